From an optimization exercise on the open Yosys and OpenROAD flow, aimed at small area and a short achievable clock period; shortcuts taken in it are not production practice.
The RTL was checked by simulation tests, not by an equivalence proof against the original design.
Order is by start time. A run may have started before the one above it ended, and the first run may already hold edits.
The series may have gaps, and a smaller design here may also do less where the tests do not look.
Power and IR drop assume default switching activity.

File: design/flow/config.mk
export PLATFORM = sky130hd
export DESIGN_NAME = itch_book_builder
export DESIGN_NICKNAME = itch_book_builder
export VERILOG_FILES = /design/flow/design.v
export SDC_FILE = /design/flow/constraint.sdc
export NUM_CORES = 4
export LEC_CHECK = 0
export CAP_MARGIN = 20
export CORE_MARGIN = 2
export CORE_UTILIZATION = 40
export SLEW_MARGIN = 20
File: design/flow/run.sh
#!/bin/bash
# synth_recipe.tcl (not shown) runs the flow's synth.tcl, then flattens the netlist and writes it again
# the make line also repeats each setting of config.mk as NAME=value (left out here)
make -C /OpenROAD-flow-scripts/flow DESIGN_CONFIG=/design/flow/config.mk WORK_HOME=/design/flow/orfs CLKGATE_MAP_FILE= SYNTH_SCRIPT=/design/flow/synth_recipe.tcl finish
File: design/flow/design.v
module itch_book_builder #(
  parameter logic [15:0] LOCATE = 16'h0001,
  parameter int          DEPTH  = 8
) (
  input  logic        clkIn,
  input  logic        rstIn,
  input  logic        msgValidIn,
  input  logic [1:0]  msgTypeIn,
  input  logic [15:0] locateIn,
  input  logic        buySellIn,
  input  logic [31:0] sharesIn,
  input  logic [31:0] priceIn,
  input  logic        clearIn,
  output logic        bidValidOut,
  output logic [31:0] bidPriceOut,
  output logic [31:0] bidSharesOut,
  output logic        askValidOut,
  output logic [31:0] askPriceOut,
  output logic [31:0] askSharesOut,
  output logic        topUpdateOut,
  output logic        dropOut,
  output logic        missOut
);
  localparam logic [1:0] MSG_ADD = 2'b00;
  logic [DEPTH-1:0][31:0] bid_px_q;
  logic [DEPTH-1:0][31:0] bid_px_d;
  logic [DEPTH-1:0][31:0] bid_sh_q;
  logic [DEPTH-1:0][31:0] bid_sh_d;
  logic [DEPTH-1:0] bid_v_q, bid_v_d;
  logic [DEPTH-1:0][31:0] ask_px_q;
  logic [DEPTH-1:0][31:0] ask_px_d;
  logic [DEPTH-1:0][31:0] ask_sh_q;
  logic [DEPTH-1:0][31:0] ask_sh_d;
  logic [DEPTH-1:0] ask_v_q, ask_v_d;
  logic [DEPTH-1:0][31:0] cur_px;
  logic [DEPTH-1:0][31:0] cur_sh;
  logic [DEPTH-1:0] cur_v;
  logic [DEPTH-1:0][31:0] new_px;
  logic [DEPTH-1:0][31:0] new_sh;
  logic [DEPTH-1:0] new_v;
  logic        accept;
  logic        hit;
  logic [31:0] hit_sh;
  logic [32:0] add_sum;
  int          pos;
  logic        drop_evt_d, drop_evt_q;
  logic        miss_evt_d, miss_evt_q;
  logic        bid_out_v_q, ask_out_v_q;
  logic [31:0] bid_out_px_q, bid_out_sh_q, ask_out_px_q, ask_out_sh_q;
  logic        bid_out_v_d, ask_out_v_d;
  logic [31:0] bid_out_px_d, bid_out_sh_d, ask_out_px_d, ask_out_sh_d;
  logic        top_upd_q, top_upd_d;
  logic        drop_q, miss_q;
  assign accept = msgValidIn && (locateIn == LOCATE) && !clearIn;
  always_comb begin
    for (int i = 0; i < DEPTH; i++) begin
      cur_px[i] = buySellIn ? bid_px_q[i] : ask_px_q[i];
      cur_sh[i] = buySellIn ? bid_sh_q[i] : ask_sh_q[i];
    end
    cur_v  = buySellIn ? bid_v_q : ask_v_q;
    new_px = cur_px;
    new_sh = cur_sh;
    new_v  = cur_v;
    hit    = 1'b0;
    hit_sh = '0;
    pos    = 0;
    drop_evt_d = 1'b0;
    miss_evt_d = 1'b0;
    for (int i = 0; i < DEPTH; i++) begin
      if (cur_v[i] && cur_px[i] == priceIn) begin
        hit    = 1'b1;
        hit_sh = cur_sh[i];
      end
      if (cur_v[i] && (buySellIn ? (cur_px[i] > priceIn) : (cur_px[i] < priceIn)))
        pos = pos + 1;
    end
    add_sum = {1'b0, hit_sh} + {1'b0, sharesIn};
    if (msgTypeIn == MSG_ADD) begin
      if (hit) begin
        for (int i = 0; i < DEPTH; i++)
          if (i == pos) new_sh[i] = add_sum[32] ? 32'hFFFF_FFFF : add_sum[31:0];
      end else if (cur_v[DEPTH-1] && pos == DEPTH) begin
        drop_evt_d = accept;
      end else begin
        drop_evt_d = accept && cur_v[DEPTH-1];
        for (int i = 1; i < DEPTH; i++) begin
          if (i > pos) begin
            new_px[i] = cur_px[i-1];
            new_sh[i] = cur_sh[i-1];
            new_v[i]  = cur_v[i-1];
          end
        end
        for (int i = 0; i < DEPTH; i++) begin
          if (i == pos) begin
            new_px[i] = priceIn;
            new_sh[i] = sharesIn;
            new_v[i]  = 1'b1;
          end
        end
      end
    end else begin
      if (!hit) begin
        miss_evt_d = accept;
      end else if (sharesIn >= hit_sh) begin
        miss_evt_d = accept && (sharesIn > hit_sh);
        for (int i = 0; i < DEPTH - 1; i++) begin
          if (i >= pos) begin
            new_px[i] = cur_px[i+1];
            new_sh[i] = cur_sh[i+1];
            new_v[i]  = cur_v[i+1];
          end
        end
        new_v[DEPTH-1] = 1'b0;
      end else begin
        for (int i = 0; i < DEPTH; i++)
          if (i == pos) new_sh[i] = hit_sh - sharesIn;
      end
    end
  end
  always_comb begin
    bid_px_d = bid_px_q;
    bid_sh_d = bid_sh_q;
    bid_v_d  = bid_v_q;
    ask_px_d = ask_px_q;
    ask_sh_d = ask_sh_q;
    ask_v_d  = ask_v_q;
    if (clearIn) begin
      bid_v_d = '0;
      ask_v_d = '0;
    end else if (accept && buySellIn) begin
      bid_px_d = new_px;
      bid_sh_d = new_sh;
      bid_v_d  = new_v;
    end else if (accept) begin
      ask_px_d = new_px;
      ask_sh_d = new_sh;
      ask_v_d  = new_v;
    end
  end
  always_comb begin
    bid_out_v_d  = bid_v_q[0];
    bid_out_px_d = bid_v_q[0] ? bid_px_q[0] : 32'd0;
    bid_out_sh_d = bid_v_q[0] ? bid_sh_q[0] : 32'd0;
    ask_out_v_d  = ask_v_q[0];
    ask_out_px_d = ask_v_q[0] ? ask_px_q[0] : 32'd0;
    ask_out_sh_d = ask_v_q[0] ? ask_sh_q[0] : 32'd0;
    top_upd_d = (bid_out_v_d != bid_out_v_q) || (bid_out_px_d != bid_out_px_q) ||
                (bid_out_sh_d != bid_out_sh_q) || (ask_out_v_d != ask_out_v_q) ||
                (ask_out_px_d != ask_out_px_q) || (ask_out_sh_d != ask_out_sh_q);
  end
  always_ff @(posedge clkIn) begin
    if (rstIn) begin
      for (int i = 0; i < DEPTH; i++) begin
        bid_px_q[i] <= '0;
        bid_sh_q[i] <= '0;
        ask_px_q[i] <= '0;
        ask_sh_q[i] <= '0;
      end
      bid_v_q      <= '0;
      ask_v_q      <= '0;
      drop_evt_q   <= 1'b0;
      miss_evt_q   <= 1'b0;
      bid_out_v_q  <= 1'b0;
      bid_out_px_q <= '0;
      bid_out_sh_q <= '0;
      ask_out_v_q  <= 1'b0;
      ask_out_px_q <= '0;
      ask_out_sh_q <= '0;
      top_upd_q    <= 1'b0;
      drop_q       <= 1'b0;
      miss_q       <= 1'b0;
    end else begin
      bid_px_q     <= bid_px_d;
      bid_sh_q     <= bid_sh_d;
      bid_v_q      <= bid_v_d;
      ask_px_q     <= ask_px_d;
      ask_sh_q     <= ask_sh_d;
      ask_v_q      <= ask_v_d;
      drop_evt_q   <= drop_evt_d;
      miss_evt_q   <= miss_evt_d;
      bid_out_v_q  <= bid_out_v_d;
      bid_out_px_q <= bid_out_px_d;
      bid_out_sh_q <= bid_out_sh_d;
      ask_out_v_q  <= ask_out_v_d;
      ask_out_px_q <= ask_out_px_d;
      ask_out_sh_q <= ask_out_sh_d;
      top_upd_q    <= top_upd_d;
      drop_q       <= drop_evt_q;
      miss_q       <= miss_evt_q;
    end
  end
  assign bidValidOut  = bid_out_v_q;
  assign bidPriceOut  = bid_out_px_q;
  assign bidSharesOut = bid_out_sh_q;
  assign askValidOut  = ask_out_v_q;
  assign askPriceOut  = ask_out_px_q;
  assign askSharesOut = ask_out_sh_q;
  assign topUpdateOut = top_upd_q;
  assign dropOut      = drop_q;
  assign missOut      = miss_q;
endmodule
File: design/flow/constraint.sdc
create_clock -name core_clock -period 12.5 [get_ports {clkIn}]
set_input_delay 2.5000 -clock core_clock [delete_from_list [all_inputs] [get_ports {clkIn}]]
set_output_delay 2.5000 -clock core_clock [all_outputs]
set_load 0.01 [all_outputs]
==> impl_metrics.prom, run 1 <==
# TYPE chip_impl_metric gauge
chip_impl_metric{name="shortest_period_the_worst_path_allows",unit="ns"} 12.27
chip_impl_metric{name="floorplan.core_area",unit="mm2"} 0.200
chip_impl_metric{name="final_setup_violation_count",unit=""} 0
chip_impl_metric{name="detail_route.iter0.violations",unit=""} 12900
chip_impl_metric{name="cp.required",unit="ns"} 13.26
chip_impl_metric{name="grt_pass1_vias",unit=""} 91600
chip_impl_metric{name="dr_total_vias",unit=""} 96700
chip_impl_metric{name="pwr_density_cell",unit="mW/mm2"} 90.9
chip_impl_metric{name="path_max_fanout",unit=""} 23
chip_impl_metric{name="fraction_of_the_cycle_the_final_worst_path_needs",unit="%"} 98.1
chip_impl_metric{name="clkSinkCount",unit=""} 1175
chip_impl_metric{name="drt-vias-per-instance",unit=""} 6.74
chip_impl_info{name="critPathLaunch",value="buySellIn"} 1
chip_impl_metric{name="synth-seq-cells",unit=""} 1175
chip_impl_metric{name="comb_power_share",unit="%"} 9.8
chip_impl_metric{name="place.detailed.hpwl",unit="um"} 380000
chip_impl_metric{name="placedCellCount",unit=""} 14100
chip_impl_metric{name="fraction_of_layout_cells_with_a_size_suffix_above_1",unit="%"} 20.2
chip_impl_metric{name="cp.arrival",unit="ns"} 13.03
chip_impl_metric{name="die_width",unit="um"} 453
chip_impl_metric{name="design.portCount",unit=""} 220
chip_impl_info{name="synth.cells.most_frequent",value="sky130_fd_sc_hd__nor2_1 (1405), sky130_fd_sc_hd__dfxtp_1 (1175), sky130_fd_sc_hd__a211oi_1 (863)"} 1
chip_impl_metric{name="fp.dieH",unit="um"} 453
chip_impl_metric{name="instance_area_at_placement",unit="mm2"} 0.0972
chip_impl_metric{name="hold_buffers",unit=""} 0
chip_impl_metric{name="fmax",unit="MHz"} 81.5
chip_impl_metric{name="static_leakage",unit="nW"} 39.4
chip_impl_metric{name="synth-edff-count",unit=""} 0
chip_impl_metric{name="syn_area",unit="mm2"} 0.0807
chip_impl_metric{name="fin_cells",unit=""} 14300
chip_impl_info{name="min-delay-path-class",value="flop to flop"} 1
chip_impl_metric{name="number_of_routed_nets_with_antenna_violations",unit=""} 0
chip_impl_metric{name="power.share.sequential",unit="%"} 40.2
chip_impl_metric{name="drc",unit=""} 0
chip_impl_metric{name="r2r.worst_path.cells",unit=""} 46
chip_impl_metric{name="setup_tns",unit="ns"} 0
chip_impl_metric{name="async_reset_ff_share",unit="%"} 0
chip_impl_info{name="path_common_cell",value="sky130_fd_sc_hd__buf_4"} 1
chip_impl_metric{name="netSwitchingPower",unit="mW"} 2.57
chip_impl_metric{name="syn_inst_count",unit=""} 10500
chip_impl_metric{name="worst_slew_pin_slew",unit="ns"} 1.30
chip_impl_metric{name="first_pass_iters",unit=""} 10
chip_impl_metric{name="routed_wire_length_per_instance",unit="um"} 35.4
chip_impl_info{name="synth.largest_area_cell",value="sky130_fd_sc_hd__dfxtp_1"} 1
chip_impl_metric{name="global_route.overflow_total",unit=""} 0
chip_impl_metric{name="pwr-share-clk",unit="%"} 50.0
chip_impl_metric{name="cpPeakStageDelay",unit="ns"} 0.64
chip_impl_info{name="critical_path_class",value="primary input to flop"} 1
chip_impl_metric{name="ctsLongestPathBuffers",unit=""} 3
chip_impl_metric{name="globalplace.congestion",unit=""} 1.07
chip_impl_info{name="crit_path_end_kind",value="flop"} 1
chip_impl_metric{name="totalPowerFinal",unit="mW"} 9.30
chip_impl_info{name="setup_repair_after_global_routing_missed_its_margin",value="false"} 1
chip_impl_metric{name="post-route-cell-area",unit="mm2"} 0.102
chip_impl_metric{name="finalHoldWorstSlack",unit="ns"} 0.442
chip_impl_info{name="slowest_stage_cell_cp",value="sky130_fd_sc_hd__or4_1"} 1
chip_impl_info{name="worst_setup_path_start_kind",value="primary input"} 1
chip_impl_metric{name="num-nets-final",unit=""} 12000
chip_impl_info{name="synth_top_cells_by_area",value="sky130_fd_sc_hd__dfxtp_1 (29%), sky130_fd_sc_hd__a211oi_1 (8.0%), sky130_fd_sc_hd__nor2_1 (6.5%), sky130_fd_sc_hd__ha_1 (5.1%), sky130_fd_sc_hd__a21oi_1 (5.0%)"} 1
chip_impl_info{name="post-synth-top-count-cell",value="sky130_fd_sc_hd__nor2_1"} 1
chip_impl_metric{name="irDropWorstVdd",unit="V"} 0.000143
chip_impl_metric{name="synth_largest_type_area_fraction",unit="%"} 29.1
chip_impl_info{name="critical_path.endpoint",value="ask_sh_q[1]$_SDFFE_PP0P_"} 1
chip_impl_metric{name="effective_utilization_at_floorplan",unit="%"} 40.4
chip_impl_metric{name="core.rowCount",unit=""} 164
chip_impl_info{name="crit-reg2reg-capture",value="ask_sh_q[158]$_SDFFE_PP0P_"} 1
chip_impl_info{name="ys.flop_type",value="sky130_fd_sc_hd__dfxtp_1"} 1
chip_impl_metric{name="cap_violations",unit=""} 0
chip_impl_metric{name="clock_insertion_delay_worst_skew",unit="ns"} 0.87
chip_impl_metric{name="cts_setup_buffers",unit=""} 0
chip_impl_metric{name="syn_avg_cell_area",unit="um2"} 7.67
chip_impl_metric{name="layout.core_utilization",unit="%"} 51.2
chip_impl_metric{name="finalMaxSlewViolations",unit=""} 0
chip_impl_metric{name="post_cts_resize_count",unit=""} 0
chip_impl_metric{name="grt_start_max_net_pins",unit=""} 217
chip_impl_metric{name="internal-power",unit="mW"} 6.74
chip_impl_metric{name="worst_slack",unit="ns"} 0.232
chip_impl_metric{name="yosysWarningCount",unit=""} 1
chip_impl_metric{name="synth_cell_type_count",unit=""} 121
chip_impl_metric{name="grt_antenna_before_repair",unit=""} 33
chip_impl_metric{name="pre_cts_ws",unit="ns"} -0.289
chip_impl_metric{name="switching_power_as_a_share_of_total_power",unit="%"} 27.6
chip_impl_info{name="clk_root_buffer_cell",value="sky130_fd_sc_hd__clkbuf_16"} 1
chip_impl_metric{name="timing.final.hold_violations",unit=""} 0
chip_impl_metric{name="port_buffers",unit=""} 219
chip_impl_info{name="run_status",value="finished clean"} 1
chip_impl_metric{name="fp.dieArea",unit="mm2"} 0.205
chip_impl_metric{name="drt-total-wl",unit="um"} 508000
chip_impl_metric{name="filler_cell_count",unit=""} 19400
chip_impl_metric{name="clk_transition_reported_paths",unit="ns"} 0.06
chip_impl_metric{name="synth-seq-area-share",unit="%"} 29.1
chip_impl_info{name="regToRegStartpoint",value="bid_px_q[8]$_SDFFE_PP0P_"} 1
chip_impl_info{name="tritoncts",value="done"} 1
chip_impl_metric{name="grt_pass1_wl",unit="um"} 701000
chip_impl_metric{name="syn-num-nets",unit=""} 10900
chip_impl_metric{name="final.setup_skew",unit="ns"} 0.0424
chip_impl_metric{name="timing.slew.headroom",unit="%"} 13.4
chip_impl_metric{name="r2r_setup_slack",unit="ns"} 2.16
chip_impl_metric{name="overall_track_demand_over_capacity_in_global_routing",unit="%"} 47.5
chip_impl_metric{name="area_growth",unit="%"} 26.8
chip_impl_metric{name="clock_tree.htree_level_count",unit=""} 4
chip_impl_metric{name="tritoncts.num_buffers",unit=""} 146
kinds of logic (layout without fill, tap and decap cells):
kind of cell	after synthesis	in the layout	share of synthesized area (%)
compound gates	3822	3822	31.9
other cells	0	19	0
flops	1175	1175	29.1
mux	603	603	7.95
buf+inv	1254	2392	6.12
fa+ha+maj	329	329	5.12
simple gates	3248	3248	18.6
xor+xnor	97	97	1.12
power groups by stage:
stage                     logic (mW)  clock network [mW]  registers, mW
final                          0.907                4.65           3.74
after detailed placement       0.858                   0           3.83
after floorplan                0.371                   0           3.83
after CTS                      0.860                4.65           3.74
after global placement         0.854                   0           3.83
after global routing           0.910                4.79           3.74
per-layer routing:
layer | share of wire, % | global-route usage, % | wire length, um | up-vias
met5 | 0.021 | 0.0233 | 106 | -
met4 | 11 | 43.6 | 57500 | 18
met3 | 10 | 11.2 | 50700 | 2210
met2 | 43 | 72.5 | 216000 | 6439
met1 | 36 | 55.1 | 184000 | 46600
li1 | - | - | - | 41400
worst max-delay path: cells and delay by family:
kind                     cells  cell delay, ns
buffers and inverters       15            2.92
AO/OA/AOI/OAI               17            4.45
adder cells (fa/ha/maj)      3            0.87
AND/OR/NAND/NOR              8            1.88
multiplexers                 1            0.27
area by class of cell:
cell class	count	area, um2	area share, %
clock inverters	55	792	0.774
well taps	2656	3320	3.25
inverters	299	1120	1.10
diodes	19	47.5	0.0464
clock buffers	213	4340	4.24
multi-input cells	8099	52800	51.6
flip-flops and latches	1175	23500	23.0
repair buffers	1825	16400	16.0
flip-flops by register name (all words and copies together), names as in the netlist, 8 cells and up:
register	count
ask_out_px_q	32
ask_out_sh_q	32
ask_px_q	256
ask_sh_q	256
ask_v_q	8
bid_out_px_q	32
bid_out_sh_q	32
bid_px_q	256
bid_sh_q	256
bid_v_q	8
how the worst min path moves through the flow:
stage,to,slack [ns],startpoint,cells past startpoint
finish,miss_q$_SDFF_PP0_,0.44,miss_evt_q$_SDFF_PP0_,1
global route,drop_q$_SDFF_PP0_,0.46,drop_evt_q$_SDFF_PP0_,1
CTS,drop_q$_SDFF_PP0_,0.44,drop_evt_q$_SDFF_PP0_,1
detailed placement,miss_q$_SDFF_PP0_,0.43,miss_evt_q$_SDFF_PP0_,1
global placement,miss_q$_SDFF_PP0_,0.42,miss_evt_q$_SDFF_PP0_,1
floorplan,drop_q$_SDFF_PP0_,0.41,drop_evt_q$_SDFF_PP0_,1
placed cells by master, fill, tap and decap left out, drive strengths merged, types with 156 or more instances in the layout:
cell / n
a211oi: 868
a21oi: 804
a221oi: 200
a22oi: 157
buf: 1609
clkbuf: 213
clkdlybuf4s50: 216
dfxtp: 1175
ha: 327
inv: 304
mux2: 305
mux2i: 298
nand2: 769
nand3: 156
nand3b: 271
nor2: 1417
o21ai: 747
o22ai: 197
==> run 2, diff against run 1 <==
==> design/flow/design.v (replaced) <==
module itch_book_builder #(
  parameter logic [15:0] LOCATE = 16'h0001,
  parameter int          DEPTH  = 8
) (
  input  logic        clkIn,
  input  logic        rstIn,
  input  logic        msgValidIn,
  input  logic [1:0]  msgTypeIn,
  input  logic [15:0] locateIn,
  input  logic        buySellIn,
  input  logic [31:0] sharesIn,
  input  logic [31:0] priceIn,
  input  logic        clearIn,
  output logic        bidValidOut,
  output logic [31:0] bidPriceOut,
  output logic [31:0] bidSharesOut,
  output logic        askValidOut,
  output logic [31:0] askPriceOut,
  output logic [31:0] askSharesOut,
  output logic        topUpdateOut,
  output logic        dropOut,
  output logic        missOut
);
  logic        ev_acc_q, ev_clr_q, ev_add_q, ev_bid_q;
  logic [31:0] ev_key_q, ev_sh_q;
  logic [DEPTH-1:0][31:0] key_q [2];
  logic [DEPTH-1:0][31:0] sh_q  [2];
  logic [DEPTH-1:0]       v_q   [2];
  logic [DEPTH-1:0][31:0] key_d [2];
  logic [DEPTH-1:0][31:0] sh_d  [2];
  logic [DEPTH-1:0]       v_d   [2];
  logic top_upd_q, drop_q, miss_q;
  logic top_upd_d, drop_d, miss_d;
  always_ff @(posedge clkIn) begin
    if (rstIn) begin
      ev_acc_q <= 1'b0;
      ev_clr_q <= 1'b0;
    end else begin
      ev_acc_q <= msgValidIn && (locateIn == LOCATE) && !clearIn;
      ev_clr_q <= clearIn;
    end
    ev_add_q <= (msgTypeIn == 2'b00);
    ev_bid_q <= buySellIn;
    ev_key_q <= buySellIn ? ~priceIn : priceIn;
    ev_sh_q  <= sharesIn;
  end
  logic [DEPTH-1:0][31:0] cur_key, cur_sh;
  logic [DEPTH-1:0]       cur_v;
  logic [DEPTH-1:0]       lt, eq, pos1h, gtpos, gepos;
  logic        hit, full_worse;
  logic [31:0] hit_sh, mod_sh, wr_sh;
  logic [32:0] add_sum, sub_dif;
  logic        sh_gt, sh_ge;
  logic        ins, rem, modf;
  always_comb begin
    for (int i = 0; i < DEPTH; i++) begin
      cur_key[i] = ev_bid_q ? key_q[1][i] : key_q[0][i];
      cur_sh[i]  = ev_bid_q ? sh_q[1][i]  : sh_q[0][i];
    end
    cur_v = ev_bid_q ? v_q[1] : v_q[0];
    hit_sh = '0;
    for (int i = 0; i < DEPTH; i++) begin
      lt[i] = cur_v[i] && (cur_key[i] < ev_key_q);
      eq[i] = cur_v[i] && (cur_key[i] == ev_key_q);
      hit_sh = hit_sh | (cur_sh[i] & {32{eq[i]}});
    end
    hit = |eq;
    for (int i = 0; i < DEPTH; i++) begin
      pos1h[i] = (i == 0 ? 1'b1 : lt[i-1]) && !lt[i];
      gtpos[i] = (i == 0 ? 1'b0 : !lt[i-1]);
      gepos[i] = !lt[i];
    end
    full_worse = cur_v[DEPTH-1] && lt[DEPTH-1];
    add_sum = {1'b0, hit_sh} + {1'b0, ev_sh_q};
    sub_dif = {1'b0, hit_sh} - {1'b0, ev_sh_q};
    sh_gt   = sub_dif[32];
    sh_ge   = sh_gt || (ev_sh_q == hit_sh);
    mod_sh  = ev_add_q ? (add_sum[32] ? 32'hFFFF_FFFF : add_sum[31:0]) : sub_dif[31:0];
    ins  = ev_add_q && !hit && !full_worse;
    rem  = !ev_add_q && hit && sh_ge;
    modf = hit && (ev_add_q || !sh_ge);
    wr_sh = ins ? ev_sh_q : mod_sh;
    drop_d = ev_acc_q && ev_add_q && !hit && cur_v[DEPTH-1];
    miss_d = ev_acc_q && !ev_add_q && (!hit || sh_gt);
  end
  always_comb begin
    for (int s = 0; s < 2; s++) begin
      key_d[s] = key_q[s];
      sh_d[s]  = sh_q[s];
      v_d[s]   = v_q[s];
      if (ev_clr_q) begin
        v_d[s] = '0;
      end else if (ev_acc_q && (ev_bid_q == s[0])) begin
        for (int i = 0; i < DEPTH; i++) begin
          if (ins && gtpos[i]) begin
            key_d[s][i] = key_q[s][i-1];
            sh_d[s][i]  = sh_q[s][i-1];
            v_d[s][i]   = v_q[s][i-1];
          end else if (ins && pos1h[i]) begin
            key_d[s][i] = ev_key_q;
            sh_d[s][i]  = wr_sh;
            v_d[s][i]   = 1'b1;
          end else if (modf && pos1h[i]) begin
            sh_d[s][i]  = wr_sh;
          end else if (rem && gepos[i]) begin
            if (i < DEPTH - 1) begin
              key_d[s][i] = key_q[s][i+1];
              sh_d[s][i]  = sh_q[s][i+1];
              v_d[s][i]   = v_q[s][i+1];
            end else begin
              v_d[s][i]   = 1'b0;
            end
          end
        end
      end
    end
    if (ev_clr_q)
      top_upd_d = v_q[0][0] || v_q[1][0];
    else
      top_upd_d = ev_acc_q && ((ins && pos1h[0]) || (rem && eq[0]) ||
                               (modf && eq[0] && (|ev_sh_q) && !(ev_add_q && (&hit_sh))));
  end
  always_ff @(posedge clkIn) begin
    if (rstIn) begin
      v_q[0]    <= '0;
      v_q[1]    <= '0;
      top_upd_q <= 1'b0;
      drop_q    <= 1'b0;
      miss_q    <= 1'b0;
    end else begin
      v_q[0]    <= v_d[0];
      v_q[1]    <= v_d[1];
      top_upd_q <= top_upd_d;
      drop_q    <= drop_d;
      miss_q    <= miss_d;
    end
    key_q[0] <= key_d[0];
    key_q[1] <= key_d[1];
    sh_q[0]  <= sh_d[0];
    sh_q[1]  <= sh_d[1];
  end
  assign bidValidOut  = v_q[1][0];
  assign bidPriceOut  = ~key_q[1][0] & {32{v_q[1][0]}};
  assign bidSharesOut = sh_q[1][0] & {32{v_q[1][0]}};
  assign askValidOut  = v_q[0][0];
  assign askPriceOut  = key_q[0][0] & {32{v_q[0][0]}};
  assign askSharesOut = sh_q[0][0] & {32{v_q[0][0]}};
  assign topUpdateOut = top_upd_q;
  assign dropOut      = drop_q;
  assign missOut      = miss_q;
endmodule
==> run 2 against run 1 <==
  * Clock power is 15% lower
  * Sequential share of layout area is 19 points higher
  * Clock skew is 0.0018 ns higher
  * Core utilization is 5.6 points lower
  * Final cell count is 35% lower
  * Global-route usage is 17 points lower
  * Via count is 37% lower
  * Synthesized area is 15% lower
  * Worst setup slack better by 2.9 ns
  * Hold slack better by 0.045 ns
  * Combinational power is 5.3% higher
  * Sequential power is 11% higher
==> impl_metrics.prom, run 2 <==
# TYPE chip_impl_metric gauge
chip_impl_metric{name="r2r_setup_slack",unit="ns"} 3.16
chip_impl_metric{name="syn_avg_cell_area",unit="um2"} 9.77
chip_impl_metric{name="cp.arrival",unit="ns"} 9.82
chip_impl_metric{name="syn_area",unit="mm2"} 0.0684
chip_impl_metric{name="post_cts_resize_count",unit=""} 0
chip_impl_metric{name="irDropWorstVdd",unit="V"} 0.000140
chip_impl_metric{name="hold_buffers",unit=""} 0
chip_impl_metric{name="cpPeakStageDelay",unit="ns"} 0.93
chip_impl_metric{name="fp.dieH",unit="um"} 418
chip_impl_metric{name="grt_start_max_net_pins",unit=""} 128
chip_impl_info{name="tritoncts",value="done"} 1
chip_impl_info{name="crit_path_end_kind",value="flop"} 1
chip_impl_metric{name="synth-seq-cells",unit=""} 1111
chip_impl_metric{name="finalHoldWorstSlack",unit="ns"} 0.487
chip_impl_metric{name="synth-compound-area-share",unit="%"} 20.0
chip_impl_info{name="hp_start",value="v_q[1][7]$_SDFFE_PP0P_"} 1
chip_impl_metric{name="r2r.worst_path.cells",unit=""} 23
chip_impl_metric{name="fp.dieArea",unit="mm2"} 0.174
chip_impl_metric{name="yosysWarningCount",unit=""} 13
chip_impl_metric{name="grt_util_met1",unit="%"} 41.5
chip_impl_info{name="combinational_family_with_the_most_area_after_synthesis",value="compound AO/OA/AOI/OAI gates"} 1
chip_impl_metric{name="shortest_period_the_worst_path_allows",unit="ns"} 9.34
chip_impl_metric{name="async_reset_ff_share",unit="%"} 0
chip_impl_info{name="run_status",value="finished clean"} 1
chip_impl_metric{name="die_width",unit="um"} 418
chip_impl_metric{name="cap_violations",unit=""} 0
chip_impl_metric{name="design.portCount",unit=""} 220
chip_impl_metric{name="port_buffers",unit=""} 219
chip_impl_metric{name="fraction_of_the_cycle_the_final_worst_path_needs",unit="%"} 74.7
chip_impl_metric{name="floorplan.core_area",unit="mm2"} 0.170
chip_impl_metric{name="pwr_density_cell",unit="mW/mm2"} 117
chip_impl_metric{name="clkSinkCount",unit=""} 1111
chip_impl_info{name="post-synth-top-count-cell",value="sky130_fd_sc_hd__edfxtp_1"} 1
chip_impl_metric{name="worst_slew_pin_slew",unit="ns"} 1.33
chip_impl_metric{name="grt_pass1_vias",unit=""} 58300
chip_impl_metric{name="synth_largest_type_area_fraction",unit="%"} 44.9
chip_impl_metric{name="core.rowCount",unit=""} 151
chip_impl_metric{name="setup_tns",unit="ns"} 0
chip_impl_metric{name="synth-edff-count",unit=""} 1024
chip_impl_metric{name="clk_transition_reported_paths",unit="ns"} 0.06
chip_impl_metric{name="finalMaxSlewViolations",unit=""} 0
chip_impl_info{name="min-delay-path-class",value="flop to flop"} 1
chip_impl_metric{name="global_route.overflow_total",unit=""} 0
chip_impl_metric{name="effective_utilization_at_floorplan",unit="%"} 40.3
chip_impl_info{name="min_to",value="v_q[1][7]$_SDFFE_PP0P_"} 1
chip_impl_metric{name="yosys-mux-area-fraction",unit="%"} 8.08
chip_impl_metric{name="fraction_of_layout_cells_with_a_size_suffix_above_1",unit="%"} 10.5
chip_impl_metric{name="post_synth_fa_ha_maj_area_fraction",unit="%"} 5.95
chip_impl_info{name="setup_repair_after_global_routing_missed_its_margin",value="false"} 1
chip_impl_info{name="synth.largest_area_cell",value="sky130_fd_sc_hd__edfxtp_1"} 1
chip_impl_metric{name="hold-path-cell-count",unit=""} 2
chip_impl_metric{name="synth_xor_xnor_area_share",unit="%"} 0.806
chip_impl_metric{name="drt-total-wl",unit="um"} 278000
chip_impl_metric{name="cp.required",unit="ns"} 12.98
chip_impl_info{name="crit_path_cell_trace",value="buf_12 -> mux2_2 -> ha_1 -> nand4_1 -> nor4_2 -> buf_4 -> nand3_2 -> buf_4 -> o22ai_1 -> nor4_1 -> o21ai_0 -> ha_1 -> a21o_1 -> a21oi_1 -> o21bai_1 -> a311oi_1 -> o311ai_2 -> nand2_1 -> a21oi_2 -> o21a_1 -> o21a_1 -> nor2_4 -> buf_4"} 1
chip_impl_metric{name="syn_inst_count",unit=""} 7005
chip_impl_metric{name="first_pass_iters",unit=""} 8
chip_impl_metric{name="synth-simple-area-share",unit="%"} 13.8
chip_impl_metric{name="overall_track_demand_over_capacity_in_global_routing",unit="%"} 30.9
chip_impl_metric{name="number_of_routed_nets_with_antenna_violations",unit=""} 0
chip_impl_metric{name="routed_wire_length_per_instance",unit="um"} 29.8
chip_impl_metric{name="timing.final.hold_violations",unit=""} 0
chip_impl_metric{name="clock_tree.htree_level_count",unit=""} 4
chip_impl_metric{name="final.setup_skew",unit="ns"} 0.0442
chip_impl_info{name="ys.flop_type",value="sky130_fd_sc_hd__edfxtp_1"} 1
chip_impl_metric{name="fmax",unit="MHz"} 107
chip_impl_metric{name="area_growth",unit="%"} 13.1
chip_impl_metric{name="layout.core_utilization",unit="%"} 45.6
chip_impl_metric{name="globalplace.congestion",unit=""} 0.966
chip_impl_info{name="worst_setup_path_start_kind",value="flop"} 1
chip_impl_metric{name="drt-vias-per-instance",unit=""} 6.50
chip_impl_info{name="clk_root_buffer_cell",value="sky130_fd_sc_hd__clkbuf_16"} 1
chip_impl_metric{name="grt_antenna_before_repair",unit=""} 5
chip_impl_metric{name="grt.met3_usage",unit="%"} 5.79
chip_impl_info{name="layout.cells.most_common_list",value="sky130_fd_sc_hd__edfxtp_1 (1024), sky130_fd_sc_hd__a21oi_1 (909), sky130_fd_sc_hd__nor2_1 (740)"} 1
chip_impl_metric{name="synth-seq-area-share",unit="%"} 47.5
chip_impl_metric{name="grtUsageMet2",unit="%"} 48.2
chip_impl_info{name="globalRoute.busiestLayer",value="met2"} 1
chip_impl_info{name="path_common_cell",value="sky130_fd_sc_hd__buf_4"} 1
chip_impl_metric{name="path_max_fanout",unit=""} 62
chip_impl_metric{name="dr_total_vias",unit=""} 60600
chip_impl_metric{name="num-nets-final",unit=""} 7401
chip_impl_metric{name="detail_route.iter0.violations",unit=""} 8012
chip_impl_metric{name="ctsLongestPathBuffers",unit=""} 3
chip_impl_metric{name="syn-num-nets",unit=""} 7416
chip_impl_info{name="regToRegStartpoint",value="ev_bid_q$_DFF_P_"} 1
chip_impl_metric{name="tritoncts.num_buffers",unit=""} 134
chip_impl_metric{name="grt_pass1_wl",unit="um"} 402000
chip_impl_info{name="layout.cells.most_common",value="sky130_fd_sc_hd__edfxtp_1"} 1
chip_impl_metric{name="place.detailed.hpwl",unit="um"} 184000
chip_impl_metric{name="timing.slew.headroom",unit="%"} 10.8
chip_impl_info{name="critical_path_class",value="flop to flop"} 1
chip_impl_metric{name="drc",unit=""} 0
chip_impl_metric{name="static_leakage",unit="nW"} 28.6
chip_impl_info{name="slowest_stage_cell_cp",value="sky130_fd_sc_hd__nor2_4"} 1
chip_impl_info{name="synth_top_cells_by_area",value="sky130_fd_sc_hd__edfxtp_1 (45%), sky130_fd_sc_hd__a21oi_1 (6.7%), sky130_fd_sc_hd__ha_1 (5.9%), sky130_fd_sc_hd__nor2_1 (4.3%), sky130_fd_sc_hd__mux2_2 (4.1%)"} 1
chip_impl_metric{name="filler_cell_count",unit=""} 16100
chip_impl_info{name="synth.cells.most_frequent",value="sky130_fd_sc_hd__edfxtp_1 (1024), sky130_fd_sc_hd__a21oi_1 (911), sky130_fd_sc_hd__nor2_1 (776)"} 1
chip_impl_metric{name="cts_setup_buffers",unit=""} 0
chip_impl_metric{name="synth_cell_type_count",unit=""} 99
chip_impl_metric{name="clock_insertion_delay_worst_skew",unit="ns"} 0.83
chip_impl_metric{name="final_setup_violation_count",unit=""} 0
chip_impl_info{name="crit-reg2reg-capture",value="sh_q[0][138]$_DFFE_PP_"} 1
## run 2: changes by cell type after synthesis, moves of 269 or more
cell / change
sky130_fd_sc_hd__clkbuf_1: -374
sky130_fd_sc_hd__a211oi_1: -845
sky130_fd_sc_hd__o21ai_0: -393
sky130_fd_sc_hd__edfxtp_1: +1024
sky130_fd_sc_hd__nand3b_1: -269
sky130_fd_sc_hd__dfxtp_1: -1088
sky130_fd_sc_hd__nor2_1: -629
## run 2: per-stage QoR
step | setup slack, ns | total power [mW] | cells | instance area, um2
after floorplan | 3.31 | 4.81 | 7005 | 68400
after global placement | 3.46 | 5.12 | 9067 | 72900
after detailed placement | 3.39 | 5.14 | 9070 | 73000
after CTS | 3.42 | 9.04 | 9315 | 77300
after global routing | 2.94 | 9.29 | 9317 | 77400
final | 3.16 | 9.05 | 9320 | 77400
## run 2: worst max-delay path, delay by kind of cell, from the launching register on
kind	cells	cell delay (ns)
adder cells (fa/ha/maj)	2	0.85
buffers and inverters	4	1.57
AND/OR/NAND/NOR	6	2.72
flip-flops	1	0.68
multiplexers	1	0.39
AO/OA/AOI/OAI	10	2.58
## run 2: worst max path at each step
stage / end / cells after the start / startpoint / slack [ns]
floorplan: sh_q[0][224]$_DFFE_PP_ / 29 / ev_bid_q$_DFF_P_ / 3.31
CTS: sh_q[1][142]$_DFFE_PP_ / 22 / ev_bid_q$_DFF_P_ / 3.42
global placement: sh_q[1][71]$_DFFE_PP_ / 22 / ev_bid_q$_DFF_P_ / 3.46
finish: sh_q[0][138]$_DFFE_PP_ / 23 / ev_bid_q$_DFF_P_ / 3.16
global route: sh_q[0][138]$_DFFE_PP_ / 22 / ev_bid_q$_DFF_P_ / 2.94
detailed placement: sh_q[1][63]$_DFFE_PP_ / 22 / ev_bid_q$_DFF_P_ / 3.39
## run 2: cells by family after synthesis
| family | Yosys count |
|---|---|
| xor gates and xnor gates | 63 |
| DFF | 1111 |
| AOI/OAI and AO/OA | 2230 |
| muxes | 521 |
| and+or+nand+nor | 2117 |
| adders and majority gates | 324 |
| buffers and inverters | 639 |
## run 2: layout make-up
| class | instances | area [um2] | area share [%] |
|---|---|---|---|
| clock inverters | 74 | 667 | 0.862 |
| inverters | 109 | 409 | 0.529 |
| multi-input cells | 5255 | 33800 | 43.7 |
| well taps | 2218 | 2780 | 3.59 |
| diodes | 3 | 7.51 | 0.00970 |
| flip-flops and latches | 1111 | 32500 | 42.0 |
| clock buffers | 171 | 3660 | 4.73 |
| repair buffers | 379 | 3520 | 4.55 |
## run 2: where the power goes
part / internal (mW) / switching, mW / total [mW]
registers: 4.07 / 0.0669 / 4.14
clock network: 2.22 / 1.74 / 3.96
logic: 0.336 / 0.618 / 0.955
## run 2: metal layers
layer | up-vias | part of all wire [%]
met1 | 29800 | 40
li1 | 26200 | -
met2 | 3829 | 45
met4 | 6 | 5.3
met3 | 728 | 10
met5 | - | 0.017
==> run 3, diff against run 2 <==
==> design/flow/design.v (replaced) <==
module itch_book_builder #(
  parameter logic [15:0] LOCATE = 16'h0001,
  parameter int          DEPTH  = 8
) (
  input  logic        clkIn,
  input  logic        rstIn,
  input  logic        msgValidIn,
  input  logic [1:0]  msgTypeIn,
  input  logic [15:0] locateIn,
  input  logic        buySellIn,
  input  logic [31:0] sharesIn,
  input  logic [31:0] priceIn,
  input  logic        clearIn,
  output logic        bidValidOut,
  output logic [31:0] bidPriceOut,
  output logic [31:0] bidSharesOut,
  output logic        askValidOut,
  output logic [31:0] askPriceOut,
  output logic [31:0] askSharesOut,
  output logic        topUpdateOut,
  output logic        dropOut,
  output logic        missOut
);
  logic [DEPTH-1:0][31:0] px_q [2];
  logic [DEPTH-1:0][31:0] sh_q [2];
  logic [1:0][DEPTH-1:0]  v_q, v_d;
  logic [1:0][DEPTH-1:0]  best_q, best_d;
  logic [1:0][DEPTH-1:0][DEPTH-1:0] ord_q, ord_d;
  logic        ev_acc_q, ev_clr_q, ev_add_q, ev_bid_q;
  logic [31:0] ev_px_q, ev_sh_q;
  logic [1:0][DEPTH-1:0] raw_lt_q, raw_eq_q;
  logic        prv_lt_q, prv_eq_q;
  logic [1:0][DEPTH-1:0] prv_new_q;
  logic top_upd_q, drop_q, miss_q;
  logic top_upd_d, drop_d, miss_d;
  function automatic logic less(input logic [31:0] a, input logic [31:0] b);
    logic r;
    r = 1'b0;
    for (int k = 0; k < 32; k++)
      r = (a[k] ^ b[k]) ? b[k] : r;
    less = r;
  endfunction
  function automatic logic [32:0] add33(input logic [31:0] a, input logic [31:0] b,
                                       input logic cin);
    logic [31:0] p, g, gg, pp, gn, pn;
    logic [31:0] c;
    p  = a ^ b;
    g  = a & b;
    gg = g;
    pp = p;
    for (int w = 1; w < 32; w = w * 2) begin
      gn = gg;
      pn = pp;
      for (int k = 0; k < 32; k++)
        if ((k / w) % 2 == 1) begin
          gn[k] = gg[k] | (pp[k] & gg[(k / w) * w - 1]);
          pn[k] = pp[k] & pp[(k / w) * w - 1];
        end
      gg = gn;
      pp = pn;
    end
    c[0] = cin;
    for (int k = 1; k < 32; k++)
      c[k] = gg[k-1] | (pp[k-1] & cin);
    add33 = {gg[31] | (pp[31] & cin), p ^ c};
  endfunction
  logic [1:0][DEPTH-1:0] in_lt, in_eq;
  logic                  in_prv_lt, in_prv_eq;
  always_comb begin
    for (int i = 0; i < DEPTH; i++) begin
      in_lt[1][i] = buySellIn && less(priceIn, px_q[1][i]);
      in_eq[1][i] = buySellIn && (px_q[1][i] == priceIn);
      in_lt[0][i] = !buySellIn && less(px_q[0][i], priceIn);
      in_eq[0][i] = !buySellIn && (px_q[0][i] == priceIn);
    end
    in_prv_eq = (ev_bid_q == buySellIn) && (ev_px_q == priceIn);
    in_prv_lt = (ev_bid_q == buySellIn) &&
                (ev_bid_q ? less(priceIn, ev_px_q) : less(ev_px_q, priceIn));
  end
  logic [1:0][DEPTH-1:0] new_slot;
  always_ff @(posedge clkIn) begin
    if (rstIn) begin
      ev_acc_q <= 1'b0;
      ev_clr_q <= 1'b0;
    end else begin
      ev_acc_q <= msgValidIn && (locateIn == LOCATE) && !clearIn;
      ev_clr_q <= clearIn;
    end
    ev_add_q  <= (msgTypeIn == 2'b00);
    ev_bid_q  <= buySellIn;
    ev_px_q   <= priceIn;
    ev_sh_q   <= sharesIn;
    raw_lt_q  <= in_lt;
    raw_eq_q  <= in_eq;
    prv_lt_q  <= in_prv_lt;
    prv_eq_q  <= in_prv_eq;
    prv_new_q <= new_slot;
  end
  function automatic logic better(input logic [DEPTH-1:0][DEPTH-1:0] o, input int a,
                                  input int b);
    better = (a < b) ? o[a][b] : !o[b][a];
  endfunction
  logic [1:0][DEPTH-1:0] lt, eq, free1h, worst1h, second1h, target;
  logic [1:0]  sel, full, lt_worst, any_lt;
  logic        hit, hit_best, ins, new_best, rem, modf;
  logic [31:0] hit_sh, mod_sh, wr_sh;
  logic [32:0] add_sum, sub_dif;
  logic        sh_gt, sh_ge;
  logic        found;
  always_comb begin
    sel[1] = ev_acc_q && ev_bid_q;
    sel[0] = ev_acc_q && !ev_bid_q;
    for (int s = 0; s < 2; s++) begin
      for (int i = 0; i < DEPTH; i++) begin
        lt[s][i] = v_q[s][i] && (prv_new_q[s][i] ? prv_lt_q : raw_lt_q[s][i]);
        eq[s][i] = v_q[s][i] && (prv_new_q[s][i] ? prv_eq_q : raw_eq_q[s][i]);
      end
      free1h[s] = '0;
      found = 1'b0;
      for (int i = 0; i < DEPTH; i++) begin
        free1h[s][i] = !v_q[s][i] && !found;
        found = found || !v_q[s][i];
      end
      full[s] = &v_q[s];
      for (int a = 0; a < DEPTH; a++) begin
        worst1h[s][a]  = 1'b1;
        second1h[s][a] = v_q[s][a] && !best_q[s][a];
        for (int b = 0; b < DEPTH; b++) begin
          if (b != a) begin
            worst1h[s][a]  = worst1h[s][a] && better(ord_q[s], b, a);
            second1h[s][a] = second1h[s][a] &&
                             (!v_q[s][b] || best_q[s][b] || better(ord_q[s], a, b));
          end
        end
      end
      target[s]   = full[s] ? worst1h[s] : free1h[s];
      lt_worst[s] = |(lt[s] & worst1h[s]);
      any_lt[s]   = |lt[s];
    end
    hit_sh = '0;
    for (int s = 0; s < 2; s++)
      for (int i = 0; i < DEPTH; i++)
        hit_sh = hit_sh | (sh_q[s][i] & {32{eq[s][i]}});
    hit      = |eq;
    hit_best = |(eq & best_q);
    add_sum = add33(hit_sh, ev_sh_q, 1'b0);
    sub_dif = add33(hit_sh, ~ev_sh_q, 1'b1);
    sh_gt   = !sub_dif[32];
    sh_ge   = sh_gt || (ev_sh_q == hit_sh);
    mod_sh  = ev_add_q ? (add_sum[32] ? 32'hFFFF_FFFF : add_sum[31:0]) : sub_dif[31:0];
    ins      = ev_acc_q && ev_add_q && !hit &&
               !(ev_bid_q ? (full[1] && lt_worst[1]) : (full[0] && lt_worst[0]));
    new_best = !(ev_bid_q ? any_lt[1] : any_lt[0]);
    rem      = ev_acc_q && !ev_add_q && hit && sh_ge;
    modf     = ev_acc_q && hit && (ev_add_q || !sh_ge);
    wr_sh    = hit ? mod_sh : ev_sh_q;
    new_slot = target & {{DEPTH{ins && ev_bid_q}}, {DEPTH{ins && !ev_bid_q}}};
    drop_d   = ev_acc_q && ev_add_q && !hit && (ev_bid_q ? full[1] : full[0]);
    miss_d   = ev_acc_q && !ev_add_q && (!hit || sh_gt);
  end
  always_comb begin
    for (int s = 0; s < 2; s++) begin
      v_d[s]    = v_q[s];
      best_d[s] = best_q[s];
      ord_d[s]  = ord_q[s];
      if (ev_clr_q) begin
        v_d[s]    = '0;
        best_d[s] = '0;
      end else begin
        v_d[s] = (v_q[s] | new_slot[s]) & ~(eq[s] & {DEPTH{rem}});
        if (sel[s] && ins && new_best)
          best_d[s] = target[s];
        else if (sel[s] && rem && hit_best)
          best_d[s] = second1h[s];
        for (int a = 0; a < DEPTH; a++)
          for (int b = a + 1; b < DEPTH; b++) begin
            if (new_slot[s][a])
              ord_d[s][a][b] = !lt[s][b];
            else if (new_slot[s][b])
              ord_d[s][a][b] = lt[s][a];
          end
      end
    end
    if (ev_clr_q)
      top_upd_d = (|best_q[0]) || (|best_q[1]);
    else
      top_upd_d = (ins && new_best) || (rem && hit_best) ||
                  (modf && hit_best && (|ev_sh_q) && !(ev_add_q && (&hit_sh)));
  end
  always_ff @(posedge clkIn) begin
    if (rstIn) begin
      v_q       <= '0;
      best_q    <= '0;
      top_upd_q <= 1'b0;
      drop_q    <= 1'b0;
      miss_q    <= 1'b0;
    end else begin
      v_q       <= v_d;
      best_q    <= best_d;
      top_upd_q <= top_upd_d;
      drop_q    <= drop_d;
      miss_q    <= miss_d;
    end
    ord_q <= ord_d;
    for (int s = 0; s < 2; s++)
      for (int i = 0; i < DEPTH; i++) begin
        if (new_slot[s][i])
          px_q[s][i] <= ev_px_q;
        if (new_slot[s][i] || (ev_acc_q && eq[s][i]))
          sh_q[s][i] <= wr_sh;
      end
  end
  always_comb begin
    bidPriceOut  = '0;
    bidSharesOut = '0;
    askPriceOut  = '0;
    askSharesOut = '0;
    for (int i = 0; i < DEPTH; i++) begin
      bidPriceOut  = bidPriceOut  | (px_q[1][i] & {32{best_q[1][i]}});
      bidSharesOut = bidSharesOut | (sh_q[1][i] & {32{best_q[1][i]}});
      askPriceOut  = askPriceOut  | (px_q[0][i] & {32{best_q[0][i]}});
      askSharesOut = askSharesOut | (sh_q[0][i] & {32{best_q[0][i]}});
    end
  end
  assign bidValidOut  = |best_q[1];
  assign askValidOut  = |best_q[0];
  assign topUpdateOut = top_upd_q;
  assign dropOut      = drop_q;
  assign missOut      = miss_q;
endmodule
==> design/flow/flow/run.sh (new file) <==
#!/bin/bash
set -euo pipefail
bash standard.sh SETUP_SLACK_MARGIN=7 finish > standard_flow.log 2>&1
==> design/flow/standard.sh (new file) <==
#!/bin/bash
# synth_recipe.tcl (not shown) runs the flow's synth.tcl, then flattens the netlist and writes it again
# the make line also repeats each setting of config.mk as NAME=value (left out here)
make -C /OpenROAD-flow-scripts/flow DESIGN_CONFIG=/design/flow/config.mk WORK_HOME=/design/flow/orfs CLKGATE_MAP_FILE= SYNTH_SCRIPT=/design/flow/synth_recipe.tcl "${@:-finish}"
removed: design/flow/run.sh
==> run 3 against run 2 <==
  * Still clean
  * Critical path depth is 14 lower
  * Register-to-register slack better by 3.8 ns
  * Hold slack improved by 0.076 ns
  * Highest routed layer unchanged
==> impl_metrics.prom, run 3 <==
# TYPE chip_impl_metric gauge
chip_impl_metric{name="final_setup_violation_count",unit=""} 0
chip_impl_metric{name="final.setup_skew",unit="ns"} 0.0442
chip_impl_info{name="worst_setup_path_start_kind",value="primary input"} 1
chip_impl_metric{name="drt-total-wl",unit="um"} 282000
chip_impl_info{name="crit_path_end_kind",value="flop"} 1
chip_impl_metric{name="drt-vias-per-instance",unit=""} 7.13
chip_impl_metric{name="grt_antenna_before_repair",unit=""} 17
chip_impl_info{name="setup_repair_after_global_routing_missed_its_margin",value="true"} 1
chip_impl_metric{name="clkSinkCount",unit=""} 1233
chip_impl_metric{name="hold_buffers",unit=""} 0
chip_impl_metric{name="dr_total_vias",unit=""} 53200
chip_impl_metric{name="shortest_period_the_worst_path_allows",unit="ns"} 5.59
chip_impl_metric{name="irDropWorstVdd",unit="V"} 0.000121
chip_impl_metric{name="async_reset_ff_share",unit="%"} 0
chip_impl_metric{name="fraction_of_layout_cells_with_a_size_suffix_above_1",unit="%"} 11.5
chip_impl_info{name="post-synth-top-count-cell",value="sky130_fd_sc_hd__edfxtp_1"} 1
chip_impl_metric{name="path_max_fanout",unit=""} 33
chip_impl_metric{name="grt_util_met1",unit="%"} 49.8
chip_impl_metric{name="pwr_density_cell",unit="mW/mm2"} 129
chip_impl_metric{name="fp.dieH",unit="um"} 392
chip_impl_metric{name="drc",unit=""} 0
chip_impl_metric{name="synth_largest_type_area_fraction",unit="%"} 54.0
chip_impl_metric{name="clk_transition_reported_paths",unit="ns"} 0.06
chip_impl_metric{name="worst_slew_pin_slew",unit="ns"} 1.26
chip_impl_metric{name="cp.required",unit="ns"} 13.11
chip_impl_metric{name="fp.dieArea",unit="mm2"} 0.153
chip_impl_metric{name="syn-num-nets",unit=""} 5233
chip_impl_metric{name="fmax",unit="MHz"} 179
chip_impl_metric{name="die_width",unit="um"} 392
chip_impl_metric{name="clock_insertion_delay_worst_skew",unit="ns"} 0.81
chip_impl_metric{name="detail_route.iter0.violations",unit=""} 10800
chip_impl_info{name="combinational_family_with_the_most_area_after_synthesis",value="compound AO/OA/AOI/OAI gates"} 1
chip_impl_metric{name="grt_pass1_vias",unit=""} 47700
chip_impl_metric{name="finalMaxSlewViolations",unit=""} 0
chip_impl_metric{name="synth-seq-area-share",unit="%"} 59.1
chip_impl_metric{name="globalplace.congestion",unit=""} 1.07
chip_impl_metric{name="global_route.overflow_total",unit=""} 0
chip_impl_info{name="synth.largest_area_cell",value="sky130_fd_sc_hd__edfxtp_1"} 1
chip_impl_metric{name="syn_area",unit="mm2"} 0.0601
chip_impl_metric{name="r2r_setup_slack",unit="ns"} 7.01
chip_impl_metric{name="num-nets-final",unit=""} 5504
chip_impl_metric{name="grt.met3_usage",unit="%"} 16.3
chip_impl_info{name="globalRoute.busiestLayer",value="met1"} 1
chip_impl_metric{name="cap_violations",unit=""} 0
chip_impl_metric{name="grt_pass1_wl",unit="um"} 379000
chip_impl_metric{name="timing.slew.headroom",unit="%"} 15.4
chip_impl_metric{name="synth-compound-area-share",unit="%"} 22.1
chip_impl_info{name="run_status",value="finished clean"} 1
chip_impl_metric{name="yosysWarningCount",unit=""} 3
chip_impl_metric{name="number_of_routed_nets_with_antenna_violations",unit=""} 0
chip_impl_metric{name="floorplan.core_area",unit="mm2"} 0.149
chip_impl_metric{name="yosys-mux-area-fraction",unit="%"} 0.648
chip_impl_metric{name="fraction_of_the_cycle_the_final_worst_path_needs",unit="%"} 44.7
chip_impl_info{name="clk_root_buffer_cell",value="sky130_fd_sc_hd__clkbuf_16"} 1
chip_impl_metric{name="filler_cell_count",unit=""} 13200
chip_impl_info{name="layout.cells.most_common",value="sky130_fd_sc_hd__edfxtp_1"} 1
chip_impl_metric{name="timing.final.hold_violations",unit=""} 0
chip_impl_info{name="min-delay-path-class",value="flop to flop"} 1
chip_impl_metric{name="syn_avg_cell_area",unit="um2"} 11.9
chip_impl_metric{name="post_synth_fa_ha_maj_area_fraction",unit="%"} 3.14
chip_impl_metric{name="design.portCount",unit=""} 220
chip_impl_metric{name="multiInputGateArea",unit="mm2"} 0.0233
chip_impl_metric{name="setup_tns",unit="ns"} 0
chip_impl_metric{name="synth_xor_xnor_area_share",unit="%"} 1.37
chip_impl_metric{name="area_growth",unit="%"} 19.4
chip_impl_metric{name="static_leakage",unit="nW"} 23.5
chip_impl_info{name="synth_top_cells_by_area",value="sky130_fd_sc_hd__edfxtp_1 (54%), sky130_fd_sc_hd__a22oi_1 (7.8%), sky130_fd_sc_hd__dfxtp_1 (5.1%), sky130_fd_sc_hd__a22o_1 (2.6%), sky130_fd_sc_hd__a221oi_1 (2.5%)"} 1
chip_impl_info{name="ys.flop_type",value="sky130_fd_sc_hd__edfxtp_1"} 1
chip_impl_metric{name="synth_cell_type_count",unit=""} 85
chip_impl_metric{name="first_pass_iters",unit=""} 6
chip_impl_metric{name="syn_inst_count",unit=""} 5059
chip_impl_metric{name="synth-seq-cells",unit=""} 1233
chip_impl_metric{name="register_area",unit="mm2"} 0.0356
chip_impl_metric{name="totalPowerFinal",unit="mW"} 9.26
chip_impl_metric{name="core.rowCount",unit=""} 142
chip_impl_metric{name="grtUsageMet2",unit="%"} 46.4
chip_impl_metric{name="cp.arrival",unit="ns"} 6.20
chip_impl_metric{name="routed_wire_length_per_instance",unit="um"} 37.8
chip_impl_info{name="tritoncts",value="done"} 1
chip_impl_info{name="critical_path_class",value="primary input to flop"} 1
chip_impl_metric{name="effective_utilization_at_floorplan",unit="%"} 40.2
chip_impl_metric{name="overall_track_demand_over_capacity_in_global_routing",unit="%"} 35.2
chip_impl_info{name="layout.cells.most_common_list",value="sky130_fd_sc_hd__edfxtp_1 (1080), sky130_fd_sc_hd__a22oi_1 (620), sky130_fd_sc_hd__nor2_1 (221)"} 1
chip_impl_metric{name="port_buffers",unit=""} 219
chip_impl_metric{name="synth-simple-area-share",unit="%"} 10.3
chip_impl_metric{name="grt_start_max_net_pins",unit=""} 60
chip_impl_metric{name="ctsLongestPathBuffers",unit=""} 3
chip_impl_metric{name="place.detailed.hpwl",unit="um"} 181000
chip_impl_metric{name="synth-edff-count",unit=""} 1080
chip_impl_info{name="synth.cells.most_frequent",value="sky130_fd_sc_hd__edfxtp_1 (1080), sky130_fd_sc_hd__a22oi_1 (624), sky130_fd_sc_hd__clkbuf_1 (239)"} 1
chip_impl_metric{name="clock_tree.htree_level_count",unit=""} 4
chip_impl_metric{name="tritoncts.num_buffers",unit=""} 136
==> run 3: changes by cell type after synthesis, sizes merged, moves of 181 or more <==
cell and change:
mux2i -250, mux2 -234, o22ai -213, nand2 -516, nor2 -539, a21oi -695
a22oi +608, o22a -181, ha -240
==> run 3: area by class of cell <==
cell class	instances	area share [%]
multi-input combinational	3292	32.4
clock buffer	186	5.31
timing repair buffer	449	6.75
clock inverter	67	1.25
timing repair inverter	2	0.0139
tap	2016	3.52
inverter	216	1.16
antenna	5	0.0174
sequential	1233	49.6
==> run 3: what timing repair did <==
item | in CTS | in global routing
endpoints found under the setup margin | 670 | 543
setup buffers | 55 | 43
pin swaps | 27 | 18
gates resized for setup | 110 | 86
gates cloned | 3 | 6
==> run 3: power by group <==
group          switching, mW  internal (mW)  leakage [nW]  total [mW]
Sequential            0.0525           4.48          10.9        4.53
Combinational          0.311          0.157          10.3       0.468
Clock                   1.76           2.49          2.29        4.26
==> run 3: cells by family after synthesis <==
family,count (synthesis)
DFF,1233
and+or+nand+nor,1153
buffers and inverters,536
xor gates and xnor gates,94
adders and majority gates,163
muxes,37
AOI/OAI and AO/OA,1843
==> run 3: stage by stage <==
| stage | instances | area (um2) | hold WS, ns | utilization [%] | worst slack [ns] |
|---|---|---|---|---|---|
| after floorplan | 5059 | 60100 | 0.521 | - | 7.01 |
| after global placement | 7100 | 64700 | 0.671 | 43.3 | 5.67 |
| after detailed placement | 7101 | 64700 | 0.673 | 43.3 | 5.58 |
| after CTS | 7412 | 70900 | 0.680 | 47.5 | 7.00 |
| after global routing | 7461 | 71700 | 0.601 | 48.0 | 6.96 |
| final | 7466 | 71800 | 0.563 | 48.0 | 6.91 |
==> run 3: final timing paths <==
kind,from,endpoint,cells past startpoint
setup / recovery,priceIn[30],prv_eq_q$_DFF_P_,9
hold / removal,best_q[8]$_SDFFE_PP0P_,best_q[8]$_SDFFE_PP0P_,2
setup reg to reg,prv_new_q[8]$_DFF_P_,sh_q[0][177]$_DFFE_PP_,16
hold reg to reg,best_q[8]$_SDFFE_PP0P_,best_q[8]$_SDFFE_PP0P_,2
==> run 3: worst max-delay path, stage by stage <==
cell and delay (ns):
sky130_fd_sc_hd__clkdlybuf4s50_1 0.61, sky130_fd_sc_hd__inv_1 0.12, sky130_fd_sc_hd__buf_4 0.35, sky130_fd_sc_hd__nor2_1 0.14, sky130_fd_sc_hd__nor3_1 0.90, sky130_fd_sc_hd__nand4_1 0.43
sky130_fd_sc_hd__nor3_1 0.23, sky130_fd_sc_hd__nand4_1 0.11, sky130_fd_sc_hd__nor4_1 0.79
==> run 3: routing by layer <==
layer  wire, um  up-vias
li1           -    21100
met1     108000    26200
met2     109000     5178
met3      51100      813
met4      12900       18
met5        120        -
==> run 4, diff against run 3 <==
==> design/flow/flow/run.sh (replaced) <==
#!/bin/bash
set -euo pipefail
bash standard.sh SETUP_SLACK_MARGIN=7.5 \
  "BUFFER_PORTS_ARGS=-buffer_cell sky130_fd_sc_hd__buf_4" finish > standard_flow.log 2>&1
--- a/design/flow/config.mk
+++ b/design/flow/config.mk
@@ -7,5 +7,5 @@
 export LEC_CHECK = 0
 export CAP_MARGIN = 20
 export CORE_MARGIN = 2
-export CORE_UTILIZATION = 40
+export CORE_UTILIZATION = 55
 export SLEW_MARGIN = 20
==> run 4 against run 3 <==
  * Still clean on timing, DRC and antenna
  * Maximum frequency grew 3.1%
  * Synthesized area did not move
  * Cell area increased by 1.8%
  * Hold slack better by 0.0058 ns
  * Clock power is 3% lower
  * Register-to-register slack better by 0.07 ns
  * Combinational power up 14%
  * First-iteration DRC count rose by 27%
  * Flip-flop and latch count is the same
  * Highest routed layer unchanged
==> impl_metrics.prom, run 4 <==
# TYPE chip_impl_metric gauge
chip_impl_info{name="run_status",value="finished clean"} 1
chip_impl_metric{name="drc",unit=""} 0
chip_impl_metric{name="cp.required",unit="ns"} 13.16
chip_impl_metric{name="fmax",unit="MHz"} 184
chip_impl_metric{name="yosysWarningCount",unit=""} 3
chip_impl_metric{name="yosys-mux-area-fraction",unit="%"} 0.648
chip_impl_info{name="tritoncts",value="done"} 1
chip_impl_info{name="clk_root_buffer_cell",value="sky130_fd_sc_hd__clkbuf_16"} 1
chip_impl_metric{name="synth_cell_type_count",unit=""} 85
chip_impl_metric{name="shortest_period_the_worst_path_allows",unit="ns"} 5.42
chip_impl_info{name="synth.largest_area_cell",value="sky130_fd_sc_hd__edfxtp_1"} 1
chip_impl_metric{name="path_max_fanout",unit=""} 8
chip_impl_metric{name="pwr-share-clk",unit="%"} 44.9
chip_impl_metric{name="final_setup_violation_count",unit=""} 0
chip_impl_metric{name="timing.final.hold_violations",unit=""} 0
chip_impl_info{name="crit_path_end_kind",value="flop"} 1
chip_impl_metric{name="final.setup_skew",unit="ns"} 0.0390
chip_impl_metric{name="hold-path-cell-count",unit=""} 1
chip_impl_info{name="critPathLaunch",value="prv_eq_q$_DFF_P_"} 1
chip_impl_metric{name="port_buffers",unit=""} 219
chip_impl_metric{name="r2r_setup_slack",unit="ns"} 7.08
chip_impl_metric{name="setup_tns",unit="ns"} 0
chip_impl_metric{name="internal-power",unit="mW"} 6.97
chip_impl_metric{name="dr_total_vias",unit=""} 57600
chip_impl_metric{name="synth_xor_xnor_area_share",unit="%"} 1.37
chip_impl_metric{name="synth-simple-area-share",unit="%"} 10.3
chip_impl_metric{name="pre_cts_ws",unit="ns"} 5.78
chip_impl_info{name="layout.cells.most_common_list",value="sky130_fd_sc_hd__edfxtp_1 (1080), sky130_fd_sc_hd__a22oi_1 (617), sky130_fd_sc_hd__buf_4 (432)"} 1
chip_impl_metric{name="instance_area_at_placement",unit="mm2"} 0.0637
chip_impl_info{name="synth.cells.most_frequent",value="sky130_fd_sc_hd__edfxtp_1 (1080), sky130_fd_sc_hd__a22oi_1 (624), sky130_fd_sc_hd__clkbuf_1 (239)"} 1
chip_impl_info{name="ys.flop_type",value="sky130_fd_sc_hd__edfxtp_1"} 1
chip_impl_metric{name="fraction_of_layout_cells_with_a_size_suffix_above_1",unit="%"} 19.3
chip_impl_metric{name="cp.arrival",unit="ns"} 6.08
chip_impl_metric{name="filler_cell_count",unit=""} 7748
chip_impl_metric{name="fp.dieArea",unit="mm2"} 0.112
chip_impl_metric{name="power.share.sequential",unit="%"} 49.3
chip_impl_metric{name="async_reset_ff_share",unit="%"} 0
chip_impl_metric{name="fraction_of_the_cycle_the_final_worst_path_needs",unit="%"} 43.4
chip_impl_metric{name="synth_largest_type_area_fraction",unit="%"} 54.0
chip_impl_metric{name="drt-total-wl",unit="um"} 317000
chip_impl_metric{name="grt_start_max_net_pins",unit=""} 60
chip_impl_info{name="worst_setup_path_start_kind",value="flop"} 1
chip_impl_metric{name="grt_antenna_before_repair",unit=""} 42
chip_impl_metric{name="tritoncts.num_buffers",unit=""} 134
chip_impl_metric{name="core.rowCount",unit=""} 121
chip_impl_metric{name="syn_area",unit="mm2"} 0.0601
chip_impl_metric{name="floorplan.core_area",unit="mm2"} 0.109
chip_impl_metric{name="ctsLongestPathBuffers",unit=""} 3
chip_impl_info{name="min-delay-path-class",value="flop to flop"} 1
chip_impl_metric{name="design.portCount",unit=""} 220
chip_impl_info{name="hp_start",value="px_q[0][127]$_DFFE_PP_"} 1
chip_impl_metric{name="detail_route.iter0.violations",unit=""} 13700
chip_impl_metric{name="first_pass_iters",unit=""} 11
chip_impl_info{name="critical_path.endpoint",value="sh_q[0][49]$_DFFE_PP_"} 1
chip_impl_metric{name="clock_insertion_delay_worst_skew",unit="ns"} 0.80
chip_impl_metric{name="die_width",unit="um"} 335
chip_impl_metric{name="worst_slew_pin_slew",unit="ns"} 1.38
chip_impl_metric{name="syn-num-nets",unit=""} 5233
chip_impl_metric{name="syn_avg_cell_area",unit="um2"} 11.9
chip_impl_metric{name="clkSinkCount",unit=""} 1233
chip_impl_metric{name="netSwitchingPower",unit="mW"} 2.23
chip_impl_metric{name="area_growth",unit="%"} 21.5
chip_impl_metric{name="clk_transition_reported_paths",unit="ns"} 0.07
chip_impl_info{name="synth_top_cells_by_area",value="sky130_fd_sc_hd__edfxtp_1 (54%), sky130_fd_sc_hd__a22oi_1 (7.8%), sky130_fd_sc_hd__dfxtp_1 (5.1%), sky130_fd_sc_hd__a22o_1 (2.6%), sky130_fd_sc_hd__a221oi_1 (2.5%)"} 1
chip_impl_metric{name="hold_buffers",unit=""} 0
chip_impl_metric{name="worst_slack",unit="ns"} 7.08
chip_impl_metric{name="synth-compound-area-share",unit="%"} 22.1
chip_impl_metric{name="grt_pass1_vias",unit=""} 51500
chip_impl_info{name="post-synth-top-count-cell",value="sky130_fd_sc_hd__edfxtp_1"} 1
chip_impl_info{name="layout.cells.most_common",value="sky130_fd_sc_hd__edfxtp_1"} 1
chip_impl_metric{name="num-nets-final",unit=""} 5619
chip_impl_metric{name="comb_power_share",unit="%"} 5.8
chip_impl_info{name="setup_repair_after_global_routing_missed_its_margin",value="true"} 1
chip_impl_metric{name="clock_tree.htree_level_count",unit=""} 4
chip_impl_metric{name="layout.core_utilization",unit="%"} 67.3
chip_impl_metric{name="finalMaxSlewViolations",unit=""} 0
chip_impl_metric{name="timing.slew.headroom",unit="%"} 7.43
chip_impl_metric{name="drt-vias-per-instance",unit=""} 8.24
chip_impl_metric{name="cap_violations",unit=""} 0
chip_impl_metric{name="irDropWorstVdd",unit="V"} 0.000150
chip_impl_metric{name="synth-edff-count",unit=""} 1080
chip_impl_metric{name="post_synth_fa_ha_maj_area_fraction",unit="%"} 3.14
chip_impl_metric{name="synth-seq-cells",unit=""} 1233
chip_impl_metric{name="post-route-cell-area",unit="mm2"} 0.0730
chip_impl_metric{name="synth-seq-area-share",unit="%"} 59.1
chip_impl_info{name="combinational_family_with_the_most_area_after_synthesis",value="compound AO/OA/AOI/OAI gates"} 1
chip_impl_metric{name="pwr_density_cell",unit="mW/mm2"} 126
chip_impl_metric{name="switching_power_as_a_share_of_total_power",unit="%"} 24.2
chip_impl_metric{name="global_route.overflow_total",unit=""} 0
chip_impl_info{name="regToRegStartpoint",value="prv_eq_q$_DFF_P_"} 1
chip_impl_metric{name="number_of_routed_nets_with_antenna_violations",unit=""} 0
chip_impl_metric{name="effective_utilization_at_floorplan",unit="%"} 55.3
chip_impl_metric{name="overall_track_demand_over_capacity_in_global_routing",unit="%"} 53.2
chip_impl_info{name="crit-reg2reg-capture",value="sh_q[0][49]$_DFFE_PP_"} 1
chip_impl_metric{name="fp.dieH",unit="um"} 335
chip_impl_metric{name="globalplace.congestion",unit=""} 1.15
chip_impl_metric{name="r2r.worst_path.cells",unit=""} 24
chip_impl_metric{name="routed_wire_length_per_instance",unit="um"} 45.3
chip_impl_metric{name="syn_inst_count",unit=""} 5059
chip_impl_metric{name="static_leakage",unit="nW"} 24.8
chip_impl_metric{name="grt_pass1_wl",unit="um"} 412000
chip_impl_info{name="critical_path_class",value="flop to flop"} 1
chip_impl_metric{name="place.detailed.hpwl",unit="um"} 195000
[run 4: cells by family (layout without fill, tap and decap cells)]
| group | after synthesis | after routing |
|---|---|---|
| xor+xnor | 94 | 94 |
| flops | 1233 | 1233 |
| other cells | 0 | 21 |
| buf+inv | 536 | 1035 |
| simple gates | 1153 | 1154 |
| fa+ha+maj | 163 | 163 |
| compound gates | 1843 | 1843 |
| mux | 37 | 37 |
[run 4: cell type report]
cell class / count / area [um2] / area share (%)
well taps: 1414 / 1770 / 2.42
repair inverters: 3 / 15.0 / 0.0206
clock inverters: 67 / 793 / 1.09
clock buffers: 183 / 3770 / 5.17
flip-flops and latches: 1233 / 35600 / 48.7
repair buffers: 566 / 6050 / 8.29
diodes: 21 / 52.6 / 0.0720
inverters: 216 / 840 / 1.15
multi-input cells: 3291 / 24200 / 33.1
[run 4: worst max-delay path, cell delays in order (launching register included)]
cell and delay [ns]:
sky130_fd_sc_hd__dfxtp_4 0.46, sky130_fd_sc_hd__buf_12 0.21, sky130_fd_sc_hd__mux2i_4 0.10, sky130_fd_sc_hd__nor2_4 0.34
sky130_fd_sc_hd__buf_12 0.22, sky130_fd_sc_hd__a22o_1 0.20, sky130_fd_sc_hd__a221oi_2 0.05, sky130_fd_sc_hd__nand3_1 0.10
sky130_fd_sc_hd__nor2_2 0.07, sky130_fd_sc_hd__inv_2 0.07, sky130_fd_sc_hd__ha_2 0.20, sky130_fd_sc_hd__fa_2 0.26
sky130_fd_sc_hd__nand2b_4 0.08, sky130_fd_sc_hd__a221oi_4 0.37, sky130_fd_sc_hd__nor4_4 0.09, sky130_fd_sc_hd__o21a_1 0.23
sky130_fd_sc_hd__or3_4 0.37, sky130_fd_sc_hd__a211oi_4 0.27, sky130_fd_sc_hd__nor2_2 0.07, sky130_fd_sc_hd__or4b_4 0.52
sky130_fd_sc_hd__and2_4 0.18, sky130_fd_sc_hd__buf_6 0.12, sky130_fd_sc_hd__buf_12 0.13, sky130_fd_sc_hd__a31oi_4 0.29
sky130_fd_sc_hd__clkbuf_16 0.21
[run 4: how the worst min path moves through the flow]
stage / end / slack, ns
after floorplan: raw_lt_q[3]$_DFF_P_ / 0.52
after global placement: raw_lt_q[3]$_DFF_P_ / 0.58
after detailed placement: raw_lt_q[3]$_DFF_P_ / 0.57
after CTS: raw_lt_q[3]$_DFF_P_ / 0.55
after global routing: raw_lt_q[3]$_DFF_P_ / 0.56
final: raw_lt_q[3]$_DFF_P_ / 0.57
[run 4: per-layer routing]
layer	GRT usage, %	share of wire, %	vias up	routed length, um
met1	68.6	33	27500	106000
met5	2.61	0.30	-	961
met3	30.8	21	1798	66300
met2	68.3	37	6966	116000
met4	30.8	8.8	58	27800
li1	-	-	21300	-
[run 4: repair_timing]
item / CTS / global route
setup buffers: 139 / 61
pin swaps: 64 / 49
gates cloned: 18 / 14
gates resized for setup: 242 / 102
setup endpoints to repair: 688 / 573
[run 4: power by group through the flow]
stage	clock network [mW]	registers, mW	logic (mW)
after floorplan	0	4.59	0.236
after global placement	0	4.61	0.438
after detailed placement	0	4.61	0.437
after CTS	4.09	4.53	0.476
after global routing	4.25	4.53	0.532
final	4.13	4.53	0.535
[run 4: stage by stage]
stage	cells	hold WS [ns]	power, mW
after floorplan	5059	0.521	4.83
after global placement	6489	0.585	5.05
after detailed placement	6491	0.574	5.05
after CTS	6898	0.554	9.09
after global routing	6979	0.561	9.32
final	6994	0.569	9.20
==> run 5, diff against run 4 <==
==> design/flow/design.v (replaced) <==
module itch_book_builder #(
  parameter logic [15:0] LOCATE = 16'h0001,
  parameter int          DEPTH  = 8
) (
  input  logic        clkIn,
  input  logic        rstIn,
  input  logic        msgValidIn,
  input  logic [1:0]  msgTypeIn,
  input  logic [15:0] locateIn,
  input  logic        buySellIn,
  input  logic [31:0] sharesIn,
  input  logic [31:0] priceIn,
  input  logic        clearIn,
  output logic        bidValidOut,
  output logic [31:0] bidPriceOut,
  output logic [31:0] bidSharesOut,
  output logic        askValidOut,
  output logic [31:0] askPriceOut,
  output logic [31:0] askSharesOut,
  output logic        topUpdateOut,
  output logic        dropOut,
  output logic        missOut
);
  function automatic logic less(input logic [31:0] a, input logic [31:0] b);
    logic r;
    r = 1'b0;
    for (int k = 0; k < 32; k++)
      r = (a[k] ^ b[k]) ? b[k] : r;
    less = r;
  endfunction
  function automatic logic [32:0] add33(input logic [31:0] a, input logic [31:0] b,
                                       input logic cin);
    logic [31:0] p, g, gg, pp, gn, pn;
    logic [31:0] c;
    p  = a ^ b;
    g  = a & b;
    gg = g;
    pp = p;
    for (int w = 1; w < 32; w = w * 2) begin
      gn = gg;
      pn = pp;
      for (int k = 0; k < 32; k++)
        if ((k / w) % 2 == 1) begin
          gn[k] = gg[k] | (pp[k] & gg[(k / w) * w - 1]);
          pn[k] = pp[k] & pp[(k / w) * w - 1];
        end
      gg = gn;
      pp = pn;
    end
    c[0] = cin;
    for (int k = 1; k < 32; k++)
      c[k] = gg[k-1] | (pp[k-1] & cin);
    add33 = {gg[31] | (pp[31] & cin), p ^ c};
  endfunction
  logic        ev_acc_q, ev_clr_q, ev_add_q, ev_bid_q;
  logic [31:0] ev_px_q, ev_sh_q;
  logic        prv_lt_q, prv_eq_q;
  logic        in_prv_lt, in_prv_eq;
  logic [31:0] pre_sh_q, prv_sh_q;
  logic        prv_wr_q;
  logic top_upd_q, drop_q, miss_q;
  logic top_upd_d, drop_d, miss_d;
  logic [1:0]       sel, full, lt_worst, any_lt, any_eq, eq_best, non_empty;
  logic [1:0][31:0] side_in_sh, top_px, top_sh;
  logic        hit, hit_best, ins, new_best, rem, modf;
  logic [31:0] hit_sh, mod_sh, wr_sh;
  logic [32:0] add_sum, sub_dif;
  logic        sh_gt, sh_ge;
  always_ff @(posedge clkIn) begin
    if (rstIn) begin
      ev_acc_q <= 1'b0;
      ev_clr_q <= 1'b0;
    end else begin
      ev_acc_q <= msgValidIn && (locateIn == LOCATE) && !clearIn;
      ev_clr_q <= clearIn;
    end
    ev_add_q <= (msgTypeIn == 2'b00);
    ev_bid_q <= buySellIn;
    ev_px_q  <= priceIn;
    ev_sh_q  <= sharesIn;
    prv_lt_q <= in_prv_lt;
    prv_eq_q <= in_prv_eq;
    pre_sh_q <= side_in_sh[1] | side_in_sh[0];
    prv_sh_q <= wr_sh;
    prv_wr_q <= ins || modf;
  end
  assign in_prv_eq = (ev_bid_q == buySellIn) && (ev_px_q == priceIn);
  assign in_prv_lt = (ev_bid_q == buySellIn) &&
                     (ev_bid_q ? less(priceIn, ev_px_q) : less(ev_px_q, priceIn));
  assign sel[1] = ev_acc_q && ev_bid_q;
  assign sel[0] = ev_acc_q && !ev_bid_q;
  for (genvar s = 0; s < 2; s++) begin : g_side
    logic [32*DEPTH-1:0]    px_q, sh_q;
    logic [DEPTH-1:0]       v_q, best_q;
    logic [DEPTH*DEPTH-1:0] ord_q;
    logic [DEPTH*DEPTH-1:0] bt;
    logic [DEPTH-1:0] in_lt, in_eq, raw_lt_q, raw_eq_q;
    logic [DEPTH-1:0] prv_new_q;
    logic [DEPTH-1:0] lt, eq, free1h, worst1h, second1h, target, new_slot;
    for (genvar i = 0; i < DEPTH; i++) begin : g_slot
      if (s == 1) begin : g_bid
        assign in_lt[i] = buySellIn && less(priceIn, px_q[32*i +: 32]);
      end else begin : g_ask
        assign in_lt[i] = !buySellIn && less(px_q[32*i +: 32], priceIn);
      end
      assign in_eq[i] = (buySellIn == s[0]) && (px_q[32*i +: 32] == priceIn);
      assign lt[i] = v_q[i] && (prv_new_q[i] ? prv_lt_q : raw_lt_q[i]);
      assign eq[i] = v_q[i] && (prv_new_q[i] ? prv_eq_q : raw_eq_q[i]);
      for (genvar b = 0; b < DEPTH; b++) begin : g_pair
        if (i < b) begin : g_lo
          assign bt[i*DEPTH+b] = ord_q[i*DEPTH+b];
        end else if (i > b) begin : g_hi
          assign bt[i*DEPTH+b] = !ord_q[b*DEPTH+i];
        end else begin : g_same
          assign bt[i*DEPTH+b] = 1'b0;
        end
      end
    end
    always_comb begin
      logic found;
      found = 1'b0;
      for (int i = 0; i < DEPTH; i++) begin
        free1h[i] = !v_q[i] && !found;
        found     = found || !v_q[i];
      end
      for (int a = 0; a < DEPTH; a++) begin
        worst1h[a]  = 1'b1;
        second1h[a] = v_q[a] && !best_q[a];
        for (int b = 0; b < DEPTH; b++) begin
          if (b != a) begin
            worst1h[a]  = worst1h[a] && bt[b*DEPTH+a];
            second1h[a] = second1h[a] && (!v_q[b] || best_q[b] || bt[a*DEPTH+b]);
          end
        end
      end
      target = full[s] ? worst1h : free1h;
      side_in_sh[s] = '0;
      top_px[s]     = '0;
      top_sh[s]     = '0;
      for (int i = 0; i < DEPTH; i++) begin
        side_in_sh[s] = side_in_sh[s] | (sh_q[32*i +: 32] & {32{in_eq[i] && v_q[i]}});
        top_px[s]      = top_px[s] | (px_q[32*i +: 32] & {32{best_q[i]}});
        top_sh[s]      = top_sh[s] | (sh_q[32*i +: 32] & {32{best_q[i]}});
      end
    end
    assign full[s]      = &v_q;
    assign lt_worst[s]  = |(lt & worst1h);
    assign any_lt[s]    = |lt;
    assign any_eq[s]    = |eq;
    assign eq_best[s]   = |(eq & best_q);
    assign non_empty[s] = |best_q;
    assign new_slot     = target & {DEPTH{sel[s] && ins}};
    always_ff @(posedge clkIn) begin
      if (rstIn) begin
        v_q    <= '0;
        best_q <= '0;
      end else if (ev_clr_q) begin
        v_q    <= '0;
        best_q <= '0;
      end else begin
        v_q <= (v_q | new_slot) & ~(eq & {DEPTH{rem}});
        if (sel[s] && ins && new_best)
          best_q <= target;
        else if (sel[s] && rem && hit_best)
          best_q <= second1h;
      end
      raw_lt_q  <= in_lt;
      raw_eq_q  <= in_eq;
      prv_new_q <= new_slot;
      for (int i = 0; i < DEPTH; i++) begin
        if (new_slot[i])
          px_q[32*i +: 32] <= ev_px_q;
        if (new_slot[i] || (ev_acc_q && eq[i]))
          sh_q[32*i +: 32] <= wr_sh;
        for (int b = 0; b < DEPTH; b++) begin
          if (b > i && new_slot[i])
            ord_q[i*DEPTH+b] <= !lt[b];
          else if (b > i && new_slot[b])
            ord_q[i*DEPTH+b] <= lt[i];
        end
      end
    end
  end
  always_comb begin
    hit      = |any_eq;
    hit_best = |eq_best;
    hit_sh   = (prv_eq_q && prv_wr_q) ? prv_sh_q : pre_sh_q;
    add_sum  = add33(hit_sh, ev_sh_q, 1'b0);
    sub_dif  = add33(hit_sh, ~ev_sh_q, 1'b1);
    sh_gt    = !sub_dif[32];
    sh_ge    = sh_gt || (ev_sh_q == hit_sh);
    mod_sh   = ev_add_q ? (add_sum[32] ? 32'hFFFF_FFFF : add_sum[31:0]) : sub_dif[31:0];
    ins      = ev_acc_q && ev_add_q && !hit && !(|(sel & full & lt_worst));
    new_best = !(|(sel & any_lt));
    rem      = ev_acc_q && !ev_add_q && hit && sh_ge;
    modf     = ev_acc_q && hit && (ev_add_q || !sh_ge);
    wr_sh    = hit ? mod_sh : ev_sh_q;
    drop_d   = ev_acc_q && ev_add_q && !hit && (|(sel & full));
    miss_d   = ev_acc_q && !ev_add_q && (!hit || sh_gt);
    if (ev_clr_q)
      top_upd_d = |non_empty;
    else
      top_upd_d = (ins && new_best) || (rem && hit_best) ||
                  (modf && hit_best && (|ev_sh_q) && !(ev_add_q && (&hit_sh)));
  end
  always_ff @(posedge clkIn) begin
    if (rstIn) begin
      top_upd_q <= 1'b0;
      drop_q    <= 1'b0;
      miss_q    <= 1'b0;
    end else begin
      top_upd_q <= top_upd_d;
      drop_q    <= drop_d;
      miss_q    <= miss_d;
    end
  end
  assign bidValidOut  = non_empty[1];
  assign bidPriceOut  = top_px[1];
  assign bidSharesOut = top_sh[1];
  assign askValidOut  = non_empty[0];
  assign askPriceOut  = top_px[0];
  assign askSharesOut = top_sh[0];
  assign topUpdateOut = top_upd_q;
  assign dropOut      = drop_q;
  assign missOut      = miss_q;
endmodule
==> design/flow/flow/run.sh (replaced) <==
#!/bin/bash
set -euo pipefail
bash standard.sh SETUP_SLACK_MARGIN=7.75 \
  "BUFFER_PORTS_ARGS=-buffer_cell sky130_fd_sc_hd__buf_4" finish > standard_flow.log 2>&1
==> run 5 against run 4 <==
  * Maximum frequency grew 7.9%
  * Die area grew 5.2%
  * Core utilization shrank 0.35 points
  * Cell area grew 4.6%
  * Hold slack lost 0.058 ns
  * Total power grew 7.5%
  * First-iteration DRC count shrank 9.6%
  * Synthesized cell count grew 5.6%
  * Largest cell class unchanged
==> impl_metrics.prom, run 5 <==
# TYPE chip_impl_metric gauge
chip_impl_info{name="run_status",value="finished clean"} 1
chip_impl_metric{name="tritoncts.num_buffers",unit=""} 141
chip_impl_metric{name="grt_pass1_vias",unit=""} 51800
chip_impl_metric{name="cap_violations",unit=""} 0
chip_impl_metric{name="number_of_routed_nets_with_antenna_violations",unit=""} 0
chip_impl_info{name="clk_root_buffer_cell",value="sky130_fd_sc_hd__clkbuf_16"} 1
chip_impl_metric{name="fp.dieH",unit="um"} 343
chip_impl_info{name="critical_path.endpoint",value="prv_eq_q$_DFF_P_"} 1
chip_impl_metric{name="timing.final.hold_violations",unit=""} 0
chip_impl_info{name="crit_path_end_kind",value="flop"} 1
chip_impl_metric{name="finalMaxSlewViolations",unit=""} 0
chip_impl_metric{name="port_buffers",unit=""} 219
chip_impl_metric{name="clock_tree.htree_level_count",unit=""} 4
chip_impl_metric{name="design.portCount",unit=""} 220
chip_impl_info{name="crit_path_cell_trace",value="buf_4 -> inv_6 -> a22o_1 -> nor4_1 -> nand4_1 -> nor4_2 -> nand4_1 -> nor4_2"} 1
chip_impl_metric{name="synth-seq-area-share",unit="%"} 58.2
chip_impl_metric{name="placedCellCount",unit=""} 6844
chip_impl_info{name="synth.largest_area_cell",value="sky130_fd_sc_hd__edfxtp_1"} 1
chip_impl_metric{name="effective_utilization_at_floorplan",unit="%"} 55.4
chip_impl_metric{name="global_route.overflow_total",unit=""} 0
chip_impl_metric{name="final.setup_skew",unit="ns"} 0.0478
chip_impl_metric{name="grt_pass1_wl",unit="um"} 400000
chip_impl_metric{name="fraction_of_the_cycle_the_final_worst_path_needs",unit="%"} 40.2
chip_impl_info{name="min-delay-path-class",value="flop to flop"} 1
chip_impl_metric{name="setup_tns",unit="ns"} 0
chip_impl_metric{name="grt_antenna_before_repair",unit=""} 21
chip_impl_metric{name="clk_transition_reported_paths",unit="ns"} 0.06
chip_impl_metric{name="yosysWarningCount",unit=""} 1
chip_impl_info{name="worst_setup_path_start_kind",value="primary input"} 1
chip_impl_metric{name="drt-vias-per-instance",unit=""} 7.79
chip_impl_metric{name="cp.required",unit="ns"} 13.12
chip_impl_metric{name="irDropWorstVdd",unit="V"} 0.000211
chip_impl_metric{name="num-nets-final",unit=""} 5866
chip_impl_info{name="critPathLaunch",value="priceIn[14]"} 1
chip_impl_info{name="critical_path_class",value="primary input to flop"} 1
chip_impl_metric{name="die_width",unit="um"} 343
chip_impl_metric{name="grt_start_max_net_pins",unit=""} 53
chip_impl_metric{name="area_growth",unit="%"} 20.9
chip_impl_metric{name="r2r.worst_path.cells",unit=""} 9
chip_impl_metric{name="floorplan.core_area",unit="mm2"} 0.114
chip_impl_info{name="tritoncts",value="done"} 1
chip_impl_metric{name="place.detailed.hpwl",unit="um"} 187000
chip_impl_metric{name="syn_area",unit="mm2"} 0.0632
chip_impl_info{name="synth.cells.most_frequent",value="sky130_fd_sc_hd__edfxtp_1 (1080), sky130_fd_sc_hd__a22oi_1 (559), sky130_fd_sc_hd__nand2_1 (317)"} 1
chip_impl_metric{name="fp.dieArea",unit="mm2"} 0.118
chip_impl_metric{name="syn_inst_count",unit=""} 5344
chip_impl_metric{name="fraction_of_layout_cells_with_a_size_suffix_above_1",unit="%"} 20.0
chip_impl_info{name="ys.flop_type",value="sky130_fd_sc_hd__edfxtp_1"} 1
chip_impl_metric{name="shortest_period_the_worst_path_allows",unit="ns"} 5.03
chip_impl_metric{name="static_leakage",unit="nW"} 26.5
chip_impl_metric{name="path_max_fanout",unit=""} 27
chip_impl_metric{name="fmax",unit="MHz"} 199
chip_impl_metric{name="syn-num-nets",unit=""} 5522
chip_impl_info{name="crit-reg2reg-capture",value="g_side[1].sh_q[209]$_DFFE_PP_"} 1
chip_impl_info{name="regToRegStartpoint",value="prv_lt_q$_DFF_P_"} 1
chip_impl_metric{name="final_setup_violation_count",unit=""} 0
chip_impl_metric{name="fin_cells",unit=""} 7330
chip_impl_metric{name="totalPowerFinal",unit="mW"} 9.88
chip_impl_metric{name="globalplace.congestion",unit=""} 1.06
chip_impl_metric{name="drt-total-wl",unit="um"} 300000
chip_impl_metric{name="synth_largest_type_area_fraction",unit="%"} 51.3
chip_impl_info{name="synth_top_cells_by_area",value="sky130_fd_sc_hd__edfxtp_1 (51%), sky130_fd_sc_hd__dfxtp_1 (6.9%), sky130_fd_sc_hd__a22oi_1 (6.6%), sky130_fd_sc_hd__a22o_1 (3.1%), sky130_fd_sc_hd__a221oi_1 (2.4%)"} 1
chip_impl_metric{name="dr_total_vias",unit=""} 57100
chip_impl_metric{name="timing.slew.headroom",unit="%"} 11.0
chip_impl_metric{name="synth-edff-count",unit=""} 1080
chip_impl_metric{name="synth-seq-cells",unit=""} 1298
chip_impl_metric{name="cp.arrival",unit="ns"} 5.65
chip_impl_info{name="layout.cells.most_common",value="sky130_fd_sc_hd__edfxtp_1"} 1
chip_impl_metric{name="filler_cell_count",unit=""} 8372
chip_impl_metric{name="cpPeakStageDelay",unit="ns"} 0.66
chip_impl_metric{name="hold_buffers",unit=""} 0
chip_impl_metric{name="synth_cell_type_count",unit=""} 100
chip_impl_metric{name="first_pass_iters",unit=""} 13
chip_impl_metric{name="clock_insertion_delay_worst_skew",unit="ns"} 0.82
chip_impl_metric{name="detail_route.iter0.violations",unit=""} 12400
chip_impl_metric{name="core.rowCount",unit=""} 124
chip_impl_metric{name="drc",unit=""} 0
chip_impl_info{name="setup_repair_after_global_routing_missed_its_margin",value="true"} 1
chip_impl_metric{name="routed_wire_length_per_instance",unit="um"} 40.9
chip_impl_metric{name="pwr_density_cell",unit="mW/mm2"} 129
chip_impl_metric{name="ctsLongestPathBuffers",unit=""} 3
chip_impl_metric{name="syn_avg_cell_area",unit="um2"} 11.8
chip_impl_metric{name="r2r_setup_slack",unit="ns"} 7.72
chip_impl_info{name="layout.cells.most_common_list",value="sky130_fd_sc_hd__edfxtp_1 (1080), sky130_fd_sc_hd__a22oi_1 (486), sky130_fd_sc_hd__buf_4 (381)"} 1
chip_impl_metric{name="clkSinkCount",unit=""} 1298
chip_impl_metric{name="worst_slew_pin_slew",unit="ns"} 1.33
chip_impl_metric{name="async_reset_ff_share",unit="%"} 0
chip_impl_metric{name="overall_track_demand_over_capacity_in_global_routing",unit="%"} 48.5
chip_impl_info{name="post-synth-top-count-cell",value="sky130_fd_sc_hd__edfxtp_1"} 1
chip_impl_info{name="slowest_stage_cell_cp",value="sky130_fd_sc_hd__nor4_1"} 1
## run 5: cell type report
cell class              count  area, um2  share of cell area, %
diodes                     10       25.0                 0.0327
inverters                 231        955                   1.25
clock inverters            70       1120                   1.47
repair inverters            2       12.5                 0.0164
well taps                1512       1890                   2.48
flip-flops and latches   1298      36900                   48.2
multi-input cells        3468      25600                   33.5
clock buffers             193       3980                   5.20
repair buffers            546       5990                   7.85
## run 5: per-layer routing
metal / wire length, um / GRT usage, % / share of wire (%) / vias up
met5: 482 / 0.721 / 0.16 / -
li1: - / - / - / 22200
met2: 115000 / 63.3 / 38 / 6077
met3: 61800 / 27.3 / 21 / 1154
met4: 17100 / 19.8 / 5.7 / 28
met1: 106000 / 65.8 / 35 / 27700
## run 5: power by group
group	internal [mW]	switching [mW]
Clock	2.72	1.90
Sequential	4.69	0.0444
Combinational	0.161	0.370
Total	7.57	2.31
## run 5: logic make-up after synthesis
family,after synthesis,synth area share [%]
fa+ha+maj,170,3.14
compound gates,1819,20.9
buf+inv,581,3.85
simple gates,1259,10.6
flops,1298,58.2
mux,69,1.18
xor+xnor,148,2.05
## run 5: worst min-delay path by stage
stage,start,endpoint,depth (start not counted)
CTS,g_side[0].sh_q[92]$_DFFE_PP_,pre_sh_q[28]$_DFF_P_,2
global placement,g_side[1].sh_q[192]$_DFFE_PP_,pre_sh_q[0]$_DFF_P_,2
global route,g_side[1].sh_q[135]$_DFFE_PP_,pre_sh_q[7]$_DFF_P_,2
finish,g_side[0].sh_q[92]$_DFFE_PP_,pre_sh_q[28]$_DFF_P_,2
floorplan,g_side[0].sh_q[53]$_DFFE_PP_,pre_sh_q[21]$_DFF_P_,2
detailed placement,g_side[0].sh_q[4]$_DFFE_PP_,pre_sh_q[4]$_DFF_P_,2
## run 5: repair_timing
item	in CTS	in global routing
pin swaps	62	95
endpoints found under the setup margin	754	571
cloned	20	17
resized for setup	284	210
setup buffers	103	73
## run 5: worst max-delay path, delay by kind of cell
family | cells | cell delay (ns)
AO/OA/AOI/OAI | 1 | 0.27
buffers and inverters | 2 | 0.48
AND/OR/NAND/NOR | 5 | 2.37
## run 5: metrics by stage
step / instance area, um2 / hold slack, ns / utilization, % / setup WS [ns]
after floorplan: 63300 / 0.473 / - / 7.42
after detailed placement: 66300 / 0.494 / 58.1 / 5.80
final: 76400 / 0.511 / 66.9 / 7.47
after global placement: 66300 / 0.496 / 58.1 / 5.68
after CTS: 74400 / 0.507 / 65.2 / 7.67
after global routing: 76400 / 0.545 / 66.9 / 7.58
==> run 6, diff against run 5 <==
--- a/design/flow/design.v
+++ b/design/flow/design.v
@@ -53,18 +53,18 @@
     add33 = {gg[31] | (pp[31] & cin), p ^ c};
   endfunction
   logic        ev_acc_q, ev_clr_q, ev_add_q, ev_bid_q;
-  logic [31:0] ev_px_q, ev_sh_q;
+  logic [31:0] ev_px_q;
+  logic [31:0] ev_shx_q;
   logic        prv_lt_q, prv_eq_q;
   logic        in_prv_lt, in_prv_eq;
-  logic [31:0] pre_sh_q, prv_sh_q;
-  logic        prv_wr_q;
+  logic [31:0] pre_sh_q;
   logic top_upd_q, drop_q, miss_q;
   logic top_upd_d, drop_d, miss_d;
   logic [1:0]       sel, full, lt_worst, any_lt, any_eq, eq_best, non_empty;
   logic [1:0][31:0] side_in_sh, top_px, top_sh;
   logic        hit, hit_best, ins, new_best, rem, modf;
   logic [31:0] hit_sh, mod_sh, wr_sh;
-  logic [32:0] add_sum, sub_dif;
+  logic [32:0] sum;
   logic        sh_gt, sh_ge;
   always_ff @(posedge clkIn) begin
     if (rstIn) begin
@@ -77,12 +77,10 @@
     ev_add_q <= (msgTypeIn == 2'b00);
     ev_bid_q <= buySellIn;
     ev_px_q  <= priceIn;
-    ev_sh_q  <= sharesIn;
+    ev_shx_q <= (msgTypeIn == 2'b00) ? sharesIn : ~sharesIn;
     prv_lt_q <= in_prv_lt;
     prv_eq_q <= in_prv_eq;
-    pre_sh_q <= side_in_sh[1] | side_in_sh[0];
-    prv_sh_q <= wr_sh;
-    prv_wr_q <= ins || modf;
+    pre_sh_q <= (in_prv_eq && (ins || modf)) ? wr_sh : (side_in_sh[1] | side_in_sh[0]);
   end
   assign in_prv_eq = (ev_bid_q == buySellIn) && (ev_px_q == priceIn);
   assign in_prv_lt = (ev_bid_q == buySellIn) &&
@@ -184,24 +182,23 @@
   always_comb begin
     hit      = |any_eq;
     hit_best = |eq_best;
-    hit_sh   = (prv_eq_q && prv_wr_q) ? prv_sh_q : pre_sh_q;
-    add_sum  = add33(hit_sh, ev_sh_q, 1'b0);
-    sub_dif  = add33(hit_sh, ~ev_sh_q, 1'b1);
-    sh_gt    = !sub_dif[32];
-    sh_ge    = sh_gt || (ev_sh_q == hit_sh);
-    mod_sh   = ev_add_q ? (add_sum[32] ? 32'hFFFF_FFFF : add_sum[31:0]) : sub_dif[31:0];
+    hit_sh   = pre_sh_q;
+    sum      = add33(hit_sh, ev_shx_q, !ev_add_q);
+    sh_gt    = !sum[32];
+    sh_ge    = sh_gt || ((ev_shx_q ^ hit_sh) == 32'hFFFF_FFFF);
+    mod_sh   = (ev_add_q && sum[32]) ? 32'hFFFF_FFFF : sum[31:0];
     ins      = ev_acc_q && ev_add_q && !hit && !(|(sel & full & lt_worst));
     new_best = !(|(sel & any_lt));
     rem      = ev_acc_q && !ev_add_q && hit && sh_ge;
     modf     = ev_acc_q && hit && (ev_add_q || !sh_ge);
-    wr_sh    = hit ? mod_sh : ev_sh_q;
+    wr_sh    = hit ? mod_sh : ev_shx_q;
     drop_d   = ev_acc_q && ev_add_q && !hit && (|(sel & full));
     miss_d   = ev_acc_q && !ev_add_q && (!hit || sh_gt);
     if (ev_clr_q)
       top_upd_d = |non_empty;
     else
       top_upd_d = (ins && new_best) || (rem && hit_best) ||
-                  (modf && hit_best && (|ev_sh_q) && !(ev_add_q && (&hit_sh)));
+                  (modf && hit_best && (ev_add_q ? ((|ev_shx_q) && !(&hit_sh)) : !(&ev_shx_q)));
   end
   always_ff @(posedge clkIn) begin
     if (rstIn) begin
==> run 6 against run 5 <==
  * Sequential share of layout area rose by 0.95 points
  * Count of clock-buffer cells in the layout down 13
  * Total power down 4.3%
  * Critical endpoint is now g_side[1].raw_lt_q[4]$_DFF_P_
  * Highest routed layer unchanged
==> impl_metrics.prom, run 6 <==
# TYPE chip_impl_metric gauge
chip_impl_metric{name="finalMaxSlewViolations",unit=""} 0
chip_impl_metric{name="yosysWarningCount",unit=""} 1
chip_impl_metric{name="async_reset_ff_share",unit="%"} 0
chip_impl_metric{name="drc",unit=""} 0
chip_impl_info{name="ys.flop_type",value="sky130_fd_sc_hd__edfxtp_1"} 1
chip_impl_metric{name="drt-vias-per-instance",unit=""} 7.93
chip_impl_metric{name="hold_buffers",unit=""} 0
chip_impl_metric{name="syn_area",unit="mm2"} 0.0624
chip_impl_metric{name="overall_track_demand_over_capacity_in_global_routing",unit="%"} 49.8
chip_impl_metric{name="design.portCount",unit=""} 220
chip_impl_metric{name="timing.slew.headroom",unit="%"} 21.3
chip_impl_info{name="crit_path_cell_trace",value="buf_12 -> clkinvlp_4 -> ha_4 -> maj3_2 -> maj3_2 -> maj3_2 -> maj3_2 -> a221o_1 -> a21oi_1 -> o211ai_1 -> a221o_2"} 1
chip_impl_info{name="combinational_family_with_the_most_area_after_synthesis",value="compound AO/OA/AOI/OAI gates"} 1
chip_impl_info{name="path_common_cell",value="sky130_fd_sc_hd__maj3_2"} 1
chip_impl_metric{name="fp.dieH",unit="um"} 341
chip_impl_info{name="clk_root_buffer_cell",value="sky130_fd_sc_hd__clkbuf_16"} 1
chip_impl_metric{name="netSwitchingPower",unit="mW"} 2.30
chip_impl_metric{name="r2r_setup_slack",unit="ns"} 7.76
chip_impl_metric{name="port_buffers",unit=""} 219
chip_impl_metric{name="pwr_density_cell",unit="mW/mm2"} 129
chip_impl_metric{name="synth-simple-area-share",unit="%"} 12.2
chip_impl_metric{name="global_route.overflow_total",unit=""} 0
chip_impl_info{name="critPathLaunch",value="priceIn[0]"} 1
chip_impl_info{name="setup_repair_after_global_routing_missed_its_margin",value="true"} 1
chip_impl_metric{name="filler_cell_count",unit=""} 8296
chip_impl_metric{name="syn-num-nets",unit=""} 5362
chip_impl_metric{name="num-nets-final",unit=""} 5611
chip_impl_metric{name="power.share.sequential",unit="%"} 49.3
chip_impl_metric{name="synth-seq-cells",unit=""} 1265
chip_impl_metric{name="area_growth",unit="%"} 18.0
chip_impl_metric{name="timing.final.hold_violations",unit=""} 0
chip_impl_metric{name="clkSinkCount",unit=""} 1265
chip_impl_metric{name="synth_largest_type_area_fraction",unit="%"} 52.0
chip_impl_info{name="run_status",value="finished clean"} 1
chip_impl_metric{name="core.rowCount",unit=""} 123
chip_impl_metric{name="clock_tree.htree_level_count",unit=""} 4
chip_impl_metric{name="post-route-cell-area",unit="mm2"} 0.0736
chip_impl_metric{name="final.setup_skew",unit="ns"} 0.0498
chip_impl_info{name="regToRegStartpoint",value="pre_sh_q[9]$_DFF_P_"} 1
chip_impl_metric{name="grt_pass1_wl",unit="um"} 403000
chip_impl_metric{name="synth_cell_type_count",unit=""} 95
chip_impl_metric{name="grt_antenna_before_repair",unit=""} 24
chip_impl_metric{name="cpPeakStageDelay",unit="ns"} 0.60
chip_impl_info{name="slowest_stage_cell_cp",value="sky130_fd_sc_hd__a221o_2"} 1
chip_impl_metric{name="synth-seq-area-share",unit="%"} 58.0
chip_impl_info{name="post-synth-top-count-cell",value="sky130_fd_sc_hd__edfxtp_1"} 1
chip_impl_metric{name="worst_slew_pin_slew",unit="ns"} 1.18
chip_impl_metric{name="cp.buffers_inverters",unit=""} 2
chip_impl_metric{name="internal-power",unit="mW"} 7.16
chip_impl_metric{name="yosys-mux-area-fraction",unit="%"} 1.40
chip_impl_info{name="layout.cells.most_common",value="sky130_fd_sc_hd__edfxtp_1"} 1
chip_impl_info{name="path_delay_family",value="compound AO/OA/AOI/OAI gates"} 1
chip_impl_metric{name="post_synth_fa_ha_maj_area_fraction",unit="%"} 2.27
chip_impl_metric{name="fmax",unit="MHz"} 195
chip_impl_info{name="crit_path_end_kind",value="flop"} 1
chip_impl_metric{name="drt-total-wl",unit="um"} 305000
chip_impl_metric{name="floorplan.core_area",unit="mm2"} 0.112
chip_impl_metric{name="static_leakage",unit="nW"} 25.1
chip_impl_metric{name="comb_power_share",unit="%"} 6.4
chip_impl_metric{name="synth-edff-count",unit=""} 1080
chip_impl_metric{name="routed_wire_length_per_instance",unit="um"} 43.0
chip_impl_metric{name="die_width",unit="um"} 341
chip_impl_metric{name="synth-compound-area-share",unit="%"} 20.6
chip_impl_metric{name="path_max_fanout",unit=""} 3
chip_impl_info{name="worst_setup_path_start_kind",value="primary input"} 1
chip_impl_metric{name="ctsLongestPathBuffers",unit=""} 3
chip_impl_metric{name="fp.dieArea",unit="mm2"} 0.116
chip_impl_info{name="synth_top_cells_by_area",value="sky130_fd_sc_hd__edfxtp_1 (52%), sky130_fd_sc_hd__a22oi_1 (6.8%), sky130_fd_sc_hd__dfxtp_1 (5.9%), sky130_fd_sc_hd__nand2b_1 (2.8%), sky130_fd_sc_hd__a22o_1 (2.7%)"} 1
chip_impl_metric{name="cp.required",unit="ns"} 13.12
chip_impl_metric{name="globalplace.congestion",unit=""} 1.11
chip_impl_metric{name="detail_route.iter0.violations",unit=""} 12100
chip_impl_metric{name="cap_violations",unit=""} 0
chip_impl_info{name="min-delay-path-class",value="flop to flop"} 1
chip_impl_metric{name="pre_cts_ws",unit="ns"} 5.75
chip_impl_metric{name="clock_insertion_delay_worst_skew",unit="ns"} 0.79
chip_impl_metric{name="final_setup_violation_count",unit=""} 0
chip_impl_metric{name="grt_start_max_net_pins",unit=""} 40
chip_impl_info{name="synth.largest_area_cell",value="sky130_fd_sc_hd__edfxtp_1"} 1
chip_impl_metric{name="syn_inst_count",unit=""} 5224
chip_impl_metric{name="clk_transition_reported_paths",unit="ns"} 0.06
chip_impl_metric{name="dr_total_vias",unit=""} 56200
chip_impl_metric{name="instance_area_at_placement",unit="mm2"} 0.0656
chip_impl_info{name="synth.cells.most_frequent",value="sky130_fd_sc_hd__edfxtp_1 (1080), sky130_fd_sc_hd__a22oi_1 (565), sky130_fd_sc_hd__nand2b_1 (275)"} 1
chip_impl_info{name="tritoncts",value="done"} 1
chip_impl_metric{name="synth_xor_xnor_area_share",unit="%"} 2.25
chip_impl_metric{name="first_pass_iters",unit=""} 7
chip_impl_metric{name="cp.arrival",unit="ns"} 5.74
chip_impl_metric{name="pwr-share-clk",unit="%"} 44.4
chip_impl_metric{name="fraction_of_the_cycle_the_final_worst_path_needs",unit="%"} 41.0
chip_impl_metric{name="setup_tns",unit="ns"} 0
chip_impl_metric{name="switching_power_as_a_share_of_total_power",unit="%"} 24.3
chip_impl_metric{name="worst_slack",unit="ns"} 7.38
chip_impl_info{name="hp_start",value="ev_clr_q$_SDFF_PP0_"} 1
chip_impl_metric{name="irDropWorstVdd",unit="V"} 0.000153
chip_impl_metric{name="place.detailed.hpwl",unit="um"} 192000
chip_impl_metric{name="syn_avg_cell_area",unit="um2"} 11.9
chip_impl_metric{name="number_of_routed_nets_with_antenna_violations",unit=""} 0
chip_impl_metric{name="tritoncts.num_buffers",unit=""} 134
chip_impl_info{name="layout.cells.most_common_list",value="sky130_fd_sc_hd__edfxtp_1 (1080), sky130_fd_sc_hd__a22oi_1 (539), sky130_fd_sc_hd__buf_4 (327)"} 1
chip_impl_metric{name="shortest_period_the_worst_path_allows",unit="ns"} 5.12
chip_impl_info{name="critical_path_class",value="primary input to flop"} 1
chip_impl_metric{name="effective_utilization_at_floorplan",unit="%"} 55.4
chip_impl_metric{name="grt_pass1_vias",unit=""} 51200
chip_impl_metric{name="fraction_of_layout_cells_with_a_size_suffix_above_1",unit="%"} 17.4
## run 6: cell types whose count changed in the layout (fill, tap and decap cells not counted), moves of 35 or more
cell	change
sky130_fd_sc_hd__o2111ai_1	+40
sky130_fd_sc_hd__a22oi_2	-47
sky130_fd_sc_hd__nand2_1	-82
sky130_fd_sc_hd__inv_1	-58
sky130_fd_sc_hd__o21ai_0	-38
sky130_fd_sc_hd__buf_4	-54
sky130_fd_sc_hd__ha_1	-35
sky130_fd_sc_hd__xnor2_1	+38
sky130_fd_sc_hd__a22oi_1	+53
sky130_fd_sc_hd__a21oi_1	-51
sky130_fd_sc_hd__nand2b_1	+160
sky130_fd_sc_hd__o22ai_1	-51
## run 6: layout make-up
| cell class | count | area [um2] | area share, % |
|---|---|---|---|
| clock inverter | 65 | 897 | 1.22 |
| sequential | 1265 | 36200 | 49.2 |
| timing repair buffer | 457 | 4900 | 6.66 |
| tap | 1500 | 1880 | 2.55 |
| multi-input combinational | 3441 | 25300 | 34.3 |
| inverter | 169 | 722 | 0.981 |
| timing repair inverter | 5 | 37.5 | 0.0510 |
| clock buffer | 180 | 3670 | 4.98 |
| antenna | 8 | 20.0 | 0.0272 |
## run 6: routing by layer
layer / global-route usage (%) / wire [um]
met1: 66.3 / 107000
met2: 64.6 / 116000
met3: 30.3 / 64000
met4: 20.7 / 17700
met5: 0.286 / 529
## run 6: worst register-to-register path: cells and delay by family, from the launching register on
| family | cells | cell delay [ns] |
|---|---|---|
| simple gates | 1 | 0.58 |
| flops | 1 | 0.74 |
| mux | 1 | 0.51 |
| fa+ha+maj | 1 | 0.43 |
| compound gates | 6 | 2.39 |
## run 6: metrics by stage
step	util (%)	std cells	total power, mW	hold slack [ns]
global route	65.4	7082	9.59	0.624
global placement	58.3	6693	5.25	0.498
finish	65.4	7090	9.46	0.587
floorplan	-	5224	5.02	0.467
CTS	64.2	7028	9.36	0.543
detailed placement	58.3	6693	5.26	0.508
## run 6: power by group through the flow
stage | sequential [mW] | clock [mW] | combinational [mW]
2_1_floorplan | 4.73 | 0 | 0.289
3_3_place_gp | 4.75 | 0 | 0.504
3_5_place_dp | 4.75 | 0 | 0.507
4_1_cts | 4.66 | 4.17 | 0.532
5_1_grt | 4.66 | 4.33 | 0.599
6_report | 4.66 | 4.20 | 0.601
## run 6: cells by family (layout without fill, tap and decap cells)
logic type / count (synthesis) / count (layout)
AO/OA/AOI/OAI: 1709 / 1710
buffers and inverters: 520 / 876
other: 0 / 8
multiplexers: 80 / 80
flip-flops: 1265 / 1265
AND/OR/NAND/NOR: 1362 / 1363
XOR/XNOR: 160 / 160
adder cells (fa/ha/maj): 128 / 128
## run 6: what timing repair did
| item | CTS | global route |
|---|---|---|
| gates cloned | 10 | 15 |
| pin swaps | 32 | 51 |
| gates resized for setup | 187 | 146 |
| endpoints found under the setup margin | 171 | 98 |
| setup buffers | 80 | 38 |
## run 6: worst paths after layout
| check | to | cells past startpoint |
|---|---|---|
| min reg2reg | top_upd_q$_SDFF_PP0_ | 2 |
| max reg2reg | pre_sh_q[23]$_DFF_P_ | 9 |
| max | g_side[1].raw_lt_q[4]$_DFF_P_ | 11 |
| min | top_upd_q$_SDFF_PP0_ | 2 |
==> run 7, diff against run 6 <==
==> design/flow/flow/run.sh (replaced) <==
#!/bin/bash
set -euo pipefail
bash standard.sh SETUP_SLACK_MARGIN=7.75 \
  "BUFFER_PORTS_ARGS=-buffer_cell sky130_fd_sc_hd__buf_2" finish > standard_flow.log 2>&1
--- a/design/flow/config.mk
+++ b/design/flow/config.mk
@@ -7,5 +7,5 @@
 export LEC_CHECK = 0
 export CAP_MARGIN = 20
 export CORE_MARGIN = 2
-export CORE_UTILIZATION = 55
+export CORE_UTILIZATION = 60
 export SLEW_MARGIN = 20
==> run 7 against run 6 <==
  * Clock skew increased by 0.013 ns
  * Critical path type unchanged
  * Flip-flop and latch count unchanged
  * Synthesized area unchanged
  * Final cell count decreased by 0.80%
  * Wire length increased by 1.8%
  * Maximum frequency increased by 2.0%
  * Hold slack got worse by 0.14 ns
  * Register-to-register slack got worse by 0.14 ns
  * Critical endpoint unchanged
  * Synthesized cell count unchanged
  * Still clean on timing, DRC and antenna
  * First-iteration DRC count increased by 19%
==> impl_metrics.prom, run 7 <==
# TYPE chip_impl_metric gauge
chip_impl_metric{name="timing.final.hold_violations",unit=""} 0
chip_impl_info{name="setup_repair_after_global_routing_missed_its_margin",value="true"} 1
chip_impl_metric{name="worst_slack",unit="ns"} 7.48
chip_impl_metric{name="fraction_of_layout_cells_with_a_size_suffix_above_1",unit="%"} 18.7
chip_impl_metric{name="yosysWarningCount",unit=""} 1
chip_impl_metric{name="finalMaxSlewViolations",unit=""} 0
chip_impl_metric{name="syn-num-nets",unit=""} 5362
chip_impl_metric{name="timing.slew.headroom",unit="%"} 14.4
chip_impl_metric{name="first_pass_iters",unit=""} 13
chip_impl_info{name="min-delay-path-class",value="flop to flop"} 1
chip_impl_info{name="layout.cells.most_common",value="sky130_fd_sc_hd__edfxtp_1"} 1
chip_impl_metric{name="static_leakage",unit="nW"} 25.4
chip_impl_metric{name="pre_cts_ws",unit="ns"} 5.51
chip_impl_info{name="synth.cells.most_frequent",value="sky130_fd_sc_hd__edfxtp_1 (1080), sky130_fd_sc_hd__a22oi_1 (565), sky130_fd_sc_hd__nand2b_1 (275)"} 1
chip_impl_metric{name="syn_area",unit="mm2"} 0.0624
chip_impl_metric{name="cap_violations",unit=""} 0
chip_impl_metric{name="dr_total_vias",unit=""} 58600
chip_impl_metric{name="fraction_of_the_cycle_the_final_worst_path_needs",unit="%"} 40.2
chip_impl_metric{name="setup_tns",unit="ns"} 0
chip_impl_metric{name="final_setup_violation_count",unit=""} 0
chip_impl_metric{name="grt_pass1_vias",unit=""} 53700
chip_impl_metric{name="grt_pass1_wl",unit="um"} 409000
chip_impl_metric{name="cp.required",unit="ns"} 13.12
chip_impl_metric{name="irDropWorstVdd",unit="V"} 0.000178
chip_impl_metric{name="ctsLongestPathBuffers",unit=""} 3
chip_impl_info{name="crit_path_end_kind",value="flop"} 1
chip_impl_info{name="worst_setup_path_start_kind",value="primary input"} 1
chip_impl_info{name="synth.largest_area_cell",value="sky130_fd_sc_hd__edfxtp_1"} 1
chip_impl_info{name="clk_root_buffer_cell",value="sky130_fd_sc_hd__clkbuf_16"} 1
chip_impl_metric{name="fmax",unit="MHz"} 199
chip_impl_metric{name="syn_inst_count",unit=""} 5224
chip_impl_metric{name="worst_slew_pin_slew",unit="ns"} 1.27
chip_impl_metric{name="pwr_density_cell",unit="mW/mm2"} 127
chip_impl_metric{name="clk_transition_reported_paths",unit="ns"} 0.07
chip_impl_metric{name="drt-total-wl",unit="um"} 310000
chip_impl_metric{name="clock_insertion_delay_worst_skew",unit="ns"} 0.81
chip_impl_metric{name="area_growth",unit="%"} 18.1
chip_impl_metric{name="synth_cell_type_count",unit=""} 95
chip_impl_metric{name="number_of_routed_nets_with_antenna_violations",unit=""} 0
chip_impl_metric{name="global_route.overflow_total",unit=""} 0
chip_impl_metric{name="detail_route.iter0.violations",unit=""} 14400
chip_impl_metric{name="final.setup_skew",unit="ns"} 0.0627
chip_impl_metric{name="drt-vias-per-instance",unit=""} 8.33
chip_impl_metric{name="clkSinkCount",unit=""} 1265
chip_impl_metric{name="placedCellCount",unit=""} 6571
chip_impl_metric{name="grt_start_max_net_pins",unit=""} 50
chip_impl_metric{name="port_buffers",unit=""} 219
chip_impl_info{name="synth_top_cells_by_area",value="sky130_fd_sc_hd__edfxtp_1 (52%), sky130_fd_sc_hd__a22oi_1 (6.8%), sky130_fd_sc_hd__dfxtp_1 (5.9%), sky130_fd_sc_hd__nand2b_1 (2.8%), sky130_fd_sc_hd__a22o_1 (2.7%)"} 1
chip_impl_info{name="post-synth-top-count-cell",value="sky130_fd_sc_hd__edfxtp_1"} 1
chip_impl_metric{name="path_max_fanout",unit=""} 4
chip_impl_metric{name="globalplace.congestion",unit=""} 1.12
chip_impl_info{name="tritoncts",value="done"} 1
chip_impl_metric{name="synth_largest_type_area_fraction",unit="%"} 52.0
chip_impl_metric{name="routed_wire_length_per_instance",unit="um"} 44.1
chip_impl_metric{name="async_reset_ff_share",unit="%"} 0
chip_impl_metric{name="die_width",unit="um"} 326
chip_impl_metric{name="synth-edff-count",unit=""} 1080
chip_impl_metric{name="core.rowCount",unit=""} 118
chip_impl_info{name="critical_path_class",value="primary input to flop"} 1
chip_impl_metric{name="drc",unit=""} 0
chip_impl_metric{name="cp.arrival",unit="ns"} 5.64
chip_impl_metric{name="shortest_period_the_worst_path_allows",unit="ns"} 5.02
chip_impl_info{name="layout.cells.most_common_list",value="sky130_fd_sc_hd__edfxtp_1 (1080), sky130_fd_sc_hd__a22oi_1 (527), sky130_fd_sc_hd__nand2b_1 (268)"} 1
chip_impl_metric{name="overall_track_demand_over_capacity_in_global_routing",unit="%"} 54.9
chip_impl_info{name="ys.flop_type",value="sky130_fd_sc_hd__edfxtp_1"} 1
chip_impl_metric{name="fp.dieArea",unit="mm2"} 0.107
chip_impl_metric{name="synth-seq-area-share",unit="%"} 58.0
chip_impl_metric{name="grt_antenna_before_repair",unit=""} 31
chip_impl_metric{name="design.portCount",unit=""} 220
chip_impl_metric{name="fin_cells",unit=""} 7033
chip_impl_metric{name="hold_buffers",unit=""} 0
chip_impl_metric{name="clock_tree.htree_level_count",unit=""} 4
chip_impl_metric{name="synth-seq-cells",unit=""} 1265
chip_impl_metric{name="floorplan.core_area",unit="mm2"} 0.103
chip_impl_info{name="run_status",value="finished clean"} 1
chip_impl_metric{name="fp.dieH",unit="um"} 326
chip_impl_metric{name="place.detailed.hpwl",unit="um"} 192000
chip_impl_metric{name="tritoncts.num_buffers",unit=""} 131
chip_impl_metric{name="effective_utilization_at_floorplan",unit="%"} 60.3
chip_impl_metric{name="num-nets-final",unit=""} 5657
chip_impl_metric{name="syn_avg_cell_area",unit="um2"} 11.9
run 7: worst paths after layout:
check / start / end / slack [ns] / cells after the start
worst max register to register: pre_sh_q[21]$_DFF_P_ / pre_sh_q[23]$_DFF_P_ / 7.62 / 9
worst min register to register: ev_px_q[14]$_DFF_P_ / g_side[0].px_q[14]$_DFFE_PP_ / 0.45 / 0
worst min-delay path: ev_px_q[14]$_DFF_P_ / g_side[0].px_q[14]$_DFFE_PP_ / 0.45 / 0
worst max-delay path: priceIn[0] / g_side[1].raw_lt_q[4]$_DFF_P_ / 7.48 / 11
run 7: layer usage:
metal	GRT usage [%]	share of wire (%)	wire [um]
met5	4.92	0.50	1560
met4	27.9	8.0	24900
met1	69.4	33	101000
met2	71.1	37	115000
met3	35.4	22	67700
run 7: power by group:
| part | switching (mW) | leakage [nW] | internal [mW] |
|---|---|---|---|
| registers | 0.0566 | 11.2 | 4.62 |
| clock network | 1.82 | 2.13 | 2.29 |
| logic | 0.421 | 12.1 | 0.180 |
run 7: worst max-delay path: stages:
cell                         delay [ns]
sky130_fd_sc_hd__buf_12            0.10
sky130_fd_sc_hd__clkinvlp_4        0.17
sky130_fd_sc_hd__ha_4              0.21
sky130_fd_sc_hd__maj3_2            0.30
sky130_fd_sc_hd__maj3_2            0.30
sky130_fd_sc_hd__maj3_2            0.30
sky130_fd_sc_hd__maj3_2            0.34
sky130_fd_sc_hd__a221o_1           0.42
sky130_fd_sc_hd__a31oi_2           0.26
sky130_fd_sc_hd__o211ai_1          0.18
sky130_fd_sc_hd__a221o_2           0.55
run 7: cell type report:
cell class                 instances  area [um2]
inverter                         169         757
timing repair inverter             9        66.3
timing repair buffer             502        5030
clock inverter                    71         792
clock buffer                     172        3620
tap                             1380        1730
multi-input combinational       3441       25400
fill                            6834       29700
sequential                      1265       36200
antenna                           24        60.1
run 7: stage by stage:
step | hold slack (ns) | utilization, % | area, um2 | total power, mW
2_1_floorplan | 0.467 | - | 62800 | 5.02
3_3_place_gp | 0.414 | 62.8 | 64900 | 5.24
3_5_place_dp | 0.419 | 62.8 | 64900 | 5.24
4_1_cts | 0.436 | 69.6 | 72000 | 9.24
5_1_grt | 0.465 | 71.2 | 73600 | 9.47
6_report | 0.445 | 71.3 | 73700 | 9.38
run 7: cell families (layout without fill, tap and decap cells):
family | count (synthesis) | in the layout | synth area share, %
multiplexers | 80 | 80 | 1.40
buffers and inverters | 520 | 923 | 3.26
other | 0 | 24 | 0
XOR/XNOR | 160 | 160 | 2.25
AND/OR/NAND/NOR | 1362 | 1364 | 12.2
AO/OA/AOI/OAI | 1709 | 1709 | 20.6
adder cells (fa/ha/maj) | 128 | 128 | 2.27
flip-flops | 1265 | 1265 | 58.0
run 7: what timing repair did:
action,in CTS,in global routing
gates cloned,21,20
resized for setup,250,152
setup buffers,110,43
setup endpoints to repair,375,189
pin swaps,29,40
==> run 8, diff against run 7 <==
--- a/design/flow/config.mk
+++ b/design/flow/config.mk
@@ -7,5 +7,5 @@
 export LEC_CHECK = 0
 export CAP_MARGIN = 20
 export CORE_MARGIN = 2
-export CORE_UTILIZATION = 60
+export CORE_UTILIZATION = 57
 export SLEW_MARGIN = 20
==> run 8 against run 7 <==
  * Wire length down 0.27%
  * Clock skew down 0.011 ns
  * Clock power about the same
  * Largest power group unchanged
  * Non-clock buffer count up 15
  * Worst setup slack better by 0.085 ns
  * Core utilization down 3.3 points
  * Cell area up 0.32%
  * Register-to-register slack better by 0.05 ns
  * Final cell count up 0.43%
  * Count of clock-buffer cells in the layout up 1
  * Maximum frequency up 1.7%
==> impl_metrics.prom, run 8 <==
# TYPE chip_impl_metric gauge
chip_impl_metric{name="path_max_fanout",unit=""} 5
chip_impl_metric{name="routed_wire_length_per_instance",unit="um"} 43.8
chip_impl_metric{name="grt_pass1_wl",unit="um"} 409000
chip_impl_metric{name="pwr_density_cell",unit="mW/mm2"} 126
chip_impl_info{name="min-delay-path-class",value="flop to flop"} 1
chip_impl_info{name="layout.cells.most_common_list",value="sky130_fd_sc_hd__edfxtp_1 (1080), sky130_fd_sc_hd__a22oi_1 (507), sky130_fd_sc_hd__nand2b_1 (267)"} 1
chip_impl_info{name="synth_top_cells_by_area",value="sky130_fd_sc_hd__edfxtp_1 (52%), sky130_fd_sc_hd__a22oi_1 (6.8%), sky130_fd_sc_hd__dfxtp_1 (5.9%), sky130_fd_sc_hd__nand2b_1 (2.8%), sky130_fd_sc_hd__a22o_1 (2.7%)"} 1
chip_impl_metric{name="synth-seq-area-share",unit="%"} 58.0
chip_impl_info{name="regToRegStartpoint",value="pre_sh_q[21]$_DFF_P_"} 1
chip_impl_info{name="tritoncts",value="done"} 1
chip_impl_info{name="critical_path.endpoint",value="bidPriceOut[13]"} 1
chip_impl_metric{name="syn_area",unit="mm2"} 0.0624
chip_impl_metric{name="cap_violations",unit=""} 0
chip_impl_info{name="critical_path_class",value="flop to output port"} 1
chip_impl_metric{name="cp.arrival",unit="ns"} 2.43
chip_impl_info{name="clk_root_buffer_cell",value="sky130_fd_sc_hd__clkbuf_16"} 1
chip_impl_metric{name="placedCellCount",unit=""} 6608
chip_impl_info{name="hp_start",value="ev_clr_q$_SDFF_PP0_"} 1
chip_impl_metric{name="irDropWorstVdd",unit="V"} 0.000182
chip_impl_metric{name="pwr-share-clk",unit="%"} 43.7
chip_impl_metric{name="worst_slew_pin_slew",unit="ns"} 1.18
chip_impl_metric{name="clock_tree.htree_level_count",unit=""} 4
chip_impl_metric{name="tritoncts.num_buffers",unit=""} 132
chip_impl_metric{name="cp.required",unit="ns"} 10.00
chip_impl_metric{name="synth_cell_type_count",unit=""} 95
chip_impl_info{name="setup_repair_after_global_routing_missed_its_margin",value="true"} 1
chip_impl_metric{name="yosysWarningCount",unit=""} 1
chip_impl_metric{name="finalHoldWorstSlack",unit="ns"} 0.557
chip_impl_metric{name="drc",unit=""} 0
chip_impl_metric{name="clk_transition_reported_paths",unit="ns"} 0.06
chip_impl_info{name="critPathLaunch",value="g_side[1].best_q[0]$_SDFFE_PP0P_"} 1
chip_impl_metric{name="dr_total_vias",unit=""} 57400
chip_impl_metric{name="first_pass_iters",unit=""} 12
chip_impl_info{name="layout.cells.most_common",value="sky130_fd_sc_hd__edfxtp_1"} 1
chip_impl_metric{name="internal-power",unit="mW"} 7.06
chip_impl_metric{name="syn-num-nets",unit=""} 5362
chip_impl_info{name="post-synth-top-count-cell",value="sky130_fd_sc_hd__edfxtp_1"} 1
chip_impl_metric{name="worst_slack",unit="ns"} 7.57
chip_impl_metric{name="synth_largest_type_area_fraction",unit="%"} 52.0
chip_impl_metric{name="overall_track_demand_over_capacity_in_global_routing",unit="%"} 52.7
chip_impl_metric{name="clkSinkCount",unit=""} 1265
chip_impl_metric{name="grt_antenna_before_repair",unit=""} 30
chip_impl_metric{name="port_buffers",unit=""} 219
chip_impl_metric{name="syn_avg_cell_area",unit="um2"} 11.9
chip_impl_metric{name="timing.final.hold_violations",unit=""} 0
chip_impl_metric{name="grt_pass1_vias",unit=""} 51800
chip_impl_info{name="synth.largest_area_cell",value="sky130_fd_sc_hd__edfxtp_1"} 1
chip_impl_metric{name="place.detailed.hpwl",unit="um"} 191000
chip_impl_info{name="crit_path_end_kind",value="output port"} 1
chip_impl_metric{name="fin_cells",unit=""} 7063
chip_impl_metric{name="global_route.overflow_total",unit=""} 0
chip_impl_metric{name="detail_route.iter0.violations",unit=""} 13100
chip_impl_info{name="synth.cells.most_frequent",value="sky130_fd_sc_hd__edfxtp_1 (1080), sky130_fd_sc_hd__a22oi_1 (565), sky130_fd_sc_hd__nand2b_1 (275)"} 1
chip_impl_metric{name="clock_insertion_delay_worst_skew",unit="ns"} 0.80
chip_impl_metric{name="fp.dieH",unit="um"} 335
chip_impl_metric{name="multiInputGateArea",unit="mm2"} 0.0254
chip_impl_metric{name="static_leakage",unit="nW"} 25.5
chip_impl_metric{name="async_reset_ff_share",unit="%"} 0
chip_impl_metric{name="r2r_setup_slack",unit="ns"} 7.67
chip_impl_metric{name="pre_cts_ws",unit="ns"} 5.70
chip_impl_metric{name="filler_cell_count",unit=""} 7732
chip_impl_metric{name="final.setup_skew",unit="ns"} 0.0522
chip_impl_metric{name="drt-total-wl",unit="um"} 309000
chip_impl_metric{name="final_setup_violation_count",unit=""} 0
chip_impl_metric{name="number_of_routed_nets_with_antenna_violations",unit=""} 0
chip_impl_metric{name="core.rowCount",unit=""} 121
chip_impl_metric{name="floorplan.core_area",unit="mm2"} 0.109
chip_impl_metric{name="die_width",unit="um"} 335
chip_impl_metric{name="fmax",unit="MHz"} 203
chip_impl_metric{name="grt_start_max_net_pins",unit=""} 39
chip_impl_metric{name="fp.dieArea",unit="mm2"} 0.112
chip_impl_metric{name="comb_power_share",unit="%"} 6.3
chip_impl_metric{name="r2r.worst_path.cells",unit=""} 10
chip_impl_metric{name="switching_power_as_a_share_of_total_power",unit="%"} 24.5
chip_impl_metric{name="shortest_period_the_worst_path_allows",unit="ns"} 4.93
chip_impl_metric{name="power.share.sequential",unit="%"} 50.0
chip_impl_metric{name="timing.slew.headroom",unit="%"} 20.9
chip_impl_metric{name="netSwitchingPower",unit="mW"} 2.29
chip_impl_metric{name="register_area",unit="mm2"} 0.0362
chip_impl_metric{name="hold_buffers",unit=""} 0
chip_impl_metric{name="fraction_of_layout_cells_with_a_size_suffix_above_1",unit="%"} 19.0
chip_impl_metric{name="synth-edff-count",unit=""} 1080
chip_impl_metric{name="num-nets-final",unit=""} 5667
chip_impl_metric{name="synth-seq-cells",unit=""} 1265
chip_impl_metric{name="finalMaxSlewViolations",unit=""} 0
chip_impl_info{name="crit-reg2reg-capture",value="g_side[1].best_q[2]$_SDFFE_PP0P_"} 1
chip_impl_info{name="run_status",value="finished clean"} 1
chip_impl_metric{name="area_growth",unit="%"} 18.5
chip_impl_metric{name="effective_utilization_at_floorplan",unit="%"} 57.4
chip_impl_metric{name="syn_inst_count",unit=""} 5224
chip_impl_metric{name="globalplace.congestion",unit=""} 1.06
chip_impl_metric{name="setup_tns",unit="ns"} 0
chip_impl_metric{name="fraction_of_the_cycle_the_final_worst_path_needs",unit="%"} 39.5
chip_impl_metric{name="design.portCount",unit=""} 220
chip_impl_metric{name="drt-vias-per-instance",unit=""} 8.13
chip_impl_info{name="worst_setup_path_start_kind",value="flop"} 1
chip_impl_metric{name="ctsLongestPathBuffers",unit=""} 3
chip_impl_info{name="ys.flop_type",value="sky130_fd_sc_hd__edfxtp_1"} 1
run 8: cell counts after synthesis:
No cell type changed its count.
run 8: worst max-delay path, cell delays in order (launching register included):
cell and delay [ns]:
sky130_fd_sc_hd__dfxtp_4 0.36, sky130_fd_sc_hd__buf_12 0.13, sky130_fd_sc_hd__buf_16 0.15, sky130_fd_sc_hd__a22oi_2 0.24, sky130_fd_sc_hd__nand4_1 0.45, sky130_fd_sc_hd__buf_2 0.31
run 8: power by group through the flow:
stage | logic, mW | registers, mW | clock network [mW]
2_1_floorplan | 0.289 | 4.73 | 0
3_3_place_gp | 0.484 | 4.76 | 0
3_5_place_dp | 0.489 | 4.76 | 0
4_1_cts | 0.523 | 4.67 | 4.05
5_1_grt | 0.591 | 4.67 | 4.21
6_report | 0.592 | 4.67 | 4.08
run 8: final cells by class:
class | instances | area share, %
inverters | 169 | 1.00
diodes | 12 | 0.0406
clock buffers | 173 | 4.83
repair buffers | 517 | 7.14
repair inverters | 5 | 0.0474
multi-input cells | 3439 | 34.4
well taps | 1414 | 2.39
flip-flops and latches | 1265 | 49.0
clock inverters | 69 | 1.17
run 8: logic make-up (layout without fill, tap and decap cells):
family | Yosys count | after routing | share of synthesized area, %
mux | 80 | 80 | 1.40
other cells | 0 | 12 | 0
xor+xnor | 160 | 160 | 2.25
buf+inv | 520 | 933 | 3.26
simple gates | 1362 | 1362 | 12.2
flops | 1265 | 1265 | 58.0
fa+ha+maj | 128 | 128 | 2.27
compound gates | 1709 | 1709 | 20.6
run 8: per-stage QoR:
step                      cell area [um2]  total power [mW]  util (%)
after floorplan                     62800              5.02         -
after global placement              64900              5.24      59.7
after detailed placement            64900              5.25      59.7
after CTS                           72300              9.24      66.6
after global routing                73900              9.47      67.9
final                               73900              9.35      68.0
run 8: how the worst min path moves through the flow:
stage | endpoint | slack (ns) | depth (start not counted)
6_report | top_upd_q$_SDFF_PP0_ | 0.56 | 2
5_1_grt | top_upd_q$_SDFF_PP0_ | 0.59 | 2
4_1_cts | top_upd_q$_SDFF_PP0_ | 0.51 | 2
3_5_place_dp | top_upd_q$_SDFF_PP0_ | 0.50 | 2
3_3_place_gp | top_upd_q$_SDFF_PP0_ | 0.50 | 2
2_1_floorplan | top_upd_q$_SDFF_PP0_ | 0.47 | 2
run 8: repair_timing:
item,CTS,global route
endpoints found under the setup margin,213,176
setup buffers,126,38
pin swaps,38,53
cloned,22,15
resized for setup,260,186
run 8: layer usage:
metal / up-vias / wire (um) / GRT usage (%)
li1: 21700 / - / -
met1: 27400 / 105000 / 68.2
met4: 54 / 21200 / 26.0
met2: 6738 / 116000 / 67.7
met3: 1529 / 66100 / 33.0
met5: - / 1190 / 1.04

port drivers added, routing unchanged:
The results above use ideal ports. As a check the final layouts listed here were re-extracted and re-timed, cells and wires unchanged.
Step 1 (the two cells are an assumption about what drives the block):
set clk [get_ports {clkIn}]
set_driving_cell -lib_cell sky130_fd_sc_hd__clkbuf_16 $clk
set_driving_cell -lib_cell sky130_fd_sc_hd__buf_2 [delete_from_list [all_inputs] $clk]
Step 2 also shifts input and output timing later by t, the mid clock arrival at the registers, as if the neighbouring blocks saw the same clock.
a / b / c = ideal ports / drivers / drivers and shift; a / b = the first two.
run | t, ns | setup WS [ns] | hold slack, ns | worst slew at a driven data input, ns
run 1 | 0.957 | 0.232 / 0.283 / -0.674 | 0.442 / 0.442 / 0.442 | 0.29
run 2 | 0.895 | 3.164 / 3.164 / 3.164 | 0.487 / 0.487 / 0.487 | 0.06
run 3 | 0.879 | 6.909 / 6.903 / 6.101 | 0.563 / 0.563 / 0.563 | 0.05
run 4 | 0.865 | 7.076 / 7.076 / 6.374 | 0.569 / 0.569 / 0.569 | 0.14
run 5 | 0.875 | 7.473 / 7.438 / 6.648 | 0.511 / 0.511 / 0.511 | 0.11
run 6 | 0.849 | 7.378 / 7.400 / 6.550 | 0.587 / 0.587 / 0.587 | 0.06
run 7 | 0.861 | 7.481 / 7.503 / 6.642 | 0.445 / 0.445 / 0.445 | 0.06
run 8 | 0.855 | 7.566 / 7.485 / 6.730 | 0.557 / 0.557 / 0.557 | 0.15
Met with ideal ports but missed after step 2: setup timing in run 1. The setup slack of run 1, which loses most, moves by +0.051 ns with the drivers and by -0.906 ns with both steps.
